Background: an optimization exercise with open tools, aiming at small area. Do not read the settings as production practice.
Only simulation tests tie the RTL to the original design; equivalence was not proved.
Order is by start time. A run may have started before the one above it ended, and the first run may already hold edits.
The series may have gaps, and a smaller design here may also do less where the tests do not look.
No activity file was given, so power comes from the tool's default toggle rates.

## flow/constraint.sdc

```tcl
create_clock -name core_clock -period 10.0 [get_ports {clk}]
set_input_delay 2.0000 -clock core_clock [delete_from_list [all_inputs] [get_ports {clk}]]
set_output_delay 2.0000 -clock core_clock [all_outputs]
set_load 0.01 [all_outputs]
```

## flow/run.sh

```bash
#!/bin/bash
# synth_recipe.tcl (not shown) runs the flow's synth.tcl, then flattens the netlist and writes it again
# the make line also repeats each setting of config.mk as NAME=value (left out here)
make -C /OpenROAD-flow-scripts/flow DESIGN_CONFIG=/design/flow/config.mk WORK_HOME=/design/flow/orfs CLKGATE_MAP_FILE= SYNTH_SCRIPT=/design/flow/synth_recipe.tcl finish
```

## flow/design.v

```verilog
package ram_pkg;
    localparam int BYTE_W  = 8;
    localparam int DWORD_W = 64;
    localparam int LANES   = DWORD_W / BYTE_W;    
    localparam int RSVD_COUNT = 4;
    localparam logic [RSVD_COUNT*BYTE_W-1:0] RSVD_DEFAULT = {8'h8F, 8'h23, 8'h23, 8'h00};
    function automatic logic misaligned(input logic [2:0] addr_lo, input logic [1:0] size);
        case (size)
            2'd0:       misaligned = 1'b0;
            2'd1:       misaligned = (addr_lo[1:0] != 2'b00);
            2'd2:       misaligned = (addr_lo != 3'b000);
            default:    misaligned = 1'b1;
        endcase
    endfunction
endpackage
module ram_rd_ctrl (
    input  logic       clk,
    input  logic       rst_n,
    input  logic       rd_req_i,
    input  logic [7:0] rd_addr_i,
    input  logic [1:0] rd_size_i,
    output logic       rd_idle_o,
    output logic       rd_valid_o,
    output logic       rd_invalid_o,
    output logic [7:0] buf_addr_o,
    output logic [1:0] buf_size_o
);
    logic busy_q;
    always_ff @(posedge clk or negedge rst_n) begin
        if (!rst_n) busy_q <= 1'b0;
        else        busy_q <= rd_req_i && !busy_q;
    end
    always_ff @(posedge clk) begin
        buf_addr_o <= rd_addr_i;
        buf_size_o <= rd_size_i;
    end
    assign rd_idle_o    = !busy_q;
    assign rd_valid_o   = busy_q;
    assign rd_invalid_o = busy_q && ram_pkg::misaligned(buf_addr_o[2:0], buf_size_o);
endmodule
module ram_wr_ctrl (
    input  logic        clk,
    input  logic        rst_n,
    input  logic        wr_req_i,
    input  logic [7:0]  wr_addr_i,
    input  logic [1:0]  wr_size_i,
    input  logic [63:0] wr_data_i,
    output logic        wr_idle_o,
    output logic        wr_done_o,
    output logic        wr_invalid_o,
    output logic [7:0]  wr_addr_o,
    output logic [1:0]  wr_size_o,
    output logic [63:0] wr_data_o,
    output logic        wr_commit_o
);
    logic busy_q;
    logic bad;
    always_ff @(posedge clk or negedge rst_n) begin
        if (!rst_n) busy_q <= 1'b0;
        else        busy_q <= wr_req_i && !busy_q;
    end
    always_ff @(posedge clk) begin
        wr_addr_o <= wr_addr_i;
        wr_size_o <= wr_size_i;
        wr_data_o <= wr_data_i;
    end
    assign bad          = ram_pkg::misaligned(wr_addr_o[2:0], wr_size_o);
    assign wr_idle_o    = !busy_q;
    assign wr_done_o    = busy_q;
    assign wr_invalid_o = busy_q && bad;
    assign wr_commit_o  = busy_q && !bad;
endmodule
module ram_lane_steer (
    input  logic [2:0]      addr_i,
    input  logic [1:0]      size_i,
    input  logic [63:0]     data_i,
    output logic [7:0]      lane_en_o,
    output logic [7:0][7:0] lane_data_o
);
    always_comb begin
        if (size_i[1])      lane_en_o = 8'hFF;
        else if (size_i[0]) lane_en_o = addr_i[2] ? 8'hF0 : 8'h0F;
        else                lane_en_o = 8'h01 << addr_i;
    end
    for (genvar l = 0; l < 8; l++) begin : g_lane
        if (l == 0) begin : g_l0
            assign lane_data_o[l] = data_i[7:0];
        end else if (l < 4) begin : g_lo
            assign lane_data_o[l] = (size_i == 2'd0) ? data_i[7:0] : data_i[l*8 +: 8];
        end else if (l == 4) begin : g_l4
            assign lane_data_o[l] = size_i[1] ? data_i[l*8 +: 8] : data_i[7:0];
        end else begin : g_hi
            assign lane_data_o[l] = size_i[1] ? data_i[l*8 +: 8] :
                                    size_i[0] ? data_i[(l-4)*8 +: 8] : data_i[7:0];
        end
    end
endmodule
module ram_byte_array (
    input  logic        clk,
    input  logic        rst_n,
    input  logic [7:0]  wr_addr_i,
    input  logic [1:0]  wr_size_i,
    input  logic [63:0] wr_data_i,
    input  logic        wr_commit_i,
    input  logic [7:0]  rd_addr_i,
    input  logic [1:0]  rd_size_i,
    output logic [63:0] rd_data_o,
    output logic [31:0] rsvd_o
);
    localparam int BLOCKS = 32;
    logic [7:0][7:0]        mem [BLOCKS];
    logic [7:0]             lane_en;
    logic [7:0][7:0]        lane_data;
    logic [7:0][7:0]        col_data;      
    logic [7:0][7:0]        col_data0;     
    logic [BLOCKS-1:0]      row_sel;
    logic [7:0]             lane_sel;
    logic [BLOCKS-1:0]      rd_row;
    logic [7:0][7:0]        lane_rd;
    ram_lane_steer u_lane_steer (
        .addr_i     (wr_addr_i[2:0]),
        .size_i     (wr_size_i),
        .data_i     (wr_data_i),
        .lane_en_o  (lane_en),
        .lane_data_o(lane_data)
    );
    always_comb begin
        for (int b = 0; b < BLOCKS; b++) begin
            row_sel[b] = (wr_commit_i && wr_addr_i[7:3] == 5'(b)) || !rst_n;
        end
        lane_sel = lane_en | {8{!rst_n}};
        for (int l = 0; l < 8; l++) begin
            col_data[l]  = lane_data[l] & {8{rst_n}};
            col_data0[l] = rst_n ? lane_data[l]
                                 : ((l < ram_pkg::RSVD_COUNT) ? 8'(ram_pkg::RSVD_DEFAULT >> (l*8)) : 8'h00);
        end
    end
    for (genvar b = 0; b < BLOCKS; b++) begin : g_blk
        for (genvar l = 0; l < 8; l++) begin : g_lane
            logic we;
            assign we = row_sel[b] && lane_sel[l];
            always_ff @(posedge clk) begin
                if (we) mem[b][l] <= (b == 0) ? col_data0[l] : col_data[l];
            end
        end
    end
    always_comb begin
        for (int b = 0; b < BLOCKS; b++) begin
            rd_row[b] = (rd_addr_i[7:3] == 5'(b));
        end
        lane_rd = '0;
        for (int b = 0; b < BLOCKS; b++) begin
            lane_rd = lane_rd | (mem[b] & {64{rd_row[b]}});
        end
    end
    always_comb begin
        rd_data_o = '0;
        case (rd_size_i)
            2'd0: rd_data_o[7:0] = lane_rd[rd_addr_i[2:0]];
            2'd1: rd_data_o[31:0] = rd_addr_i[2] ? lane_rd[7:4] : lane_rd[3:0];
            2'd2: rd_data_o = lane_rd;
            default: rd_data_o = '0;
        endcase
    end
    for (genvar r = 0; r < ram_pkg::RSVD_COUNT; r++) begin : g_rsvd
        assign rsvd_o[r*8 +: 8] = mem[0][r];
    end
endmodule
module ram_top
#(
    parameter int ADDR_DEPTH = 256
) (
    input  logic                              clk,
    input  logic                              rst_n,
    input  logic                              rd_req_i,
    input  logic [$clog2(ADDR_DEPTH)-1:0]     rd_addr_i,
    input  logic [1:0]                        rd_size_i,
    output logic [63:0]                       rd_data_o,
    output logic                              rd_idle_o,
    output logic                              rd_valid_o,
    output logic                              rd_invalid_o,
    input  logic                              wr_req_i,
    input  logic [$clog2(ADDR_DEPTH)-1:0]     wr_addr_i,
    input  logic [1:0]                        wr_size_i,
    input  logic [63:0]                       wr_data_i,
    output logic                              wr_idle_o,
    output logic                              wr_done_o,
    output logic                              wr_invalid_o,
    output logic [31:0]                       rsvd_regs_o
);
    logic [7:0]  rd_buf_addr;
    logic [1:0]  rd_buf_size;
    logic [7:0]  wr_bus_addr;
    logic [1:0]  wr_bus_size;
    logic [63:0] wr_bus_data;
    logic        wr_bus_commit;
    ram_rd_ctrl u_rd_ctrl (
        .clk         (clk),
        .rst_n       (rst_n),
        .rd_req_i    (rd_req_i),
        .rd_addr_i   (rd_addr_i),
        .rd_size_i   (rd_size_i),
        .rd_idle_o   (rd_idle_o),
        .rd_valid_o  (rd_valid_o),
        .rd_invalid_o(rd_invalid_o),
        .buf_addr_o  (rd_buf_addr),
        .buf_size_o  (rd_buf_size)
    );
    ram_wr_ctrl u_wr_ctrl (
        .clk         (clk),
        .rst_n       (rst_n),
        .wr_req_i    (wr_req_i),
        .wr_addr_i   (wr_addr_i),
        .wr_size_i   (wr_size_i),
        .wr_data_i   (wr_data_i),
        .wr_idle_o   (wr_idle_o),
        .wr_done_o   (wr_done_o),
        .wr_invalid_o(wr_invalid_o),
        .wr_addr_o   (wr_bus_addr),
        .wr_size_o   (wr_bus_size),
        .wr_data_o   (wr_bus_data),
        .wr_commit_o (wr_bus_commit)
    );
    ram_byte_array u_byte_array (
        .clk        (clk),
        .rst_n      (rst_n),
        .wr_addr_i  (wr_bus_addr),
        .wr_size_i  (wr_bus_size),
        .wr_data_i  (wr_bus_data),
        .wr_commit_i(wr_bus_commit),
        .rd_addr_i  (rd_buf_addr),
        .rd_size_i  (rd_buf_size),
        .rd_data_o  (rd_data_o),
        .rsvd_o     (rsvd_regs_o)
    );
endmodule
```

## flow/config.mk

```make
export PLATFORM = sky130hd
export DESIGN_NAME = ram_top
export DESIGN_NICKNAME = ram_top
export VERILOG_FILES = /design/flow/design.v
export SDC_FILE = /design/flow/constraint.sdc
export NUM_CORES = 4
export LEC_CHECK = 0
export CAP_MARGIN = 20
export CORE_MARGIN = 2
export CORE_UTILIZATION = 30
export SLEW_MARGIN = 20
```

==> impl_metrics.toml, run 1 <==
[outcome]
status = "complete, no violations"

[sta]
hold_viol_final = 0
setup_tns_ns = 0
final-max-slew-violation-count = 0
period_needed_ns = 8.86
setup_viol = 0
rsz0062_at_grt = "no"
fmaxAchievable_mhz = 113
fin_skew_ns = 0.139
worst_slew_pin_slew_ns = 1.33
period_share = 0.886
hold_ws_ns = 0.453
relSlewSlack = 0.104

[synth]
synth_warnings = 5
synth_fp_nets = 5117
synth_cell_types = 80
synth-async-reset-ratio = 0.000937
synth-seq-area-share = 0.778
yosysTopAreaCell = "edfxtp_1"
postSynthAreaPerCell_um2 = 16.2
synth_edf_count = 2048
ys.flop_type = "edfxtp_1"
synth_top_cell_area_share = 0.757
synthTopCellsByArea = "edfxtp_1, a22oi_1, dfxtp_1"
syn_inst = 5025
synth_area_um2 = 81300
ys_ff_latch = 2134

[clock_network]
root_buffer = "clkbuf_16"
cts_max_level = 4
cts.clk_slew.worst_paths_ns = 0.06
post_cts_resized = 0
cts_tree = "built"
clock_path_buffers = 3
cts_hold_buf = 0
post_cts_buffers = 0
cts.sinks = 2134
cts_buffers = 214
clock_latency_ns = 0.97

[drt]
vias = 57200
dr.pass1.iters = 10
drtIter0Drc = 12100
wl_per_cell_um = 40.5
viasPerCell = 6.19
antenna_left = 0
drc = 0
drt-total-wl_mm = 374

[final_layout]
seq_area_um2 = 63300
nets = 5512
stdcell_area_um2 = 96800
drive_gt1_frac = 0.164
multi_input_area_um2 = 17100
area_delta_synth_final_pct = 19.1
fillers = 25400
final_common_cell = "edfxtp_1"
final_cell_mix = "edfxtp_1, a22oi_1, buf_4, nor2_1, clkbuf_16"
final_cells = 9238

[global_routing]
grt_pass1_wl_mm = 487
grt_max_degree = 65
grt_pass1_vias = 52100
grt_usage = 0.262
overflow = 0
antenna_found_initial = 52

[placement]
hpwl_mm = 244
portBuffers = 189
place_area_um2 = 89500
post-place-cells = 8769
place_congestion = 1.02

[floorplan]
dieArea_um2 = 275000
die_h_um = 524
pin_count = 190
placeableCoreArea_um2 = 270000
start_util = 0.301
num_rows = 191
die_w_um = 524

[power_and_ir_drop]
power_density_nw_per_um2 = 215
vdd_drop_max_uv = 188
p_leak_nw = 33.3
switching_power_mw = 5.40
internal_power_mw = 15.4
swShare = 0.260
power_frac_clock = 0.390
p_comb_frac = 0.089
pwr-share-seq = 0.521

[job]
maxCapViolCount = 0

[setup_path]
required_ns = 8.00
arrival_ns = 6.86
setup.worst_path.end_class = "output pin"
cp_max_fo = 33
cp-start-kind = "register"
critical_path_class = "register to output pin"

[worst_hold_path]
hold_path.class = "register to register"
## state kept, by name (all words and copies together), names as in the netlist
register and flops:
u_wr_ctrl.wr_data_o 64, u_wr_ctrl.wr_addr_o 8, u_rd_ctrl.buf_size_o 2, u_rd_ctrl.buf_addr_o 8, u_rd_ctrl.busy_q 1, u_byte_array.mem 2048
u_wr_ctrl.busy_q 1, u_wr_ctrl.wr_size_o 2
## power groups by stage
stage | sequential [mW] | combinational [mW] | clock, mW
finish | 10.8 | 1.85 | 8.10
CTS | 10.8 | 1.74 | 8.09
global route | 10.9 | 1.81 | 8.43
global placement | 11.0 | 1.71 | 0
floorplan | 10.9 | 0.687 | 0
detailed placement | 11.0 | 1.73 | 0
## synth_stat cells, drive strengths merged (5+ instances only)
library cell and n:
a2bb2oi 6, or4 40, a32oi 17, and3 193
o22ai 10, mux2i 92, nor2 389, a32o 5
o211ai 17, nand3 149, a22o 55, a221o 7
a21oi 157, and4 10, and3b 5, mux2 19
buf 193, nand4 124, a22oi 668, o21ai 40
a31oi 9, and2 57, o32ai 12, a211oi 6
inv 21, a221oi 19, a222oi 13, nand2b 16
a2111oi 65, clkbuf 169, dfxtp 84, a41oi 5
or2 6, edfxtp 2048, o2bb2ai 8, nand3b 11
nor3b 10, nand2 109, nor4 13, or3 14
nor2b 38, nor3 52
## logic make-up after synthesis
group,count (synthesis),synth area share
simple gates,1245,0.0799
flops,2134,0.778
buf+inv,383,0.0222
compound gates,1145,0.104
mux,114,0.0148
fa+ha+maj,4,0.000616
## critical path, stage by stage, from the launching register on
cell and delay (ns):
dfxtp_4 0.70, buf_4 0.54, nand3_2 0.40, nor2_4 0.65, buf_4 0.81, a2111oi_0 0.28, nand4_1 0.16, or4_1 0.46
mux2i_1 0.27, a2111o_1 0.47, a41oi_1 0.42, clkdlybuf4s50_1 0.64
## through the flow
step | util | total power, mW | worst slack [ns]
floorplan | - | 11.6 | 5.45
global placement | 0.330 | 12.7 | 2.47
detailed placement | 0.331 | 12.7 | 2.49
CTS | 0.357 | 20.6 | 1.54
global route | 0.358 | 21.1 | 1.36
finish | 0.358 | 20.8 | 1.14
## final cells by class
| cell class | instances | area share |
|---|---|---|
| diodes | 57 | 0.00147 |
| clock buffers | 266 | 0.0577 |
| clock inverters | 141 | 0.0150 |
| inverters | 21 | 0.000840 |
| multi-input cells | 2508 | 0.177 |
| flip-flops and latches | 2134 | 0.653 |
| well taps | 3570 | 0.0461 |
| repair buffers | 541 | 0.0487 |
## per-layer routing
metal / up-vias / routed length (µm) / track usage / share of wire
met5: - / 210 / 0.000346 / 0.00056
met4: 34 / 32400 / 0.191 / 0.086
met2: 5927 / 159000 / 0.379 / 0.42
met3: 1325 / 59300 / 0.101 / 0.16
li1: 21100 / - / - / -
met1: 28800 / 124000 / 0.319 / 0.33
## path summary, 6_finish.rpt
path / depth (start not counted) / start / slack (ns) / end
max in group asynchronous: 2 / rst_n / 8.24 / u_rd_ctrl.busy_q$_DFF_PN0_
min in group asynchronous: 1 / rst_n / 1.04 / u_wr_ctrl.busy_q$_DFF_PN0_
setup reg to reg: 7 / u_wr_ctrl.wr_size_o[1]$_DFF_P_ / 5.82 / u_byte_array.mem[3][44]$_DFFE_PP_
hold / removal: 1 / u_rd_ctrl.busy_q$_DFF_PN0_ / 0.45 / u_rd_ctrl.busy_q$_DFF_PN0_
hold reg to reg: 1 / u_rd_ctrl.busy_q$_DFF_PN0_ / 0.45 / u_rd_ctrl.busy_q$_DFF_PN0_
setup / recovery: 11 / u_rd_ctrl.buf_addr_o[6]$_DFF_P_ / 1.14 / rd_data_o[3]
==> run 2: changes to the inputs <==
--- a/flow/design.v
+++ b/flow/design.v
@@ -72,26 +72,259 @@
 endmodule
-module ram_lane_steer (
-    input  logic [2:0]      addr_i,
-    input  logic [1:0]      size_i,
-    input  logic [63:0]     data_i,
-    output logic [7:0]      lane_en_o,
-    output logic [7:0][7:0] lane_data_o
+module ram_steer_en (
+    input  logic       rst_n,
+    input  logic [2:0] addr_i,
+    input  logic [1:0] size_i,
+    output logic [7:0] e0_o,      
+    output logic [7:5] ew_o,      
+    output logic [7:1] el_o,      
+    output logic [7:0] lane_n_o   
 );
+    logic [7:0] lane_en;
+    always_comb begin
+        if (size_i[1])      lane_en = 8'hFF;
+        else if (size_i[0]) lane_en = addr_i[2] ? 8'hF0 : 8'h0F;
+        else                lane_en = 8'h01 << addr_i;
+    end
     always_comb begin
-        if (size_i[1])      lane_en_o = 8'hFF;
-        else if (size_i[0]) lane_en_o = addr_i[2] ? 8'hF0 : 8'h0F;
-        else                lane_en_o = 8'h01 << addr_i;
+        e0_o[0] = lane_en[0] && rst_n;
+        for (int l = 1; l < 8; l++) begin
+            if (l < 4) begin
+                e0_o[l] = lane_en[l] && rst_n && size_i == 2'd0;
+                el_o[l] = lane_en[l] && rst_n && size_i != 2'd0;
+            end else if (l == 4) begin
+                e0_o[l] = lane_en[l] && rst_n && !size_i[1];
+                el_o[l] = lane_en[l] && rst_n && size_i[1];
+            end else begin
+                e0_o[l] = lane_en[l] && rst_n && size_i == 2'd0;
+                ew_o[l] = lane_en[l] && rst_n && size_i == 2'd1;
+                el_o[l] = lane_en[l] && rst_n && size_i[1];
+            end
+        end
+    end
+    assign lane_n_o = ~lane_en & {8{rst_n}};
+endmodule
+module ram_wxnor (
+    input  logic d_i,
+    input  logic pol_i,
+    output logic x_o
+);
+    assign x_o = !(d_i ^ pol_i);
+endmodule
+module ram_col1 (
+    input  logic a_i,
+    input  logic ea_i,
+    output logic cz_o
+);
+    assign cz_o = !(a_i && ea_i);
+endmodule
+module ram_col2 (
+    input  logic a_i,
+    input  logic ea_i,
+    input  logic b_i,
+    input  logic eb_i,
+    output logic cz_o
+);
+    assign cz_o = !((a_i && ea_i) || (b_i && eb_i));
+endmodule
+module ram_col3 (
+    input  logic a_i,
+    input  logic ea_i,
+    input  logic b_i,
+    input  logic eb_i,
+    input  logic c_i,
+    input  logic ec_i,
+    output logic cz_o
+);
+    assign cz_o = !((a_i && ea_i) || (b_i && eb_i) || (c_i && ec_i));
+endmodule
+module ram_col_set (
+    input  logic cz_i,
+    input  logic rst_n,
+    output logic cz_o
+);
+    assign cz_o = cz_i && rst_n;
+endmodule
+module ram_wr_dec (
+    input  logic        rst_n,
+    input  logic        commit_i,
+    input  logic [4:0]  blk_i,
+    output logic [31:0] row_n_o
+);
+    for (genvar b = 0; b < 32; b++) begin : g_row
+        assign row_n_o[b] = !((commit_i && blk_i == 5'(b)) || !rst_n);
+    end
+endmodule
+module ram_lane_steer (
+    input  logic        rst_n,
+    input  logic        pol_i,
+    input  logic        commit_i,
+    input  logic [7:0]  addr_i,
+    input  logic [1:0]  size_i,
+    input  logic [63:0] data_i,
+    output logic [63:0] cz_o,
+    output logic [31:8] cz0_o,
+    output logic [31:0] row_n_o,
+    output logic [7:0]  lane_n_o
+);
+    logic [7:0]  e0;
+    logic [7:5]  ew;
+    logic [7:1]  el;
+    logic [63:0] x;
+    ram_steer_en u_en (
+        .rst_n   (rst_n),
+        .addr_i  (addr_i[2:0]),
+        .size_i  (size_i),
+        .e0_o    (e0),
+        .ew_o    (ew),
+        .el_o    (el),
+        .lane_n_o(lane_n_o)
+    );
+    for (genvar i = 0; i < 64; i++) begin : g_x
+        ram_wxnor u_x (
+            .d_i  (data_i[i]),
+            .pol_i(pol_i),
+            .x_o  (x[i])
+        );
     end
     for (genvar l = 0; l < 8; l++) begin : g_lane
-        if (l == 0) begin : g_l0
-            assign lane_data_o[l] = data_i[7:0];
-        end else if (l < 4) begin : g_lo
-            assign lane_data_o[l] = (size_i == 2'd0) ? data_i[7:0] : data_i[l*8 +: 8];
-        end else if (l == 4) begin : g_l4
-            assign lane_data_o[l] = size_i[1] ? data_i[l*8 +: 8] : data_i[7:0];
-        end else begin : g_hi
-            assign lane_data_o[l] = size_i[1] ? data_i[l*8 +: 8] :
-                                    size_i[0] ? data_i[(l-4)*8 +: 8] : data_i[7:0];
+        for (genvar k = 0; k < 8; k++) begin : g_bit
+            if (l == 0) begin : g_one
+                ram_col1 u_col (
+                    .a_i (x[k]),
+                    .ea_i(e0[0]),
+                    .cz_o(cz_o[k])
+                );
+            end else if (l <= 4) begin : g_two
+                ram_col2 u_col (
+                    .a_i (x[k]),
+                    .ea_i(e0[l]),
+                    .b_i (x[l*8+k]),
+                    .eb_i(el[l]),
+                    .cz_o(cz_o[l*8+k])
+                );
+            end else begin : g_three
+                ram_col3 u_col (
+                    .a_i (x[k]),
+                    .ea_i(e0[l]),
+                    .b_i (x[(l-4)*8+k]),
+                    .eb_i(ew[l]),
+                    .c_i (x[l*8+k]),
+                    .ec_i(el[l]),
+                    .cz_o(cz_o[l*8+k])
+                );
+            end
+            if (l >= 1 && l < 4) begin : g_rsvd
+                if (ram_pkg::RSVD_DEFAULT[l*8+k]) begin : g_set
+                    ram_col_set u_set (
+                        .cz_i (cz_o[l*8+k]),
+                        .rst_n(rst_n),
+                        .cz_o (cz0_o[l*8+k])
+                    );
+                end else begin : g_clr
+                    assign cz0_o[l*8+k] = cz_o[l*8+k];
+                end
+            end
+        end
+    end
+    ram_wr_dec u_wr_dec (
+        .rst_n   (rst_n),
+        .commit_i(commit_i),
+        .blk_i   (addr_i[7:3]),
+        .row_n_o (row_n_o)
+    );
+endmodule
+module ram_hold (
+    input  logic q_i,
+    input  logic cz_i,
+    input  logic row_n_i,
+    input  logic we_i,
+    output logic d_o
+);
+    assign d_o = !((q_i || we_i) && (row_n_i || cz_i));
+endmodule
+module ram_we (
+    input  logic row_n_i,
+    input  logic lane_n_i,
+    output logic we_o
+);
+    assign we_o = !(row_n_i || lane_n_i);
+endmodule
+module ram_unpol (
+    input  logic q_i,
+    input  logic pol_i,
+    output logic v_o
+);
+    assign v_o = q_i ^ pol_i;
+endmodule
+module ram_aoi3 (
+    input  logic a_i,
+    input  logic b_i,
+    input  logic c_i,
+    input  logic sa_i,
+    input  logic sb_i,
+    input  logic sc_i,
+    output logic y_n_o
+);
+    assign y_n_o = !((a_i && sa_i) || (b_i && sb_i) || (c_i && sc_i));
+endmodule
+module ram_rd_dec (
+    input  logic [4:0]  blk_i,
+    output logic [31:0] row_o
+);
+    for (genvar b = 0; b < 32; b++) begin : g_row
+        assign row_o[b] = (blk_i == 5'(b));
+    end
+endmodule
+module ram_or_tail (
+    input  logic [9:0] grp_n_i,
+    input  logic       a_i,
+    input  logic       b_i,
+    input  logic       sa_i,
+    input  logic       sb_i,
+    input  logic       pol_i,
+    output logic       y_o
+);
+    assign y_o = (!(&grp_n_i) || (a_i && sa_i) || (b_i && sb_i)) ^ pol_i;
+endmodule
+module ram_rd_sel (
+    input  logic [2:0] addr_i,
+    input  logic [1:0] size_i,
+    output logic [7:0] b0_o,
+    output logic       s_lo_o,
+    output logic       s_hi_o,
+    output logic       dword_o
+);
+    always_comb begin
+        for (int l = 0; l < 8; l++) begin
+            b0_o[l] = (size_i == 2'd0 && addr_i == 3'(l))
+                   || (size_i == 2'd1 && l == {addr_i[2], 2'b00})
+                   || (size_i == 2'd2 && l == 0);
         end
     end
+    assign s_lo_o  = (size_i == 2'd2) || (size_i == 2'd1 && !addr_i[2]);
+    assign s_hi_o  = (size_i == 2'd1 && addr_i[2]);
+    assign dword_o = (size_i == 2'd2);
+endmodule
+module ram_rd_b0 (
+    input  logic [7:0] lane_i,
+    input  logic [7:0] sel_i,
+    output logic       y_o
+);
+    assign y_o = |(lane_i & sel_i);
+endmodule
+module ram_rd_b13 (
+    input  logic lo_i,
+    input  logic hi_i,
+    input  logic s_lo_i,
+    input  logic s_hi_i,
+    output logic y_o
+);
+    assign y_o = (lo_i && s_lo_i) || (hi_i && s_hi_i);
+endmodule
+module ram_rd_b47 (
+    input  logic lane_i,
+    input  logic en_i,
+    output logic y_o
+);
+    assign y_o = lane_i && en_i;
 endmodule
@@ -110,35 +343,53 @@
     localparam int BLOCKS = 32;
-    logic [7:0][7:0]        mem [BLOCKS];
-    logic [7:0]             lane_en;
-    logic [7:0][7:0]        lane_data;
-    logic [7:0][7:0]        col_data;      
-    logic [7:0][7:0]        col_data0;     
-    logic [BLOCKS-1:0]      row_sel;
-    logic [7:0]             lane_sel;
-    logic [BLOCKS-1:0]      rd_row;
-    logic [7:0][7:0]        lane_rd;
+    logic                    pol;
+    logic [BLOCKS-1:0][63:0] mem;
+    logic [BLOCKS-1:0][63:0] mem_d;
+    logic [63:0]             cz;
+    logic [31:8]             cz0;
+    logic [BLOCKS-1:0]       wr_row_n;
+    logic [7:0]              wr_lane_n;
+    logic [BLOCKS-1:0]       rd_row;
+    logic [9:0][63:0]        grp_n;
+    logic [63:0]             lane_rd;
+    logic [7:0]              sel_b0;
+    logic                    sel_lo;
+    logic                    sel_hi;
+    logic                    sel_dw;
+    always_ff @(posedge clk) begin
+        pol <= rst_n && !pol;
+    end
     ram_lane_steer u_lane_steer (
-        .addr_i     (wr_addr_i[2:0]),
-        .size_i     (wr_size_i),
-        .data_i     (wr_data_i),
-        .lane_en_o  (lane_en),
-        .lane_data_o(lane_data)
+        .rst_n   (rst_n),
+        .pol_i   (pol),
+        .commit_i(wr_commit_i),
+        .addr_i  (wr_addr_i),
+        .size_i  (wr_size_i),
+        .data_i  (wr_data_i),
+        .cz_o    (cz),
+        .cz0_o   (cz0),
+        .row_n_o (wr_row_n),
+        .lane_n_o(wr_lane_n)
     );
-    always_comb begin
-        for (int b = 0; b < BLOCKS; b++) begin
-            row_sel[b] = (wr_commit_i && wr_addr_i[7:3] == 5'(b)) || !rst_n;
-        end
-        lane_sel = lane_en | {8{!rst_n}};
-        for (int l = 0; l < 8; l++) begin
-            col_data[l]  = lane_data[l] & {8{rst_n}};
-            col_data0[l] = rst_n ? lane_data[l]
-                                 : ((l < ram_pkg::RSVD_COUNT) ? 8'(ram_pkg::RSVD_DEFAULT >> (l*8)) : 8'h00);
-        end
-    end
     for (genvar b = 0; b < BLOCKS; b++) begin : g_blk
         for (genvar l = 0; l < 8; l++) begin : g_lane
-            logic we;
-            assign we = row_sel[b] && lane_sel[l];
-            always_ff @(posedge clk) begin
-                if (we) mem[b][l] <= (b == 0) ? col_data0[l] : col_data[l];
+            logic       we;
+            logic [7:0] cz_b;
+            if (b == 0 && l >= 1 && l < 4) begin : g_c0
+                assign cz_b = cz0[l*8 +: 8];
+            end else begin : g_c
+                assign cz_b = cz[l*8 +: 8];
+            end
+            ram_we u_we (
+                .row_n_i (wr_row_n[b]),
+                .lane_n_i(wr_lane_n[l]),
+                .we_o    (we)
+            );
+            for (genvar k = 0; k < 8; k++) begin : g_bit
+                ram_hold u_hold (
+                    .q_i    (mem[b][l*8+k]),
+                    .cz_i   (cz_b[k]),
+                    .row_n_i(wr_row_n[b]),
+                    .we_i   (we),
+                    .d_o    (mem_d[b][l*8+k])
+                );
             end
@@ -146,22 +397,70 @@
     end
-    always_comb begin
-        for (int b = 0; b < BLOCKS; b++) begin
-            rd_row[b] = (rd_addr_i[7:3] == 5'(b));
-        end
-        lane_rd = '0;
-        for (int b = 0; b < BLOCKS; b++) begin
-            lane_rd = lane_rd | (mem[b] & {64{rd_row[b]}});
-        end
+    always_ff @(posedge clk) begin
+        mem <= mem_d;
     end
-    always_comb begin
-        rd_data_o = '0;
-        case (rd_size_i)
-            2'd0: rd_data_o[7:0] = lane_rd[rd_addr_i[2:0]];
-            2'd1: rd_data_o[31:0] = rd_addr_i[2] ? lane_rd[7:4] : lane_rd[3:0];
-            2'd2: rd_data_o = lane_rd;
-            default: rd_data_o = '0;
-        endcase
+    for (genvar i = 0; i < 32; i++) begin : g_rsvd
+        ram_unpol u_unpol (
+            .q_i  (mem[0][i]),
+            .pol_i(pol),
+            .v_o  (rsvd_o[i])
+        );
+    end
+    ram_rd_dec u_rd_dec (
+        .blk_i(rd_addr_i[7:3]),
+        .row_o(rd_row)
+    );
+    for (genvar i = 0; i < 64; i++) begin : g_rbit
+        for (genvar g = 0; g < 10; g++) begin : g_grp
+            ram_aoi3 u_aoi3 (
+                .a_i  (mem[3*g][i]),
+                .b_i  (mem[3*g+1][i]),
+                .c_i  (mem[3*g+2][i]),
+                .sa_i (rd_row[3*g]),
+                .sb_i (rd_row[3*g+1]),
+                .sc_i (rd_row[3*g+2]),
+                .y_n_o(grp_n[g][i])
+            );
+        end
+        ram_or_tail u_or_tail (
+            .grp_n_i({grp_n[9][i], grp_n[8][i], grp_n[7][i], grp_n[6][i], grp_n[5][i],
+                      grp_n[4][i], grp_n[3][i], grp_n[2][i], grp_n[1][i], grp_n[0][i]}),
+            .a_i    (mem[30][i]),
+            .b_i    (mem[31][i]),
+            .sa_i   (rd_row[30]),
+            .sb_i   (rd_row[31]),
+            .pol_i  (pol),
+            .y_o    (lane_rd[i])
+        );
     end
-    for (genvar r = 0; r < ram_pkg::RSVD_COUNT; r++) begin : g_rsvd
-        assign rsvd_o[r*8 +: 8] = mem[0][r];
+    ram_rd_sel u_rd_sel (
+        .addr_i (rd_addr_i[2:0]),
+        .size_i (rd_size_i),
+        .b0_o   (sel_b0),
+        .s_lo_o (sel_lo),
+        .s_hi_o (sel_hi),
+        .dword_o(sel_dw)
+    );
+    for (genvar k = 0; k < 8; k++) begin : g_out
+        ram_rd_b0 u_b0 (
+            .lane_i({lane_rd[56+k], lane_rd[48+k], lane_rd[40+k], lane_rd[32+k],
+                     lane_rd[24+k], lane_rd[16+k], lane_rd[8+k], lane_rd[k]}),
+            .sel_i (sel_b0),
+            .y_o   (rd_data_o[k])
+        );
+        for (genvar j = 1; j < 4; j++) begin : g_b13
+            ram_rd_b13 u_b13 (
+                .lo_i  (lane_rd[j*8+k]),
+                .hi_i  (lane_rd[(j+4)*8+k]),
+                .s_lo_i(sel_lo),
+                .s_hi_i(sel_hi),
+                .y_o   (rd_data_o[j*8+k])
+            );
+        end
+        for (genvar j = 4; j < 8; j++) begin : g_b47
+            ram_rd_b47 u_b47 (
+                .lane_i(lane_rd[j*8+k]),
+                .en_i  (sel_dw),
+                .y_o   (rd_data_o[j*8+k])
+            );
+        end
     end
==> flow/flow/run.sh (new file) <==
#!/bin/bash
# Own layout flow: the standard layout (standard.sh) with two changes,
# passed to ORFS through the variables its scripts read:
#  - ports are buffered with the smallest buffer (buf_1) instead of the
#    default clkdlybuf4s50_1;
#  - clock tree synthesis uses clkbuf_4 with sink clusters of at most 10
#    flip-flops and inserts no dummy loads.
# Each ORFS stage's output goes to a log file of its own in this folder.
set -euo pipefail
export BUFFER_PORTS_ARGS="-buffer_cell sky130_fd_sc_hd__buf_1"
export CTS_ARGS="-sink_clustering_enable -repair_clock_nets -dont_use_dummy_load -buf_list sky130_fd_sc_hd__clkbuf_4 -sink_clustering_size 10 -sink_clustering_max_diameter 40"
for step in synth floorplan place cts route finish; do
    bash standard.sh "$step" > "flow_${step}.log" 2>&1
done
==> flow/standard.sh (new file) <==
#!/bin/bash
# synth_recipe.tcl (not shown) runs the flow's synth.tcl, then flattens the netlist and writes it again
# the make line also repeats each setting of config.mk as NAME=value (left out here)
make -C /OpenROAD-flow-scripts/flow DESIGN_CONFIG=/design/flow/config.mk WORK_HOME=/design/flow/orfs CLKGATE_MAP_FILE= SYNTH_SCRIPT=/design/flow/synth_recipe.tcl "${@:-finish}"
--- a/flow/config.mk
+++ b/flow/config.mk
@@ -9,3 +9,5 @@
 export CORE_MARGIN = 2
-export CORE_UTILIZATION = 30
+export CORE_UTILIZATION = 60
+export PLACE_DENSITY = 0.7
 export SLEW_MARGIN = 20
+export SYNTH_HIERARCHICAL = 1
removed: flow/run.sh
==> run 2 against run 1 <==
  * Still clean on timing, DRC and antenna
  * Register-to-register slack about the same
  * Sequential cell count up 1
  * Critical path depth down 1
  * Final area down 21%
==> impl_metrics.toml, run 2 <==
[outcome]
status = "complete, no violations"

[floorplan]
pin_count = 190
die_h_um = 344
num_rows = 124
start_util = 0.606
dieArea_um2 = 118000
die_w_um = 344
placeableCoreArea_um2 = 115000

[sta]
final-max-slew-violation-count = 0
period_needed_ns = 8.05
relSlewSlack = 0.146
hold_viol_final = 0
rsz0062_at_grt = "no"
fmaxAchievable_mhz = 124
setup_viol = 0
setup_tns_ns = 0
fin_skew_ns = 0.0764
period_share = 0.805
worst_slew_pin_slew_ns = 1.28

[power_and_ir_drop]
vdd_drop_max_uv = 138
power_density_nw_per_um2 = 224
p_leak_nw = 27.6

[drt]
wl_per_cell_um = 33.0
antenna_left = 0
drtIter0Drc = 13900
viasPerCell = 8.03
drc = 0
vias = 64900
dr.pass1.iters = 14
drt-total-wl_mm = 267

[global_routing]
grt_usage = 0.431
grt_max_degree = 65
grt_pass1_vias = 59600
antenna_found_initial = 14
overflow = 0
grt_pass1_wl_mm = 386

[final_layout]
reg.largest.list = "u_byte_array.mem x2048, u_wr_ctrl.wr_data_o x64"
final_cell_mix = "dfxtp_1, o22ai_1, a222oi_1, clkbuf_4, nor2_1"
final_cells = 8078
drive_gt1_frac = 0.103
final_common_cell = "dfxtp_1"
largest_reg_flops = 2048
nets = 6647
area_delta_synth_final_pct = 9.82
regMostFlops = "u_byte_array.mem"

[clock_network]
clock_path_buffers = 4
cts.sinks = 2135
clock_latency_ns = 1.35
post_cts_resized = 0
cts_max_level = 5
cts_tree = "built"
cts_buffers = 278
cts_hold_buf = 0
post_cts_buffers = 0
root_buffer = "clkbuf_4"
cts.clk_slew.worst_paths_ns = 0.08

[setup_path]
r2r_cells = 6
arrival_ns = 6.05
crit_chain = "nand2b_1, nor2_4, buf_4, a222oi_1, nand4_1, nor4_2, xnor2_1, a22oi_1, nand4_1, buf_1"
cpPeakStageDelay_ns = 0.84
required_ns = 8.00
path_depth = 10
crit_buf_inv = 2
crit_family = "simple AND/OR/NAND/NOR gates"
cp_common_cell = "nand4_1"
reg2reg_slack_ns = 5.82
setup.worst_path.end_class = "output pin"
cp-start-kind = "register"
cp_max_fo = 40
critical_path_class = "register to output pin"
slowest_stage = "nor2_4"

[worst_hold_path]
hold_path.class = "register to register"
hold_depth = 1

[synth]
synth_warnings = 11
ys.flop_type = "dfxtp_1"
synth_fp_nets = 6005
synth_top_cell_area_share = 0.615
synth_area_um2 = 69400
synth_common_cells = "dfxtp_1, o22ai_1, a222oi_1"
postSynthAreaPerCell_um2 = 11.7
synth_edf_count = 0
yosysTopAreaCell = "dfxtp_1"
syn_inst = 5917
ys_ff_latch = 2135
synth-async-reset-ratio = 0.000937
synthTopCellsByArea = "dfxtp_1, o22ai_1, a222oi_1"
synth_cell_types = 60
synth-seq-area-share = 0.616
synthMostInstantiatedCell = "dfxtp_1"

[placement]
post-place-cells = 7788
portBuffers = 189
place_congestion = 0.978
hpwl_mm = 174

[job]
maxCapViolCount = 0
run 2: cell count changes after synthesis, sizes merged, moves of 97 or more:
cell	change
nand3	-148
and3	-193
buf	-173
xnor2	+128
a222oi	+651
a22oi	-604
dfxtp	+2049
a21oi	-152
o22ai	+2038
nor2	-97
clkbuf	-162
edfxtp	-2048
run 2: kinds of logic after synthesis:
group | share of synthesized area
AO/OA/AOI/OAI | 0.307
XOR/XNOR | 0.0202
buffers and inverters | 0.00279
flip-flops | 0.616
AND/OR/NAND/NOR | 0.0546
run 2: final cells by class:
cell class,count,area (µm²)
Sequential cell,2135,42800
Tap cell,1512,1890
Clock buffer,278,2090
Inverter,8,30.0
Timing Repair Buffer,389,2250
Antenna cell,9,22.5
Fill cell,9094,38300
Multi-Input combinational cell,3747,27200
run 2: stage by stage:
stage / power, mW / setup WS [ns] / util / cell area (µm²) / hold WS (ns)
detailed placement: 13.1 / 3.81 / 0.647 / 74100 / 0.436
global placement: 13.0 / 3.83 / 0.647 / 74100 / 0.429
global route: 17.6 / 2.01 / 0.666 / 76200 / 0.458
finish: 17.1 / 1.95 / 0.666 / 76200 / 0.447
CTS: 16.9 / 2.45 / 0.665 / 76200 / 0.446
floorplan: 12.1 / 0.708 / - / 69400 / 0.421
run 2: where the power goes:
group	internal [mW]	leakage [nW]	switching, mW	total (mW)
logic	0.935	8.37	1.59	2.53
clock network	1.29	1.28	2.74	4.03
registers	9.79	18.0	0.754	10.5
run 2: path summary, 6_finish.rpt:
kind / startpoint / end
setup / recovery: u_rd_ctrl.buf_addr_o[7]$_DFF_P_ / rd_data_o[0]
hold / removal: u_byte_array.mem[1786]$_DFF_P_ / u_byte_array.mem[1786]$_DFF_P_
setup reg to reg: u_byte_array.pol$_DFF_P_ / u_byte_array.mem[1786]$_DFF_P_
hold reg to reg: u_byte_array.mem[1786]$_DFF_P_ / u_byte_array.mem[1786]$_DFF_P_
max in group asynchronous: rst_n / u_wr_ctrl.busy_q$_DFF_PN0_
min in group asynchronous: rst_n / u_rd_ctrl.busy_q$_DFF_PN0_
run 2: worst reg2reg max path: stages (launching register included):
cell and delay (ns):
dfxtp_4 0.75, buf_4 0.83, buf_4 0.75, xnor2_1 0.55
a222oi_1 0.45, buf_4 0.47, o22ai_1 0.19
run 2: modules after synthesis (local to each module, per instance), excerpt:
module / cell area, µm² / flops+latches / copies in the design / cells inside
ram_rd_dec: 221 / 0 / 1 / 47
ram_rd_b47: 6.26 / 0 / 32 / 1
ram_col2: 12.5 / 0 / 32 / 1
ram_we: 3.75 / 0 / 256 / 1
ram_hold: 6.26 / 0 / 2048 / 1
ram_or_tail: 46.3 / 0 / 64 / 6
ram_wr_ctrl: 1570 / 75 / 1 / 83
ram_rd_ctrl: 265 / 11 / 1 / 17
ram_steer_en: 293 / 0 / 1 / 45
ram_unpol: 8.76 / 0 / 32 / 1
ram_lane_steer: 97.6 / 0 / 1 / 13
ram_aoi3: 10.0 / 0 / 640 / 1
ram_wxnor: 8.76 / 0 / 64 / 1
ram_byte_array: 41000 / 2049 / 1 / 2050
run 2: routing by layer:
metal | wire (µm) | GRT usage | part of all wire | vias to the layer above
met5 | 172 | 0 | 0.00064 | -
met4 | 14000 | 0.212 | 0.053 | 8
met3 | 39300 | 0.141 | 0.15 | 893
met2 | 113000 | 0.629 | 0.42 | 5186
met1 | 99900 | 0.576 | 0.37 | 31700
li1 | - | - | - | 27100
==> run 3: changes to the inputs <==
==> flow/run.sh (new file) <==
#!/bin/bash
# synth_recipe.tcl (not shown) runs the flow's synth.tcl, then flattens the netlist and writes it again
# the make line also repeats each setting of config.mk as NAME=value (left out here)
make -C /OpenROAD-flow-scripts/flow DESIGN_CONFIG=/design/flow/config.mk WORK_HOME=/design/flow/orfs CLKGATE_MAP_FILE= SYNTH_SCRIPT=/design/flow/synth_recipe.tcl finish
--- a/flow/config.mk
+++ b/flow/config.mk
@@ -10,2 +10,5 @@
 export CORE_UTILIZATION = 60
+export CTS_BUF_LIST = sky130_fd_sc_hd__clkbuf_4
+export CTS_CLUSTER_DIAMETER = 40
+export CTS_CLUSTER_SIZE = 10
 export PLACE_DENSITY = 0.7
removed: flow/flow/run.sh
removed: flow/standard.sh
==> run 3 against run 2 <==
  * Combinational power up 5%
  * Clock power up 9.9%
  * Register-to-register slack better by 0.06 ns
  * Hold slack better by 0.0018 ns
  * Maximum frequency down 8.3%
  * Critical path type unchanged
==> impl_metrics.toml, run 3 <==
[sta]
period_share = 0.878
relSlewSlack = 0.228
fin_skew_ns = 0.0542
setup_ws_ns = 1.22
period_needed_ns = 8.78
final-max-slew-violation-count = 0
setup_tns_ns = 0
rsz0062_at_grt = "no"
hold_viol_final = 0
fmaxAchievable_mhz = 114
setup_viol = 0
worst_slew_pin_slew_ns = 1.16

[power_and_ir_drop]
vdd_drop_max_uv = 152
internal_power_mw = 12.4
pwr-share-seq = 0.598
p_comb_frac = 0.151
p_leak_nw = 28.4
power_density_nw_per_um2 = 226
power_frac_clock = 0.252
swShare = 0.295
switching_power_mw = 5.19

[synth]
syn_inst = 5917
synthMuxAreaShare = 0
ys_ff_latch = 2135
synthTopCellsByArea = "dfxtp_1, o22ai_1, a222oi_1"
synth_edf_count = 0
synth_top_cell_area_share = 0.615
synthAdderAreaFrac = 0
yosysTopAreaCell = "dfxtp_1"
synth_cell_types = 60
synth-seq-area-share = 0.616
synth_warnings = 11
synth_fp_nets = 6005
ys.flop_type = "dfxtp_1"
synthSimpleGateAreaFrac = 0.0546
synthMostInstantiatedCell = "dfxtp_1"
synth_comb_area_leader = "compound AO/OA/AOI/OAI gates"
synth_common_cells = "dfxtp_1, o22ai_1, a222oi_1"
postSynthAreaPerCell_um2 = 11.7
synth_area_um2 = 69400
synth-async-reset-ratio = 0.000937
post_synth_xor_area_fraction = 0.0202
synth_compound_area_frac = 0.307

[setup_path]
setup.worst_path.end_class = "output pin"
r2r-start = "u_wr_ctrl.wr_addr_o[1]$_DFF_P_"
required_ns = 8.00
critical_path_class = "register to output pin"
reg2reg_slack_ns = 5.88
reg2reg_to = "u_byte_array.mem[4]$_DFF_P_"
cp_max_fo = 40
r2r_cells = 8
arrival_ns = 6.78
cp-start-kind = "register"

[drt]
vias = 64700
drt-total-wl_mm = 271
viasPerCell = 7.96
drc = 0
wl_per_cell_um = 33.3
dr.pass1.iters = 17
antenna_left = 0
drtIter0Drc = 13000

[outcome]
status = "complete, no violations"

[floorplan]
start_util = 0.606
placeableCoreArea_um2 = 115000
pin_count = 190
die_w_um = 344
num_rows = 124
die_h_um = 344
dieArea_um2 = 118000

[final_layout]
regMostFlops = "u_byte_array.mem"
largest_reg_flops = 2048
area_delta_synth_final_pct = 12.2
drive_gt1_frac = 0.109
nets = 6632
reg.largest.list = "u_byte_array.mem x2048, u_wr_ctrl.wr_data_o x64"
final_cell_mix = "dfxtp_1, o22ai_1, a222oi_1, clkbuf_4, nor2_1"
utilization = 0.681
final_common_cell = "dfxtp_1"
final_cells = 8132

[clock_network]
clock_path_buffers = 4
cts_hold_buf = 0
cts_max_level = 5
cts.clk_slew.worst_paths_ns = 0.10
cts_tree = "built"
post_cts_buffers = 0
clock_latency_ns = 1.33
cts_buffers = 276
root_buffer = "clkbuf_4"
post_cts_resized = 0
cts.sinks = 2135

[placement]
hpwl_mm = 177
post-place-cells = 7778
place_ws_ns = 3.30
place_congestion = 0.954
portBuffers = 189

[global_routing]
grt_usage = 0.438
antenna_found_initial = 12
grt_pass1_vias = 58900
grt_pass1_wl_mm = 391
grt_max_degree = 101
overflow = 0

[job]
maxCapViolCount = 0

[worst_hold_path]
hold_depth = 1
hold_path.class = "register to register"
min_to = "u_byte_array.mem[272]$_DFF_P_"
min_from = "u_byte_array.mem[272]$_DFF_P_"
-- run 3: cell counts after synthesis --
No cell type changed its count.
-- run 3: area by class of cell --
class | instances | area, µm²
antenna | 15 | 37.5
clock buffer | 302 | 2270
clock inverter | 37 | 368
fill | 8867 | 36600
inverter | 8 | 30.0
multi-input combinational | 3747 | 27200
sequential | 2135 | 42800
tap | 1512 | 1890
timing repair buffer | 376 | 3380
-- run 3: Yosys stat by module (local to each module, per instance), excerpt --
| module | flip-flops and latches | area, µm² | cells | times used |
|---|---|---|---|---|
| ram_rd_b13 | 0 | 8.76 | 1 | 24 |
| ram_we | 0 | 3.75 | 1 | 256 |
| ram_hold | 0 | 6.26 | 1 | 2048 |
| ram_rd_b47 | 0 | 6.26 | 1 | 32 |
| ram_or_tail | 0 | 46.3 | 6 | 64 |
| ram_col2 | 0 | 12.5 | 1 | 32 |
| ram_wr_dec | 0 | 392 | 52 | 1 |
-- run 3: cell families (layout without fill, tap and decap cells) --
logic type             count (synthesis)  count (layout)
AND/OR/NAND/NOR                      668             668
other                                  0              15
XOR/XNOR                             160             160
flip-flops                          2135            2135
buffers and inverters                 35             723
AO/OA/AOI/OAI                       2919            2919
-- run 3: critical path: stages, from the launching register on --
cell and delay, ns:
dfxtp_1 0.35, nand2b_1 0.53, nor2_4 0.98, buf_4 0.64, a222oi_1 0.18, nand2_1 0.13
nor4_2 0.06, xnor2_1 0.23, a22oi_1 0.96, nand4_1 0.66, clkdlybuf4s50_1 0.66
-- run 3: worst max path at each step --
stage / startpoint / end / cells past startpoint
global placement: u_rd_ctrl.buf_addr_o[7]$_DFF_P_ / rd_data_o[6] / 10
global route: u_rd_ctrl.buf_addr_o[7]$_DFF_P_ / rd_data_o[3] / 10
floorplan: u_byte_array.pol$_DFF_P_ / u_byte_array.mem[112]$_DFF_P_ / 3
finish: u_rd_ctrl.buf_addr_o[7]$_DFF_P_ / rd_data_o[3] / 10
detailed placement: u_rd_ctrl.buf_addr_o[7]$_DFF_P_ / rd_data_o[6] / 10
CTS: u_rd_ctrl.buf_addr_o[7]$_DFF_P_ / rd_data_o[6] / 10
-- run 3: power by group through the flow --
stage	registers, mW	clock network, mW	logic, mW
after CTS	10.5	4.44	2.53
final	10.5	4.43	2.65
after global placement	10.6	0	2.46
after detailed placement	10.7	0	2.53
after global routing	10.6	4.77	2.75
after floorplan	10.5	0	1.58
-- run 3: metal layers --
layer | wire length [µm] | vias up | GRT usage
li1 | - | 27100 | -
met1 | 103000 | 31700 | 0.592
met2 | 114000 | 5087 | 0.629
met3 | 40500 | 796 | 0.152
met4 | 13700 | 6 | 0.204
met5 | 34 | - | 0
-- run 3: metrics by stage --
| step | hold slack [ns] | cell area (µm²) | total power [mW] |
|---|---|---|---|
| 6_report | 0.449 | 77900 | 17.6 |
| 5_1_grt | 0.459 | 77900 | 18.2 |
| 4_1_cts | 0.451 | 77900 | 17.5 |
| 3_5_place_dp | 0.436 | 75200 | 13.2 |
| 3_3_place_gp | 0.429 | 75200 | 13.1 |
| 2_1_floorplan | 0.421 | 69400 | 12.1 |
==> run 4: changes to the inputs <==
--- a/flow/design.v
+++ b/flow/design.v
@@ -146,12 +146,23 @@
 endmodule
-module ram_wr_dec (
-    input  logic        rst_n,
-    input  logic        commit_i,
-    input  logic [4:0]  blk_i,
-    output logic [31:0] row_n_o
+module ram_wr_pre (
+    input  logic       rst_n,
+    input  logic       commit_i,
+    input  logic [4:0] blk_i,
+    output logic [3:0] hi_o,
+    output logic [7:0] lo_o
 );
-    for (genvar b = 0; b < 32; b++) begin : g_row
-        assign row_n_o[b] = !((commit_i && blk_i == 5'(b)) || !rst_n);
+    for (genvar i = 0; i < 4; i++) begin : g_hi
+        assign hi_o[i] = (commit_i && blk_i[4:3] == 2'(i)) || !rst_n;
+    end
+    for (genvar j = 0; j < 8; j++) begin : g_lo
+        assign lo_o[j] = (blk_i[2:0] == 3'(j)) || !rst_n;
     end
 endmodule
+module ram_wr_row (
+    input  logic hi_i,
+    input  logic lo_i,
+    output logic row_n_o
+);
+    assign row_n_o = !(hi_i && lo_i);
+endmodule
 module ram_lane_steer (
@@ -228,3 +239,5 @@
     end
-    ram_wr_dec u_wr_dec (
+    logic [3:0] row_hi;
+    logic [7:0] row_lo;
+    ram_wr_pre u_wr_pre (
         .rst_n   (rst_n),
@@ -232,4 +245,12 @@
         .blk_i   (addr_i[7:3]),
-        .row_n_o (row_n_o)
+        .hi_o    (row_hi),
+        .lo_o    (row_lo)
     );
+    for (genvar b = 0; b < 32; b++) begin : g_row
+        ram_wr_row u_wr_row (
+            .hi_i   (row_hi[b / 8]),
+            .lo_i   (row_lo[b % 8]),
+            .row_n_o(row_n_o[b])
+        );
+    end
 endmodule
==> flow/flow/run.sh (new file) <==
#!/bin/bash
# Own layout flow: the standard layout (standard.sh) with two changes,
# passed to ORFS through the variables its scripts read:
#  - ports are buffered with the smallest buffer (buf_1) instead of the
#    default clkdlybuf4s50_1;
#  - clock tree synthesis uses clkbuf_4 with sink clusters of at most 10
#    flip-flops and inserts no dummy loads.
# Each ORFS stage's output goes to a log file of its own in this folder.
set -euo pipefail
export BUFFER_PORTS_ARGS="-buffer_cell sky130_fd_sc_hd__buf_1"
export CTS_ARGS="-sink_clustering_enable -repair_clock_nets -dont_use_dummy_load -buf_list sky130_fd_sc_hd__clkbuf_4 -sink_clustering_size 10 -sink_clustering_max_diameter 40"
for step in synth floorplan place cts route finish; do
    bash standard.sh "$step" > "flow_${step}.log" 2>&1
done
==> flow/standard.sh (new file) <==
#!/bin/bash
# synth_recipe.tcl (not shown) runs the flow's synth.tcl, then flattens the netlist and writes it again
# the make line also repeats each setting of config.mk as NAME=value (left out here)
make -C /OpenROAD-flow-scripts/flow DESIGN_CONFIG=/design/flow/config.mk WORK_HOME=/design/flow/orfs CLKGATE_MAP_FILE= SYNTH_SCRIPT=/design/flow/synth_recipe.tcl "${@:-finish}"
--- a/flow/config.mk
+++ b/flow/config.mk
@@ -10,5 +10,2 @@
 export CORE_UTILIZATION = 60
-export CTS_BUF_LIST = sky130_fd_sc_hd__clkbuf_4
-export CTS_CLUSTER_DIAMETER = 40
-export CTS_CLUSTER_SIZE = 10
 export PLACE_DENSITY = 0.7
removed: flow/run.sh
==> run 4 against run 3 <==
  * Sequential cell count unchanged
  * Largest cell class unchanged
  * Still clean on timing, DRC and antenna
  * Synthesized cell count about the same
  * Critical path type unchanged
  * Critical endpoint is now rd_data_o[2]
  * Routed wire length decreased by 2.2%
  * Final area decreased by 2.6%
==> impl_metrics.toml, run 4 <==
[setup_path]
cp-start-kind = "register"
crit_family = "simple AND/OR/NAND/NOR gates"
slowest_stage = "nor4_2"
r2r_cells = 6
cp_max_fo = 40
path_depth = 10
cp_common_cell = "nand4_1"
arrival_ns = 5.84
cpPeakStageDelay_ns = 0.67
cp-startpoint = "u_rd_ctrl.buf_addr_o[7]$_DFF_P_"
critical_path_class = "register to output pin"
crit_buf_inv = 2
required_ns = 8.00
setup.worst_path.end_class = "output pin"
crit_chain = "nand2_1, nor2_4, buf_4, a222oi_1, nand4_1, nor4_2, xnor2_1, a22oi_1, nand4_1, buf_1"
r2r-start = "u_byte_array.pol$_DFF_P_"

[drt]
vias = 64100
dr.pass1.iters = 13
viasPerCell = 7.95
met3_length_mm = 39.9
antenna_left = 0
met1_length_mm = 101
drtIter0Drc = 12300
drc = 0
drt-total-wl_mm = 265
wl_per_cell_um = 32.9
top_layer = "met5"
routed-wl-met2_mm = 110

[synth]
ys_ff_latch = 2135
yosysTopAreaCell = "dfxtp_1"
synthMostInstantiatedCell = "dfxtp_1"
synth_area_um2 = 69300
synth-seq-area-share = 0.617
synth-async-reset-ratio = 0.000937
syn_inst = 5918
synth_cell_types = 56
synth_top_cell_area_share = 0.616
synth_warnings = 11
synth_edf_count = 0
synthTopCellsByArea = "dfxtp_1, o22ai_1, a222oi_1"
ys.flop_type = "dfxtp_1"
postSynthAreaPerCell_um2 = 11.7
synth_fp_nets = 6006
synth_common_cells = "dfxtp_1, o22ai_1, a222oi_1"

[sta]
period_share = 0.784
setup_viol = 0
setup_tns_ns = 0
relSlewSlack = 0.169
setup_ws_ns = 2.16
final-max-slew-violation-count = 0
worst_slew_pin_slew_ns = 1.24
fin_skew_ns = 0.0899
rsz0062_at_grt = "no"
hold_viol_final = 0
fmaxAchievable_mhz = 128
period_needed_ns = 7.84

[clock_network]
cts_buffers = 278
cts.clk_slew.worst_paths_ns = 0.10
cts_tree = "built"
post_cts_resized = 0
cts.sinks = 2135
post_cts_buffers = 0
clock_latency_ns = 1.29
clock_path_buffers = 4
cts_max_level = 5
root_buffer = "clkbuf_4"
cts_hold_buf = 0

[power_and_ir_drop]
power_frac_clock = 0.220
p_comb_frac = 0.164
switching_power_mw = 5.51
vdd_drop_max_uv = 136
total_power_mw = 18.2
p_leak_nw = 27.3
internal_power_mw = 12.7
pwr-share-seq = 0.617
swShare = 0.303
power_density_nw_per_um2 = 239

[floorplan]
num_rows = 124
die_h_um = 344
dieArea_um2 = 118000
start_util = 0.606
placeableCoreArea_um2 = 114000
die_w_um = 344
pin_count = 190

[placement]
place_area_um2 = 73800
portBuffers = 189
place_congestion = 0.961
place_ws_ns = 3.85
hpwl_mm = 171

[global_routing]
antenna_found_initial = 11
overflow = 0
grt_usage = 0.429
grt_max_degree = 65
grt_pass1_wl_mm = 383
grt_pass1_vias = 59300

[final_layout]
final_cell_mix = "dfxtp_1, o22ai_1, a222oi_1, clkbuf_4, nor2_1"
regMostFlops = "u_byte_array.mem"
reg.largest.list = "u_byte_array.mem x2048, u_wr_ctrl.wr_data_o x64"
area_delta_synth_final_pct = 9.57
drive_gt1_frac = 0.101
largest_reg_flops = 2048
nets = 6624
stdcell_area_um2 = 75900
final_common_cell = "dfxtp_1"

[worst_hold_path]
hold_depth = 1
min_from = "u_byte_array.mem[428]$_DFF_P_"
hold_path.class = "register to register"

[job]
maxCapViolCount = 0

[outcome]
status = "complete, no violations"
==> run 4: logic make-up after synthesis <==
group           share of synthesized area
flops                               0.617
simple gates                       0.0550
buf+inv                           0.00271
compound gates                      0.305
xor+xnor                           0.0202
==> run 4: final cells by class <==
class,instances,area [µm²]
Fill cell,9103,38400
Timing Repair Buffer,361,2030
Clock buffer,278,2090
Multi-Input combinational cell,3749,27100
Sequential cell,2135,42800
Tap cell,1512,1890
Antenna cell,8,20.0
Inverter,11,41.3
==> run 4: Yosys stat by module (local to each module, per instance), a selection <==
module | flip-flops and latches | cells | copies in the design | cell area, µm²
ram_unpol | 0 | 1 | 32 | 8.76
ram_lane_steer | 0 | 13 | 1 | 97.6
ram_col1 | 0 | 1 | 8 | 3.75
ram_steer_en | 0 | 45 | 1 | 293
ram_col2 | 0 | 1 | 32 | 12.5
ram_wxnor | 0 | 1 | 64 | 8.76
ram_rd_b47 | 0 | 1 | 32 | 6.26
ram_rd_sel | 0 | 15 | 1 | 135
ram_wr_row | 0 | 1 | 32 | 3.75
ram_wr_ctrl | 75 | 83 | 1 | 1570
==> run 4: worst paths after layout <==
| path | endpoint | slack, ns |
|---|---|---|
| max | rd_data_o[2] | 2.16 |
| min | u_byte_array.mem[428]$_DFF_P_ | 0.45 |
| max reg2reg | u_byte_array.mem[35]$_DFF_P_ | 5.51 |
| min reg2reg | u_byte_array.mem[428]$_DFF_P_ | 0.45 |
| max in group asynchronous | u_wr_ctrl.busy_q$_DFF_PN0_ | 8.68 |
| min in group asynchronous | u_rd_ctrl.busy_q$_DFF_PN0_ | 0.88 |
==> run 4: power by group through the flow <==
stage	Combinational (mW)	Clock, mW	Sequential [mW]
after floorplan	1.90	0	11.1
after global placement	2.75	0	11.3
after detailed placement	2.84	0	11.3
after CTS	2.84	4.01	11.2
after global routing	3.11	4.34	11.4
final	2.97	3.99	11.2
==> run 4: per-layer routing <==
metal  track usage  up-vias
li1              -    27000
met1         0.574    31500
met3         0.160      812
met4         0.216       16
met2         0.608     4763
met5             0        -
==> run 4: per-stage QoR <==
| stage | util | cells | hold WS, ns |
|---|---|---|---|
| after floorplan | - | 5918 | 0.421 |
| after global placement | 0.645 | 7766 | 0.429 |
| after detailed placement | 0.645 | 7767 | 0.436 |
| after CTS | 0.663 | 8045 | 0.446 |
| after global routing | 0.664 | 8051 | 0.456 |
| final | 0.664 | 8054 | 0.448 |
==> run 4: worst register-to-register path, cell delays in order, from the launching register on <==
cell	delay [ns]
dfxtp_4	0.68
buf_4	0.75
buf_4	0.91
xnor2_4	0.59
a22oi_2	0.78
buf_4	0.41
o22ai_1	0.14
==> run 5: changes to the inputs <==
--- a/flow/design.v
+++ b/flow/design.v
@@ -298,12 +298,35 @@
 endmodule
-module ram_or_tail (
-    input  logic [9:0] grp_n_i,
-    input  logic       a_i,
-    input  logic       b_i,
-    input  logic       sa_i,
-    input  logic       sb_i,
-    input  logic       pol_i,
+module ram_nand4 (
+    input  logic [3:0] a_i,
     output logic       y_o
 );
-    assign y_o = (!(&grp_n_i) || (a_i && sa_i) || (b_i && sb_i)) ^ pol_i;
+    assign y_o = !(&a_i);
+endmodule
+module ram_nand2 (
+    input  logic [1:0] a_i,
+    output logic       y_o
+);
+    assign y_o = !(&a_i);
+endmodule
+module ram_ao22 (
+    input  logic a_i,
+    input  logic b_i,
+    input  logic sa_i,
+    input  logic sb_i,
+    output logic y_o
+);
+    assign y_o = (a_i && sa_i) || (b_i && sb_i);
+endmodule
+module ram_or4 (
+    input  logic [3:0] a_i,
+    output logic       y_o
+);
+    assign y_o = |a_i;
+endmodule
+module ram_xor (
+    input  logic a_i,
+    input  logic b_i,
+    output logic y_o
+);
+    assign y_o = a_i ^ b_i;
 endmodule
@@ -444,11 +467,31 @@
         end
-        ram_or_tail u_or_tail (
-            .grp_n_i({grp_n[9][i], grp_n[8][i], grp_n[7][i], grp_n[6][i], grp_n[5][i],
-                      grp_n[4][i], grp_n[3][i], grp_n[2][i], grp_n[1][i], grp_n[0][i]}),
-            .a_i    (mem[30][i]),
-            .b_i    (mem[31][i]),
-            .sa_i   (rd_row[30]),
-            .sb_i   (rd_row[31]),
-            .pol_i  (pol),
-            .y_o    (lane_rd[i])
+        logic [3:0] part;
+        ram_nand4 u_or_lo (
+            .a_i({grp_n[3][i], grp_n[2][i], grp_n[1][i], grp_n[0][i]}),
+            .y_o(part[0])
+        );
+        ram_nand4 u_or_mid (
+            .a_i({grp_n[7][i], grp_n[6][i], grp_n[5][i], grp_n[4][i]}),
+            .y_o(part[1])
+        );
+        ram_nand2 u_or_hi (
+            .a_i({grp_n[9][i], grp_n[8][i]}),
+            .y_o(part[2])
+        );
+        ram_ao22 u_tail (
+            .a_i (mem[30][i]),
+            .b_i (mem[31][i]),
+            .sa_i(rd_row[30]),
+            .sb_i(rd_row[31]),
+            .y_o (part[3])
+        );
+        logic raw;
+        ram_or4 u_or4 (
+            .a_i(part),
+            .y_o(raw)
+        );
+        ram_xor u_unpol (
+            .a_i(raw),
+            .b_i(pol),
+            .y_o(lane_rd[i])
         );
--- a/flow/flow/run.sh
+++ b/flow/flow/run.sh
@@ -10,3 +10,3 @@
 export BUFFER_PORTS_ARGS="-buffer_cell sky130_fd_sc_hd__buf_1"
-export CTS_ARGS="-sink_clustering_enable -repair_clock_nets -dont_use_dummy_load -buf_list sky130_fd_sc_hd__clkbuf_4 -sink_clustering_size 10 -sink_clustering_max_diameter 40"
+export CTS_ARGS="-sink_clustering_enable -repair_clock_nets -dont_use_dummy_load -buf_list sky130_fd_sc_hd__clkbuf_4 -sink_clustering_size 10 -sink_clustering_max_diameter 40 -distance_between_buffers 300"
 for step in synth floorplan place cts route finish; do
==> run 5 against run 4 <==
  * Still clean on timing, DRC and antenna
  * Setup slack worse by 0.54 ns
  * Total power is 0.50% lower
  * Sequential cell count stayed put
  * Highest routed layer unchanged
==> impl_metrics.toml, run 5 <==
[synth]
synth_edf_count = 0
synth-seq-area-share = 0.620
postSynthAreaPerCell_um2 = 11.7
synth_area_um2 = 68900
synth_cell_types = 56
synthMostInstantiatedCell = "dfxtp_1"
synth_top_cell_area_share = 0.619
syn_inst = 5918
synth_common_cells = "dfxtp_1, o22ai_1, a222oi_1"
ys.flop_type = "dfxtp_1"
ys_ff_latch = 2135
yosysTopAreaCell = "dfxtp_1"
synth_fp_nets = 6006
synth-async-reset-ratio = 0.000937
synthTopCellsByArea = "dfxtp_1, o22ai_1, a222oi_1"
synth_warnings = 11

[final_layout]
final_cell_mix = "dfxtp_1, o22ai_1, a222oi_1, clkbuf_4, nor2_1"
area_delta_synth_final_pct = 9.43
final_cells = 8043
reg.largest.list = "u_byte_array.mem x2048, u_wr_ctrl.wr_data_o x64"
largest_reg_flops = 2048
final_common_cell = "dfxtp_1"
stdcell_area_um2 = 75500
regMostFlops = "u_byte_array.mem"
utilization = 0.661
nets = 6611
drive_gt1_frac = 0.0879

[sta]
relSlewSlack = 0.191
setup_ws_ns = 1.63
fmaxAchievable_mhz = 119
setup_viol = 0
final-max-slew-violation-count = 0
hold_viol_final = 0
period_share = 0.837
worst_slew_pin_slew_ns = 1.21
fin_skew_ns = 0.0710
period_needed_ns = 8.37
rsz0062_at_grt = "no"
setup_tns_ns = 0

[clock_network]
cts.sinks = 2135
clock_latency_ns = 1.34
clock_path_buffers = 3
root_buffer = "clkbuf_4"
cts_tree = "built"
cts_buffers = 261
post_cts_resized = 0
post_cts_buffers = 0
cts.clk_slew.worst_paths_ns = 0.08
cts_hold_buf = 0
cts_max_level = 5

[floorplan]
dieArea_um2 = 118000
num_rows = 124
start_util = 0.604
pin_count = 190
die_w_um = 343
placeableCoreArea_um2 = 114000
die_h_um = 343

[global_routing]
grt_pass1_vias = 59800
grt_usage = 0.448
grt_max_degree = 77
overflow = 0
grt_pass1_wl_mm = 394
antenna_found_initial = 11

[drt]
viasPerCell = 8.02
drt-total-wl_mm = 274
vias = 64500
drc = 0
drtIter0Drc = 12700
antenna_left = 0
dr.pass1.iters = 14
wl_per_cell_um = 34.1

[setup_path]
crit_buf_inv = 2
required_ns = 8.00
critical_path_class = "register to output pin"
slowest_stage = "nor2_4"
reg2reg_slack_ns = 5.75
path_depth = 10
r2r_cells = 7
crit_chain = "nand2_1, nor2_4, buf_4, a222oi_1, nand2_1, or4_1, xor2_1, a22oi_1, nand4_1, buf_1"
cp-start-kind = "register"
cp_common_cell = "nand2_1"
arrival_ns = 6.37
cpPeakStageDelay_ns = 0.93
crit_family = "simple AND/OR/NAND/NOR gates"
setup.worst_path.end_class = "output pin"
cp_max_fo = 40

[placement]
portBuffers = 189
post-place-cells = 7768
place_area_um2 = 73400
place_congestion = 1.03
place_ws_ns = 3.46
hpwl_mm = 176

[power_and_ir_drop]
power_density_nw_per_um2 = 240
p_leak_nw = 27.6
vdd_drop_max_uv = 164

[outcome]
status = "complete, no violations"

[worst_hold_path]
hold_path.class = "register to register"
hold_depth = 1

[job]
maxCapViolCount = 0
[run 5: final cells by class]
| type | instances | area [µm²] |
|---|---|---|
| Inverter | 11 | 41.3 |
| Clock buffer | 261 | 1960 |
| Timing Repair Buffer | 365 | 2090 |
| Antenna cell | 10 | 25.0 |
| Tap cell | 1512 | 1890 |
| Multi-Input combinational cell | 3749 | 26700 |
| Fill cell | 9275 | 38700 |
| Sequential cell | 2135 | 42800 |
[run 5: where the power goes]
part           switching [mW]  internal [mW]  total [mW]
Sequential               1.00           10.2        11.2
Combinational            1.84           1.12        2.95
Clock                    2.69           1.21        3.89
[run 5: through the flow]
stage / hold WS, ns / power, mW
after floorplan: 0.421 / 12.9
after CTS: 0.446 / 17.9
after global placement: 0.429 / 14.0
final: 0.447 / 18.1
after detailed placement: 0.436 / 14.2
after global routing: 0.453 / 18.7
[run 5: per-module statistics from Yosys, one instance, submodules excluded, excerpt]
module | area, µm² | flip-flops and latches
ram_byte_array | 41000 | 2049
ram_steer_en | 293 | 0
ram_aoi3 | 10.0 | 0
ram_wxnor | 8.76 | 0
ram_xor | 8.76 | 0
ram_unpol | 8.76 | 0
ram_ao22 | 8.76 | 0
ram_col_set | 6.26 | 0
ram_col1 | 3.75 | 0
[run 5: path summary, 6_finish.rpt]
path                                                 startpoint                            end
worst max register to register         u_byte_array.pol$_DFF_P_   u_byte_array.mem[16]$_DFF_P_
worst min-delay path              u_byte_array.mem[681]$_DFF_P_  u_byte_array.mem[681]$_DFF_P_
min in group asynchronous                                 rst_n     u_rd_ctrl.busy_q$_DFF_PN0_
max in group asynchronous                                 rst_n     u_wr_ctrl.busy_q$_DFF_PN0_
worst max-delay path            u_rd_ctrl.buf_addr_o[7]$_DFF_P_                   rd_data_o[5]
worst min register to register    u_byte_array.mem[681]$_DFF_P_  u_byte_array.mem[681]$_DFF_P_
[run 5: cells by family after synthesis]
| logic type | after synthesis | share of synthesized area |
|---|---|---|
| AOI/OAI and AO/OA | 2899 | 0.306 |
| xor gates and xnor gates | 160 | 0.0203 |
| buffers and inverters | 34 | 0.00272 |
| DFF | 2135 | 0.620 |
| and+or+nand+nor | 690 | 0.0506 |
[run 5: routing by layer]
metal | part of all wire | track usage
met5 | 0.00054 | 0.00280
met4 | 0.063 | 0.257
met3 | 0.16 | 0.178
met2 | 0.41 | 0.621
met1 | 0.37 | 0.590
==> run 6: changes to the inputs <==
--- a/flow/config.mk
+++ b/flow/config.mk
@@ -9,4 +9,4 @@
 export CORE_MARGIN = 2
-export CORE_UTILIZATION = 60
-export PLACE_DENSITY = 0.7
+export CORE_UTILIZATION = 70
+export PLACE_DENSITY = 0.8
 export SLEW_MARGIN = 20
==> run 6 against run 5 <==
  * Non-clock buffer count down 8
  * Highest routed layer unchanged
  * Area after synthesis is the same
  * Sequential power about the same
  * Register-to-register slack better by 0.02 ns
  * Hold slack better by 0.0020 ns
  * Critical endpoint is now rd_data_o[0]
  * Sequential cell count stayed put
  * Routed wire length down 3.1%
  * Maximum frequency about the same
  * Combinational power barely moved
==> impl_metrics.toml, run 6 <==
[synth]
synthMostInstantiatedCell = "dfxtp_1"
postSynthAreaPerCell_um2 = 11.7
syn_inst = 5918
synth-seq-area-share = 0.620
synth_common_cells = "dfxtp_1, o22ai_1, a222oi_1"
ys_ff_latch = 2135
yosysTopAreaCell = "dfxtp_1"
synth_top_cell_area_share = 0.619
synth_edf_count = 0
synth-async-reset-ratio = 0.000937
synth_warnings = 11
synthTopCellsByArea = "dfxtp_1, o22ai_1, a222oi_1"
synth_fp_nets = 6006
ys.flop_type = "dfxtp_1"
synth_area_um2 = 68900
synth_cell_types = 56

[drt]
wl_per_cell_um = 34.0
dr.pass1.iters = 17
vias = 65900
drc = 0
antenna_left = 0
drt-total-wl_mm = 266
viasPerCell = 8.43
drtIter0Drc = 14400

[floorplan]
dieArea_um2 = 101000
placeableCoreArea_um2 = 98000
start_util = 0.704
die_h_um = 318
num_rows = 115
pin_count = 190
die_w_um = 318

[clock_network]
post_cts_resized = 0
clock_path_buffers = 3
cts.sinks = 2135
cts_tree = "built"
post_cts_buffers = 0
clock_latency_ns = 1.36
cts_max_level = 5
cts.clk_slew.worst_paths_ns = 0.10
root_buffer = "clkbuf_4"
cts_buffers = 258
cts_hold_buf = 0

[sta]
setup_tns_ns = 0
period_needed_ns = 8.37
period_share = 0.837
fin_skew_ns = 0.0874
setup_ws_ns = 1.63
setup_viol = 0
worst_slew_pin_slew_ns = 1.32
fmaxAchievable_mhz = 119
rsz0062_at_grt = "no"
final-max-slew-violation-count = 0
hold_viol_final = 0
relSlewSlack = 0.121

[worst_hold_path]
hold_path.class = "register to register"

[setup_path]
setup.worst_path.end_class = "output pin"
cp-start-kind = "register"
arrival_ns = 6.37
required_ns = 8.00
cp_max_fo = 48
critical_path_class = "register to output pin"

[final_layout]
final_cell_mix = "dfxtp_1, o22ai_1, a222oi_1, nor2_1, clkbuf_4"
regMostFlops = "u_byte_array.mem"
seq_area_um2 = 42800
reg.largest.list = "u_byte_array.mem x2048, u_wr_ctrl.wr_data_o x64"
final_common_cell = "dfxtp_1"
area_delta_synth_final_pct = 8.81
multi_input_area_um2 = 26700
utilization = 0.766
nets = 6600
final_cells = 7808
stdcell_area_um2 = 75000
fillers = 6729
drive_gt1_frac = 0.0862
largest_reg_flops = 2048

[placement]
post-place-cells = 7537
place_congestion = 1.08
place_area_um2 = 73000
portBuffers = 189
place_ws_ns = 3.60
hpwl_mm = 170

[global_routing]
grt_usage = 0.501
overflow = 0
grt_pass1_vias = 61000
grt_max_degree = 65
antenna_found_initial = 14
grt_pass1_wl_mm = 385

[job]
maxCapViolCount = 0

[outcome]
status = "complete, no violations"

[power_and_ir_drop]
vdd_drop_max_uv = 160
power_density_nw_per_um2 = 241
p_leak_nw = 27.5
-- run 6: changes by cell type in the layout (fill, tap and decap cells not counted), sizes merged --
cell / before / now
diode: 10 / 11
inv: 10 / 11
buf: 364 / 355
clkbuf: 262 / 260
clkinv: 1 / 0
-- run 6: routing by layer --
layer,GRT usage,vias up,part of all wire
met5,0.0326,-,0.0019
met4,0.349,26,0.081
met3,0.212,1365,0.17
met2,0.696,6246,0.40
met1,0.625,31300,0.34
li1,-,27000,-
-- run 6: cell type report --
type / instances / area share
multi-input combinational: 3749 / 0.356
antenna: 11 / 0.000367
tap: 1287 / 0.0215
inverter: 11 / 0.000550
timing repair buffer: 357 / 0.0263
sequential: 2135 / 0.570
clock buffer: 258 / 0.0258
-- run 6: cells by family (layout without fill, tap and decap cells) --
kind of cell | Yosys count | count (layout) | synth area share
flip-flops | 2135 | 2135 | 0.620
other | 0 | 11 | 0
AND/OR/NAND/NOR | 690 | 690 | 0.0506
AO/OA/AOI/OAI | 2899 | 2899 | 0.306
XOR/XNOR | 160 | 160 | 0.0203
buffers and inverters | 34 | 626 | 0.00272
-- run 6: where the power goes --
part	internal, mW	switching, mW
Combinational	1.11	1.84
Clock	1.19	2.66
Sequential	10.2	1.07
-- run 6: final timing paths --
| kind | startpoint | end | slack (ns) | cells after the start |
|---|---|---|---|---|
| min in group asynchronous | rst_n | u_wr_ctrl.busy_q$_DFF_PN0_ | 0.85 | 2 |
| setup / recovery | u_rd_ctrl.buf_addr_o[4]$_DFF_P_ | rd_data_o[0] | 1.63 | 10 |
| hold reg to reg | u_byte_array.mem[1601]$_DFF_P_ | u_byte_array.mem[1601]$_DFF_P_ | 0.45 | 1 |
| setup reg to reg | u_byte_array.pol$_DFF_P_ | u_byte_array.mem[2020]$_DFF_P_ | 5.77 | 7 |
| hold / removal | u_byte_array.mem[1601]$_DFF_P_ | u_byte_array.mem[1601]$_DFF_P_ | 0.45 | 1 |
| max in group asynchronous | rst_n | u_rd_ctrl.busy_q$_DFF_PN0_ | 8.73 | 2 |
-- run 6: Yosys stat by module (local to each module, per instance), excerpt --
module          area [µm²]  flops+latches  cells
ram_wr_pre             108              0     21
ram_byte_array       41000           2049   2050
ram_xor               8.76              0      1
ram_wr_ctrl           1570             75     83
ram_rd_ctrl            265             11     17
ram_unpol             8.76              0      1
ram_col1              3.75              0      1
ram_rd_dec             221              0     47
ram_steer_en           293              0     45
ram_hold              6.26              0      1
ram_rd_sel             135              0     15
ram_col2              12.5              0      1
ram_col3              10.0              0      1
ram_rd_b13            8.76              0      1
ram_nand2             3.75              0      1
-- run 6: through the flow --
stage          hold WS [ns]  power [mW]
2_1_floorplan         0.421        12.9
3_5_place_dp          0.436        14.2
3_3_place_gp          0.429        14.0
4_1_cts               0.446        17.8
6_report              0.449        18.1
5_1_grt               0.457        18.6
-- run 6: worst max-delay path, cell delays in order, from the launching register on --
cell      delay [ns]
dfxtp_1         0.46
nand3b_1        0.48
nor2_4          0.24
buf_4           0.48
a222oi_1        1.10
nand4_1         0.21
or4_1           0.70
xor2_1          0.62
a22oi_1         0.15
nand4_1         0.34
buf_1           0.19

## what the ideal ports hide
The results above use ideal ports. As a check the final layouts listed here were re-extracted and re-timed, cells and wires unchanged. Step 1 assumes that a clkbuf_16 drives the clock port and a buf_2 every other input. Step 2 times the ports against the registers' clock, not the clock port: input delays grow and output delays shrink by t, the midpoint of the rising clock arrivals with the driver on. Slacks: ideal / step 1 / step 2; pairs: ideal / step 1.
run	t (ns)	slack for setup (ns)	hold WS [ns]	worst register clock-pin slew, ns
run 1	0.982	1.140 / 1.060 / 2.042	0.453 / 0.453 / 0.453	0.08 / 0.08
run 2	1.379	1.952 / 1.873 / 3.253	0.447 / 0.447 / 0.447	0.11 / 0.11
run 3	1.378	1.222 / 1.142 / 2.521	0.449 / 0.449 / 0.449	0.11 / 0.11
run 4	1.337	2.162 / 2.081 / 3.418	0.448 / 0.448 / 0.448	0.12 / 0.12
run 5	1.393	1.625 / 1.549 / 2.942	0.447 / 0.447 / 0.447	0.12 / 0.12
run 6	1.389	1.632 / 1.557 / 2.946	0.449 / 0.449 / 0.449	0.12 / 0.12
After both steps every run listed still meets setup and hold.
